This design comes from an exercise in tuning for small area, a short achievable clock period and few clock cycles per item on the open sky130 flow, not from production work. Function was checked by simulation only, so behaviour that the tests miss may differ from the original. The runs stand in the order in which they began. Some may have run side by side, so a run need not build on the results above it, and the first need not be the original design. The series may have gaps, and a smaller design here may also do less where the tests do not look. No activity file was given, so power comes from the tool's default toggle rates.

## design.v

```verilog
`timescale 1ns / 1ps
`default_nettype none
package rcpm_pkg;
    localparam int LAYERS_DEF         = 3;
    localparam int LEDS_PER_LAYER_DEF = 9;
    localparam int DRIVE_W  = 27;
    localparam int SELECT_W = 3;
    localparam logic [7:0] PERIOD_RESET = 8'd255;
    localparam logic CMD_TICK  = 1'b0;
    localparam logic CMD_WRITE = 1'b1;
    localparam int COLOUR_W = 24;
    localparam int IN_W        = 31;
    localparam int IN_CMD      = 30;
    localparam int IN_LAYER_LO = 28;
    localparam int IN_LED_LO   = 24;
    localparam int OUT_W = 38;
endpackage
`default_nettype wire
`timescale 1ns / 1ps
`default_nettype none
module rcpm_colour_store #(
    parameter int LAYERS         = rcpm_pkg::LAYERS_DEF,
    parameter int LEDS_PER_LAYER = rcpm_pkg::LEDS_PER_LAYER_DEF,
    parameter int LW             = $clog2(LAYERS)
) (
    input  wire logic                         aclk,
    input  wire logic                         aresetn,
    input  wire logic                         wr_en,
    input  wire logic [1:0]                   wr_layer,
    input  wire logic [3:0]                   wr_led,
    input  wire logic [23:0]                  wr_colour,
    input  wire logic [LW-1:0]                rd_layer,
    output logic [LEDS_PER_LAYER*24-1:0]      rd_row
);
    localparam int ROW_W = LEDS_PER_LAYER * 24;
    logic [LAYERS*ROW_W-1:0] store_reg;
    for (genvar l = 0; l < LAYERS; l++) begin : g_layer
        for (genvar i = 0; i < LEDS_PER_LAYER; i++) begin : g_led
            always_ff @(posedge aclk) begin
                if (!aresetn) begin
                    store_reg[(l*ROW_W + i*24) +: 24] <= '0;
                end else if (wr_en && (32'(wr_layer) == l) && (32'(wr_led) == i)) begin
                    store_reg[(l*ROW_W + i*24) +: 24] <= wr_colour;
                end
            end
        end
    end
    assign rd_row = store_reg[32'(rd_layer)*ROW_W +: ROW_W];
endmodule
`default_nettype wire
`timescale 1ns / 1ps
`default_nettype none
module rcpm_compare #(
    parameter int LEDS_PER_LAYER = rcpm_pkg::LEDS_PER_LAYER_DEF
) (
    input  wire logic [7:0]                      pos,
    input  wire logic [LEDS_PER_LAYER*24-1:0]    row,
    output logic [rcpm_pkg::DRIVE_W-1:0]         drive_bits
);
    localparam int BW = 3 * LEDS_PER_LAYER;
    logic [BW-1:0] raw;
    for (genvar i = 0; i < LEDS_PER_LAYER; i++) begin : g_led
        assign raw[3*i]   = pos < row[i*24 + 16 +: 8];
        assign raw[3*i+1] = pos < row[i*24 + 8 +: 8];
        assign raw[3*i+2] = pos < row[i*24 +: 8];
    end
    assign drive_bits = rcpm_pkg::DRIVE_W'(raw);
endmodule
`default_nettype wire
`timescale 1ns / 1ps
`default_nettype none
module rcpm_pwm_counter #(
    parameter int LAYERS = rcpm_pkg::LAYERS_DEF,
    parameter int LW     = $clog2(LAYERS)
) (
    input  wire logic          aclk,
    input  wire logic          aresetn,
    input  wire logic          cfg_wr_en,
    input  wire logic [7:0]    cfg_wr_data,
    input  wire logic          tick,
    output logic [7:0]         pos_next,
    output logic [LW-1:0]      layer_next
);
    logic [7:0]    period_reg;
    logic [7:0]    pos_reg;
    logic [LW-1:0] layer_reg;
    logic [8:0]    pos_inc;
    logic [LW:0]   layer_inc;
    logic          wrap;
    always_comb begin
        pos_inc   = {1'b0, pos_reg} + 9'd1;
        wrap      = pos_inc >= {1'b0, period_reg};
        layer_inc = {1'b0, layer_reg} + (LW+1)'(1);
        pos_next  = wrap ? 8'd0 : pos_inc[7:0];
        if (!wrap) begin
            layer_next = layer_reg;
        end else if (layer_inc >= (LW+1)'(LAYERS)) begin
            layer_next = '0;
        end else begin
            layer_next = layer_inc[LW-1:0];
        end
    end
    always_ff @(posedge aclk) begin
        if (!aresetn) begin
            period_reg <= rcpm_pkg::PERIOD_RESET;
            pos_reg    <= '0;
            layer_reg  <= '0;
        end else begin
            if (cfg_wr_en) begin
                period_reg <= cfg_wr_data;
            end
            if (tick) begin
                pos_reg   <= pos_next;
                layer_reg <= layer_next;
            end
        end
    end
endmodule
`default_nettype wire
`timescale 1ns / 1ps
`default_nettype none
module rgb_cube_pwm_multiplexer #(
    parameter int LAYERS         = rcpm_pkg::LAYERS_DEF,
    parameter int LEDS_PER_LAYER = rcpm_pkg::LEDS_PER_LAYER_DEF
) (
    input  wire logic          aclk,
    input  wire logic          aresetn,
    input  wire logic          cfg_wr_en,
    input  wire logic [7:0]    cfg_wr_data,
    input  wire logic          s_valid,
    output logic               s_ready,
    input  wire logic [30:0]   s_data,
    output logic               m_valid,
    input  wire logic          m_ready,
    output logic [37:0]        m_data
);
    localparam int LW = $clog2(LAYERS);
    logic [30:0] in_reg;
    logic        in_valid_reg;
    logic [37:0] out_reg;
    logic        out_valid_reg;
    logic                             advance;
    logic                             is_tick;
    logic                             tick;
    logic                             wr_en;
    logic [7:0]                       pos_next;
    logic [LW-1:0]                    layer_next;
    logic [LAYERS-1:0]                layer_onehot;
    logic [LEDS_PER_LAYER*24-1:0]     row;
    logic [rcpm_pkg::DRIVE_W-1:0]     drive_bits;
    assign is_tick = in_reg[rcpm_pkg::IN_CMD] == rcpm_pkg::CMD_TICK;
    assign advance = in_valid_reg && (!is_tick || !out_valid_reg || m_ready);
    assign tick    = advance && is_tick;
    assign wr_en   = advance && (in_reg[rcpm_pkg::IN_CMD] == rcpm_pkg::CMD_WRITE);
    assign s_ready = !in_valid_reg || advance;
    rcpm_colour_store #(
        .LAYERS         (LAYERS),
        .LEDS_PER_LAYER (LEDS_PER_LAYER),
        .LW             (LW)
    ) u_store (
        .aclk      (aclk),
        .aresetn   (aresetn),
        .wr_en     (wr_en),
        .wr_layer  (in_reg[rcpm_pkg::IN_LAYER_LO +: 2]),
        .wr_led    (in_reg[rcpm_pkg::IN_LED_LO +: 4]),
        .wr_colour (in_reg[23:0]),
        .rd_layer  (layer_next),
        .rd_row    (row)
    );
    rcpm_pwm_counter #(
        .LAYERS (LAYERS),
        .LW     (LW)
    ) u_counter (
        .aclk        (aclk),
        .aresetn     (aresetn),
        .cfg_wr_en   (cfg_wr_en),
        .cfg_wr_data (cfg_wr_data),
        .tick        (tick),
        .pos_next    (pos_next),
        .layer_next  (layer_next)
    );
    rcpm_compare #(
        .LEDS_PER_LAYER (LEDS_PER_LAYER)
    ) u_compare (
        .pos        (pos_next),
        .row        (row),
        .drive_bits (drive_bits)
    );
    assign layer_onehot = LAYERS'(1) << layer_next;
    always_ff @(posedge aclk) begin
        if (!aresetn) begin
            in_valid_reg  <= 1'b0;
            out_valid_reg <= 1'b0;
        end else begin
            if (s_ready) begin
                in_valid_reg <= s_valid;
            end
            if (tick) begin
                out_valid_reg <= 1'b1;
            end else if (m_ready) begin
                out_valid_reg <= 1'b0;
            end
        end
    end
    always_ff @(posedge aclk) begin
        if (s_ready && s_valid) begin
            in_reg <= s_data;
        end
        if (tick) begin
            out_reg <= {drive_bits, rcpm_pkg::SELECT_W'(layer_onehot), pos_next};
        end
    end
    assign m_valid = out_valid_reg;
    assign m_data  = out_reg;
endmodule
`default_nettype wire
```

## run.sh

```bash
#!/bin/bash
# synth_recipe.tcl (not shown) runs the flow's synth.tcl, then flattens the netlist and writes it again
# the make line also repeats each setting of config.mk as NAME=value (left out here)
make -C /OpenROAD-flow-scripts/flow DESIGN_CONFIG=/design/flow/config.mk WORK_HOME=/design/flow/orfs CLKGATE_MAP_FILE= SYNTH_SCRIPT=/design/flow/synth_recipe.tcl finish
```

## config.mk

```make
export PLATFORM = sky130hd
export DESIGN_NAME = rgb_cube_pwm_multiplexer
export DESIGN_NICKNAME = rgb_cube_pwm_multiplexer
export VERILOG_FILES = /design/flow/design.v
export SDC_FILE = /design/flow/constraint.sdc
export NUM_CORES = 4
export LEC_CHECK = 0
export CAP_MARGIN = 20
export CORE_MARGIN = 2
export CORE_UTILIZATION = 40
export SLEW_MARGIN = 20
```

## constraint.sdc

```tcl
create_clock -name core_clock -period 5.5 [get_ports {aclk}]
set_input_delay 1.1000 -clock core_clock [delete_from_list [all_inputs] [get_ports {aclk}]]
set_output_delay 1.1000 -clock core_clock [all_outputs]
set_load 0.01 [all_outputs]
```

==> results of run 1 <==
[stage by stage]
step / worst slack, ns / power, mW / area [sq um] / setup TNS [ns]
after floorplan: 1.091 / 5.859 / 39780 / 0
after global placement: 0.5004 / 6.109 / 41920 / 0
after detailed placement: 0.2930 / 6.112 / 41970 / 0
after CTS: 0.2915 / 11.90 / 44800 / 0
after global routing: -0.001256 / 12.14 / 44910 / -0.001256
final: 0.4073 / 11.84 / 44910 / 0
[cell families (layout without fill, tap and decap cells)]
group | after synthesis | after routing | share of synthesized area
multiplexers | 289 | 289 | 0.07273
XOR/XNOR | 6 | 6 | 0.001321
AND/OR/NAND/NOR | 1654 | 1654 | 0.1680
buffers and inverters | 449 | 395 | 0.04464
adder cells (fa/ha/maj) | 198 | 198 | 0.06228
flip-flops | 737 | 737 | 0.3883
AO/OA/AOI/OAI | 1342 | 1342 | 0.2627
[repair_timing]
item                       in CTS  in global routing
hold buffers                    0                  0
setup buffers                   0                  2
setup endpoints to repair       0                  3
gates resized for setup         0                  1
[placed cells by master (no fill, tap or decap), drive strengths merged, types with 13 or more instances in the layout]
cell / instances
and3: 14
clkbuf: 127
mux2i: 289
nand3: 18
dfxtp: 668
ha: 198
o22ai: 21
a221oi: 251
a22oi: 21
nand2: 1420
a211oi: 21
clkdlybuf4s50: 82
buf: 146
nor2b: 54
edfxtp: 69
a221o: 128
a21o: 57
o21bai: 21
nand4: 24
nor3: 27
a21oi: 53
clkinv: 18
o211ai: 28
o21ai: 43
inv: 13
nand2b: 27
a21boi: 679
nor2: 45
[power by group through the flow]
stage / Clock (mW) / Sequential (mW) / Combinational, mW
after detailed placement: 0 / 5.60 / 0.511
after CTS: 5.90 / 5.48 / 0.513
final: 5.83 / 5.48 / 0.520
after global placement: 0 / 5.60 / 0.508
after floorplan: 0 / 5.59 / 0.272
after global routing: 6.12 / 5.48 / 0.541
[worst min-delay path: stages (launching register included)]
cell and delay [ns]:
dfxtp_1 0.31, nand2_1 0.04, a21boi_0 0.06
[layout make-up]
cell class | instances | area share
inverters | 11 | 0.001031
repair buffers | 228 | 0.04981
clock inverters | 29 | 0.006937
multi-input cells | 3489 | 0.5063
clock buffers | 127 | 0.05611
well taps | 1287 | 0.03586
flip-flops and latches | 737 | 0.3440
[how the worst min path moves through the flow]
stage                                 from                     end  slack (ns)  cells past startpoint
floorplan           u_store.store_reg[104]  u_store.store_reg[104]        0.44                      2
global placement     u_store.store_reg[88]   u_store.store_reg[88]        0.45                      2
detailed placement  u_store.store_reg[176]  u_store.store_reg[176]        0.45                      2
CTS                 u_store.store_reg[176]  u_store.store_reg[176]        0.46                      2
global route        u_store.store_reg[152]  u_store.store_reg[152]        0.48                      2
finish              u_store.store_reg[176]  u_store.store_reg[176]        0.46                      2
[routing by layer]
layer  part of all wire  track usage  up-vias
li1                   -            -    16460
met1               0.45       0.3639    17180
met2               0.44       0.4229     1288
met3              0.073      0.03753      234
met4              0.035      0.09476        0
met5                  0            0        -
==> results.yml, run 1 <==
pwr:
  clockPowerShare: 0.493
  ir_drop_mv: 0.2161
  p_switching_mw: 2.799
  p_leak_nw: 15.39
  power_frac_comb: 0.044
  pwr-share-seq: 0.463
  internal-power_mw: 9.039
  powerDensity_nw_per_um2: 263.6
  netSwitchingFraction: 0.2364
floorplan:
  initial_core_util: 0.4041
  fp.dieW_um: 319.3
  core_sq_um: 98420
  ios: 84
  rows: 115
  fp.dieH_um: 319.3
  die_area_sq_um: 102000
route:
  initialDrtViolationCount: 3418
  dr.pass1.iters: 8
  via_count: 35150
  detail_route.wl_per_cell_um: 23.62
  vias_per_cell: 5.950
  ant_nets: 0
  drc: 0
  wl_mm: 139.5
clock_network:
  cts_max_level: 3
  tritoncts: "built"
  clock_path_buffers: 3
  clockRootBuffer: "clkbuf_16"
  clk_latency_ns: 0.67
  cts_made_buffers: 84
  path_clk_slew_ns: 0.06
  cts_num_sinks: 737
logic_synthesis:
  synth-edff-count: 69
  synth_most_common_cell: "nand2_1"
  syn-num-nets: 4917
  synth_top_cell_area_share: 0.3362
  synth_top_area_cell: "dfxtp_1"
  netlist_area_sq_um: 39780
  yosys_register_bits: 737
  yosysSeqAreaShare: 0.3883
  synth.distinct_cells: 50
  synthFlopType: "dfxtp_1"
  ys_warn_count: 3
  syn-instance-count: 4675
  synthTopCellsByCount: "nand2_1, a21boi_0, dfxtp_1, clkbuf_1, mux2i_1"
  syn_avg_cell_area_sq_um: 8.508
  synthTopCellsByArea: "dfxtp_1, nand2_1, a21boi_0"
  ys_async_sr_fraction: 0
critical_path:
  worstPathMaxFanout: 27
  cpPeakStageDelay_ns: 0.60
  crit_chain: "and3_1 > and3_1 > nand3_1 > xnor2_1 > ha_1 > and3_1 > nor2b_1 > or4_4 > nor3_4 > buf_12 > buf_4 > a221oi_1 > a221o_1 > ha_1 > a21oi_1 > nor2b_1 > o21ai_0 > nand2b_1 > a21oi_1 > nor2b_1 > a211oi_1"
  endpoint: "out_reg[23]"
  ff2ff_path_depth: 21
  reg2reg_from: "u_counter.pos_reg[2]"
  crit_cells: 21
  crit_family: "simple AND/OR/NAND/NOR gates"
  worst-r2r-setup-slack_ns: 0.41
  cp_slowest_cell: "or4_4"
  cp.buffers_inverters: 2
  crit_required_ns: 5.97
  critPathLaunch: "u_counter.pos_reg[2]"
  reg2reg_to: "out_reg[23]"
  start_kind: "flop"
  end_kind: "flop"
  crit_type: "flop to flop"
  cp.arrival_ns: 5.57
timing:
  finalSetupViolCount: 0
  relSlewSlack: 0.2020
  hold_viol_final: 0
  clock_skew_ns: 0.03186
  period_share: 0.9259
  clock.fmax_mhz: 196.4
  final-max-slew-violation-count: 0
  period_needed_ns: 5.093
  worst_hold_slack_ns: 0.4605
  worst_pin_slew_ns: 1.194
placement:
  gp_congestion: 0.8194
  place.port_buffers: 83
  dp_cells: 5746
  post-dp-hpwl_mm: 77.52
global_routing:
  grt_pass1_wl_mm: 209.6
  antenna_found_initial: 0
  track_usage: 0.2649
  grt_overflow: 0
  grt_pass1_vias: 33150
  grt_max_degree: 157
layout:
  diodes: 0
  layout.nets: 4793
  multi_input_area_sq_um: 22740
  drive_gt1_frac: 0.07141
  layout.cells.non_filler: 5908
  fillers: 9524
  largest_reg_flops: 648
  regArea_sq_um: 15450
  fin_util: 0.4563
  area_growth_pct: 12.91
hold_path:
  hp-class: "flop to flop"
status:
  status: "no timing/DRC/antenna violations"
job:
  drv_cap: 0
Testbench counts, summed over its fixed seeds: cycles 16,408, items 16,360.
==> run 2: changes to the inputs <==
==> design.v (replaced) <==
`timescale 1ns / 1ps
`default_nettype none
package rcpm_pkg;
    localparam int LAYERS_DEF         = 3;
    localparam int LEDS_PER_LAYER_DEF = 9;
    localparam int DRIVE_W  = 27;
    localparam int SELECT_W = 3;
    localparam logic [7:0] PERIOD_RESET = 8'd255;
    localparam logic CMD_TICK  = 1'b0;
    localparam logic CMD_WRITE = 1'b1;
    localparam int COLOUR_W = 24;
    localparam int IN_W        = 31;
    localparam int IN_CMD      = 30;
    localparam int IN_LAYER_LO = 28;
    localparam int IN_LED_LO   = 24;
    localparam int OUT_W = 38;
endpackage
`default_nettype wire
`timescale 1ns / 1ps
`default_nettype none
module rcpm_colour_store #(
    parameter int LAYERS         = rcpm_pkg::LAYERS_DEF,
    parameter int LEDS_PER_LAYER = rcpm_pkg::LEDS_PER_LAYER_DEF
) (
    input  wire logic                         aclk,
    input  wire logic                         aresetn,
    input  wire logic                         wr_en,
    input  wire logic [1:0]                   wr_layer,
    input  wire logic [3:0]                   wr_led,
    input  wire logic [23:0]                  wr_colour,
    input  wire logic [LAYERS-1:0]            rd_layer_oh,
    output logic [LEDS_PER_LAYER*24-1:0]      rd_row
);
    localparam int ROW_W = LEDS_PER_LAYER * 24;
    logic [LAYERS*ROW_W-1:0] store_reg;
    logic [23:0]             wdata;
    assign wdata = wr_colour & {24{aresetn}};
    for (genvar l = 0; l < LAYERS; l++) begin : g_layer
        for (genvar i = 0; i < LEDS_PER_LAYER; i++) begin : g_led
            logic en;
            assign en = !aresetn || (wr_en && (wr_layer == 2'(l)) && (wr_led == 4'(i)));
            always_ff @(posedge aclk) begin
                if (en) begin
                    store_reg[(l*ROW_W + i*24) +: 24] <= wdata;
                end
            end
        end
    end
    always_comb begin
        rd_row = '0;
        for (int l = 0; l < LAYERS; l++) begin
            rd_row = rd_row | (store_reg[l*ROW_W +: ROW_W] & {ROW_W{rd_layer_oh[l]}});
        end
    end
endmodule
`default_nettype wire
`timescale 1ns / 1ps
`default_nettype none
module rcpm_compare #(
    parameter int LEDS_PER_LAYER = rcpm_pkg::LEDS_PER_LAYER_DEF
) (
    input  wire logic [7:0]                      pos,
    input  wire logic [LEDS_PER_LAYER*24-1:0]    row,
    output logic [rcpm_pkg::DRIVE_W-1:0]         drive_bits
);
    localparam int BW = 3 * LEDS_PER_LAYER;
    logic [BW-1:0] raw;
    for (genvar i = 0; i < LEDS_PER_LAYER; i++) begin : g_led
        assign raw[3*i]   = pos < row[i*24 + 16 +: 8];
        assign raw[3*i+1] = pos < row[i*24 + 8 +: 8];
        assign raw[3*i+2] = pos < row[i*24 +: 8];
    end
    assign drive_bits = rcpm_pkg::DRIVE_W'(raw);
endmodule
`default_nettype wire
`timescale 1ns / 1ps
`default_nettype none
module rcpm_pwm_counter #(
    parameter int LAYERS = rcpm_pkg::LAYERS_DEF
) (
    input  wire logic              aclk,
    input  wire logic              aresetn,
    input  wire logic              cfg_wr_en,
    input  wire logic [7:0]        cfg_wr_data,
    input  wire logic              tick,
    input  wire logic              recalc,
    input  wire logic [7:0]        pos_cur,
    input  wire logic [LAYERS-1:0] layer_cur_oh,
    output logic [7:0]             pos_next,
    output logic [LAYERS-1:0]      layer_next_oh
);
    logic [7:0]        period_reg;
    logic [7:0]        base_pos;
    logic [LAYERS-1:0] base_layer;
    logic [8:0]        pos_inc;
    logic              wrap;
    logic [7:0]        step_pos;
    logic [LAYERS-1:0] step_layer;
    always_comb begin
        base_pos   = recalc ? pos_cur : pos_next;
        base_layer = recalc ? layer_cur_oh : layer_next_oh;
        pos_inc    = {1'b0, base_pos} + 9'd1;
        wrap       = pos_inc >= {1'b0, period_reg};
        step_pos   = wrap ? 8'd0 : pos_inc[7:0];
        step_layer = wrap ? {base_layer[LAYERS-2:0], base_layer[LAYERS-1]} : base_layer;
    end
    always_ff @(posedge aclk) begin
        if (!aresetn) begin
            period_reg    <= rcpm_pkg::PERIOD_RESET;
            pos_next      <= 8'd1;
            layer_next_oh <= LAYERS'(1);
        end else begin
            if (cfg_wr_en) begin
                period_reg <= cfg_wr_data;
            end
            if (tick || recalc) begin
                pos_next      <= step_pos;
                layer_next_oh <= step_layer;
            end
        end
    end
endmodule
`default_nettype wire
`timescale 1ns / 1ps
`default_nettype none
module rgb_cube_pwm_multiplexer #(
    parameter int LAYERS         = rcpm_pkg::LAYERS_DEF,
    parameter int LEDS_PER_LAYER = rcpm_pkg::LEDS_PER_LAYER_DEF
) (
    input  wire logic          aclk,
    input  wire logic          aresetn,
    input  wire logic          cfg_wr_en,
    input  wire logic [7:0]    cfg_wr_data,
    input  wire logic          s_valid,
    output logic               s_ready,
    input  wire logic [30:0]   s_data,
    output logic               m_valid,
    input  wire logic          m_ready,
    output logic [37:0]        m_data
);
    logic                         ready_reg;
    logic                         pend_reg;
    logic                         recalc_reg;
    logic                         out_valid_reg;
    logic [26:0]                  drive_reg;
    logic [LAYERS-1:0]            sel_reg;
    logic [7:0]                   pos_reg;
    logic                         acc;
    logic                         acc_tick;
    logic                         acc_write;
    logic                         want;
    logic                         load;
    logic                         pend_d;
    logic [7:0]                   pos_next;
    logic [LAYERS-1:0]            layer_next_oh;
    logic [LEDS_PER_LAYER*24-1:0] row;
    logic [rcpm_pkg::DRIVE_W-1:0] drive_bits;
    assign acc       = s_valid && ready_reg;
    assign acc_tick  = acc && (s_data[rcpm_pkg::IN_CMD] == rcpm_pkg::CMD_TICK);
    assign acc_write = acc && (s_data[rcpm_pkg::IN_CMD] == rcpm_pkg::CMD_WRITE);
    assign want      = acc_tick || pend_reg;
    assign load      = want && (!out_valid_reg || m_ready);
    assign pend_d    = want && out_valid_reg && !m_ready;
    rcpm_colour_store #(
        .LAYERS         (LAYERS),
        .LEDS_PER_LAYER (LEDS_PER_LAYER)
    ) u_store (
        .aclk        (aclk),
        .aresetn     (aresetn),
        .wr_en       (acc_write),
        .wr_layer    (s_data[rcpm_pkg::IN_LAYER_LO +: 2]),
        .wr_led      (s_data[rcpm_pkg::IN_LED_LO +: 4]),
        .wr_colour   (s_data[23:0]),
        .rd_layer_oh (layer_next_oh),
        .rd_row      (row)
    );
    rcpm_pwm_counter #(
        .LAYERS (LAYERS)
    ) u_counter (
        .aclk          (aclk),
        .aresetn       (aresetn),
        .cfg_wr_en     (cfg_wr_en),
        .cfg_wr_data   (cfg_wr_data),
        .tick          (load),
        .recalc        (recalc_reg),
        .pos_cur       (pos_reg),
        .layer_cur_oh  (sel_reg),
        .pos_next      (pos_next),
        .layer_next_oh (layer_next_oh)
    );
    rcpm_compare #(
        .LEDS_PER_LAYER (LEDS_PER_LAYER)
    ) u_compare (
        .pos        (pos_next),
        .row        (row),
        .drive_bits (drive_bits)
    );
    always_ff @(posedge aclk) begin
        if (!aresetn) begin
            ready_reg     <= 1'b1;
            pend_reg      <= 1'b0;
            recalc_reg    <= 1'b0;
            out_valid_reg <= 1'b0;
        end else begin
            ready_reg     <= !pend_d && !cfg_wr_en;
            pend_reg      <= pend_d;
            recalc_reg    <= cfg_wr_en;
            out_valid_reg <= load || (out_valid_reg && !m_ready);
        end
    end
    always_ff @(posedge aclk) begin
        if (!aresetn) begin
            sel_reg <= LAYERS'(1);
            pos_reg <= 8'd0;
        end else if (load) begin
            sel_reg <= layer_next_oh;
            pos_reg <= pos_next;
        end
    end
    always_ff @(posedge aclk) begin
        if (load) begin
            drive_reg <= drive_bits;
        end
    end
    assign s_ready = ready_reg;
    assign m_valid = out_valid_reg;
    assign m_data  = {drive_reg, sel_reg, pos_reg};
endmodule
`default_nettype wire
==> run 2 against run 1 <==
Net effect: utilization rose by 1.3 points; wire length down 46%; cell count fell by 51%; count of clock-buffer cells in the layout fell by 29; sequential cell count decreased by 28; non-clock buffer count fell by 84; critical endpoint is now u_counter.layer_next_oh[0]; first-iteration DRC count is 31% lower; synthesized cell count fell by 63%.
==> results.yml, run 2 <==
logic_synthesis:
  syn-instance-count: 1745
  synth_most_common_cell: "edfxtp_1"
  syn_avg_cell_area_sq_um: 16.61
  netlist_area_sq_um: 28980
  synth-edff-count: 675
  syn-num-nets: 1987
  synth_top_area_cell: "edfxtp_1"
  ys_warn_count: 3
  ys_async_sr_fraction: 0
  synth.distinct_cells: 43
  synthTopCellsByCount: "edfxtp_1, a222oi_1, ha_1, nand2_1, nand3_1"
  yosys_register_bits: 709
  synthTopCellsByArea: "edfxtp_1, ha_1, a222oi_1"
  yosysSeqAreaShare: 0.7228
  synthFlopType: "edfxtp_1"
  synth_top_cell_area_share: 0.6993
floorplan:
  rows: 98
  fp.dieW_um: 273.2
  core_sq_um: 71610
  fp.dieH_um: 273.2
  initial_core_util: 0.4048
  ios: 84
  die_area_sq_um: 74630
placement:
  place.port_buffers: 83
  dpl-instance-area_sq_um: 31300
  post-dp-hpwl_mm: 38.87
  gp_congestion: 0.7989
critical_path:
  crit_type: "flop to flop"
  cp.arrival_ns: 3.96
  crit_required_ns: 5.99
  worstPathMaxFanout: 31
  start_kind: "flop"
  end_kind: "flop"
route:
  drc: 0
  via_count: 17280
  initialDrtViolationCount: 2358
  vias_per_cell: 6.017
  detail_route.wl_per_cell_um: 26.39
  dr.pass1.iters: 7
  wl_mm: 75.78
  ant_nets: 0
timing:
  tns_ns: 0
  final-max-slew-violation-count: 0
  clock_skew_ns: 0.02457
  finalSetupViolCount: 0
  hold_viol_final: 0
  rsz0062_at_grt: "false"
  worst_pin_slew_ns: 1.087
  period_needed_ns: 3.466
  relSlewSlack: 0.2750
  period_share: 0.6301
  clock.fmax_mhz: 288.6
clock_network:
  cts_num_sinks: 709
  post_cts_buffers: 0
  path_clk_slew_ns: 0.06
  tritoncts: "built"
  post_cts_resized: 0
  cts_made_buffers: 73
  clk_latency_ns: 0.61
  clockRootBuffer: "clkbuf_16"
  hold_buffers: 0
  cts_max_level: 3
  clock_path_buffers: 3
global_routing:
  grt_overflow: 0
  grt_max_degree: 92
  grt_pass1_wl_mm: 110.7
  track_usage: 0.2009
  grt_pass1_vias: 17180
  antenna_found_initial: 5
layout:
  fillers: 6092
  area_growth_pct: 15.85
  final_common_cell: "edfxtp_1"
  drive_gt1_frac: 0.1129
  fin_area_sq_um: 33580
  diodes: 0
  layout.nets: 2113
  largest_reg_flops: 648
  mostFrequentLayoutCells: "edfxtp_1, a222oi_1, ha_1, nand2_1, nand3_1"
job:
  drv_cap: 0
pwr:
  ir_drop_mv: 0.1947
  p_leak_nw: 12.36
  powerDensity_nw_per_um2: 352.6
  totalPowerFinal_mw: 11.84
status:
  status: "no timing/DRC/antenna violations"
hold_path:
  hp-class: "flop to flop"
-- run 2: changes by cell type after synthesis, moves of 29 or more --
cell,before,now
edfxtp_1,69,675
nand3_1,18,100
nor2b_1,54,7
mux2i_1,289,11
nor2_1,44,10
clkbuf_1,384,79
nand2_1,1420,103
dfxtp_1,668,34
a21boi_0,679,9
buf_2,36,6
a222oi_1,0,217
a221oi_1,251,0
a221o_1,128,0
a21o_1,57,28
-- run 2: worst paths after layout --
check	from	to	slack, ns	cells past startpoint
worst max-delay path	u_counter.pos_next[1]	u_counter.layer_next_oh[0]	2.03	13
worst max register to register	u_counter.pos_next[1]	u_counter.layer_next_oh[0]	2.03	13
worst min-delay path	u_counter.period_reg[5]	u_counter.period_reg[5]	0.52	2
worst min register to register	u_counter.period_reg[5]	u_counter.period_reg[5]	0.52	2
-- run 2: stage by stage --
step                      std cells  hold WS, ns  worst slack [ns]    util
after floorplan                1745       0.4484             1.646       -
after global placement         2746       0.4915             2.011  0.4371
after detailed placement       2746       0.5056             2.016  0.4371
after CTS                      2872       0.5146             2.062  0.4689
after global routing           2872       0.5250             1.773  0.4689
final                          2872       0.5217             2.034  0.4689
-- run 2: cell families after synthesis --
kind of cell | Yosys count | synth area share
flops | 709 | 0.7228
fa+ha+maj | 198 | 0.08547
buf+inv | 104 | 0.01412
simple gates | 289 | 0.05116
compound gates | 423 | 0.1187
xor+xnor | 5 | 0.001511
mux | 17 | 0.006259
-- run 2: final cells by class --
type / instances / area (sq um) / share of cell area
flip-flops and latches: 709 / 20970 / 0.6245
clock buffers: 98 / 2016 / 0.06003
well taps: 950 / 1189 / 0.03540
repair buffers: 144 / 1359 / 0.04047
clock inverters: 28 / 264.0 / 0.007862
inverters: 11 / 41.29 / 0.001230
multi-input cells: 932 / 7739 / 0.2305
-- run 2: worst max-delay path, stage by stage (launching register included) --
cell and delay (ns):
dfxtp_2 0.31, buf_4 0.51, mux2_2 0.28, ha_1 0.21, nand4b_1 0.17, a22oi_1 0.26, xor2_1 0.20, inv_1 0.07
ha_1 0.29, nand2_1 0.07, o21ai_0 0.16, a21oi_1 0.10, o21ai_4 0.37, mux2_4 0.33
-- run 2: metal layers --
layer,part of all wire,vias up,track usage,wire [um]
met3,0.085,135,0.03526,6412
met1,0.43,8699,0.2815,32540
met5,0.00037,-,0,28
met4,0.029,6,0.06989,2222
li1,-,7655,-,-
met2,0.46,787,0.3165,34580
-- run 2: power by group --
part,switching [mW],internal (mW)
logic,0.472,0.270
registers,0.0795,6.24
clock network,1.98,2.80
total,2.53,9.30
Testbench counts for the RTL of run 2, summed over its fixed seeds: cycles 16,384, items 16,360.
==> run 3: changes to the inputs <==
--- a/design.v
+++ b/design.v
@@ -66,8 +66,16 @@
     localparam int BW = 3 * LEDS_PER_LAYER;
     logic [BW-1:0] raw;
+    function automatic logic lt8(input logic [7:0] p, input logic [7:0] c);
+        logic r;
+        r = 1'b0;
+        for (int k = 0; k < 8; k++) begin
+            r = (c[k] & ~p[k]) | ((c[k] | ~p[k]) & r);
+        end
+        lt8 = r;
+    endfunction
     for (genvar i = 0; i < LEDS_PER_LAYER; i++) begin : g_led
-        assign raw[3*i]   = pos < row[i*24 + 16 +: 8];
-        assign raw[3*i+1] = pos < row[i*24 + 8 +: 8];
-        assign raw[3*i+2] = pos < row[i*24 +: 8];
+        assign raw[3*i]   = lt8(pos, row[i*24 + 16 +: 8]);
+        assign raw[3*i+1] = lt8(pos, row[i*24 + 8 +: 8]);
+        assign raw[3*i+2] = lt8(pos, row[i*24 +: 8]);
     end
     assign drive_bits = rcpm_pkg::DRIVE_W'(raw);
@@ -90,27 +98,34 @@
     output logic [LAYERS-1:0]      layer_next_oh
 );
-    logic [7:0]        period_reg;
+    logic [7:0]        pm1_reg;
+    logic              low_reg;
+    logic              wrap;
     logic [7:0]        base_pos;
     logic [LAYERS-1:0] base_layer;
-    logic [8:0]        pos_inc;
-    logic              wrap;
     logic [7:0]        step_pos;
     logic [LAYERS-1:0] step_layer;
     always_comb begin
-        base_pos   = recalc ? pos_cur : pos_next;
-        base_layer = recalc ? layer_cur_oh : layer_next_oh;
-        pos_inc    = {1'b0, base_pos} + 9'd1;
-        wrap       = pos_inc >= {1'b0, period_reg};
-        step_pos   = wrap ? 8'd0 : pos_inc[7:0];
+        if (recalc) begin
+            wrap       = low_reg || (pos_cur >= pm1_reg);
+            base_pos   = pos_cur;
+            base_layer = layer_cur_oh;
+        end else begin
+            wrap       = low_reg || (pos_next == pm1_reg);
+            base_pos   = pos_next;
+            base_layer = layer_next_oh;
+        end
+        step_pos   = wrap ? 8'd0 : base_pos + 8'd1;
         step_layer = wrap ? {base_layer[LAYERS-2:0], base_layer[LAYERS-1]} : base_layer;
     end
     always_ff @(posedge aclk) begin
         if (!aresetn) begin
-            period_reg    <= rcpm_pkg::PERIOD_RESET;
+            pm1_reg       <= rcpm_pkg::PERIOD_RESET - 8'd1;
+            low_reg       <= 1'b0;
             pos_next      <= 8'd1;
             layer_next_oh <= LAYERS'(1);
         end else begin
             if (cfg_wr_en) begin
-                period_reg <= cfg_wr_data;
+                pm1_reg <= cfg_wr_data - 8'd1;
+                low_reg <= cfg_wr_data <= 8'd1;
             end
             if (tick || recalc) begin
==> run 3 against run 2 <==
Net effect: still clean on timing, DRC and antenna; hold slack worse by 0.029 ns; setup slack better by 0.23 ns; critical path depth shrank 6; critical path type unchanged.
==> results.yml, run 3 <==
status:
  status: "no timing/DRC/antenna violations"
timing:
  worst_hold_slack_ns: 0.4926
  period_share: 0.5886
  period_needed_ns: 3.237
  worst_pin_slew_ns: 1.064
  clock_skew_ns: 0.02482
  layout_setup_ws_ns: 2.263
  clock.fmax_mhz: 308.9
  tns_ns: 0
  rsz0062_at_grt: "false"
  final-max-slew-violation-count: 0
  relSlewSlack: 0.2906
  finalSetupViolCount: 0
  hold_viol_final: 0
critical_path:
  crit_required_ns: 5.97
  cp.arrival_ns: 3.71
  crit_family: "compound AO/OA/AOI/OAI gates"
  cp.buffers_inverters: 1
  cp_slowest_cell: "dfxtp_4"
  start_kind: "flop"
  worstPathMaxFanout: 62
  crit_type: "flop to flop"
  end_kind: "flop"
  crit_chain: "buf_4 > a222oi_1 > and2_1 > a2111oi_0 > nor3_1 > o2bb2ai_1 > maj3_2"
  cpPeakStageDelay_ns: 0.88
  worst-r2r-setup-slack_ns: 2.26
global_routing:
  grt_max_degree: 87
  grt_pass1_wl_mm: 111.2
  antenna_found_initial: 3
  grt_overflow: 0
  grt_pass1_vias: 17810
  track_usage: 0.2008
pwr:
  power_frac_comb: 0.069
  netSwitchingFraction: 0.2201
  powerDensity_nw_per_um2: 362.5
  pwr-share-seq: 0.535
  p_switching_mw: 2.616
  clockPowerShare: 0.396
  p_leak_nw: 11.07
  internal-power_mw: 9.270
  ir_drop_mv: 0.1864
floorplan:
  fp.dieH_um: 271.0
  die_area_sq_um: 73450
  fp.dieW_um: 271.0
  ios: 84
  rows: 97
  initial_core_util: 0.4059
  core_sq_um: 70270
layout:
  fin_area_sq_um: 32790
  final_common_cell: "edfxtp_1"
  drive_gt1_frac: 0.1238
  mostFrequentLayoutCells: "edfxtp_1, a222oi_1, nand2_1, clkdlybuf4s50_1"
  area_growth_pct: 14.97
  fin_util: 0.4666
  layout.nets: 1980
  largest_reg_flops: 648
logic_synthesis:
  synth.distinct_cells: 52
  synth_top_area_cell: "edfxtp_1"
  ys_async_sr_fraction: 0
  synthTopCellsByArea: "edfxtp_1, a222oi_1, dfxtp_1"
  synth_top_cell_area_share: 0.7107
  synth-edff-count: 675
  synthFlopType: "edfxtp_1"
  synth_most_common_cell: "edfxtp_1"
  syn-num-nets: 1903
  yosys_register_bits: 710
  netlist_area_sq_um: 28520
  syn-instance-count: 1848
  yosysSeqAreaShare: 0.7352
  syn_avg_cell_area_sq_um: 15.43
  ys_warn_count: 4
  synthTopCellsByCount: "edfxtp_1, a222oi_1, nand2_1, and2_1, clkbuf_1"
route:
  drc: 0
  dr.pass1.iters: 7
  initialDrtViolationCount: 2756
  wl_mm: 75.07
  ant_nets: 0
  via_count: 17870
  vias_per_cell: 6.119
  detail_route.wl_per_cell_um: 25.70
placement:
  place.port_buffers: 83
  dpl-instance-area_sq_um: 30530
  pre_cts_ws_ns: 1.902
  gp_congestion: 0.7771
  post-dp-hpwl_mm: 39.63
clock_network:
  clock_path_buffers: 3
  post_cts_resized: 0
  cts_num_sinks: 710
  clockRootBuffer: "clkbuf_16"
  tritoncts: "built"
  path_clk_slew_ns: 0.06
  hold_buffers: 0
  clk_latency_ns: 0.61
  post_cts_buffers: 0
  cts_max_level: 3
  cts_made_buffers: 73
hold_path:
  hp-class: "flop to flop"
job:
  drv_cap: 0
[run 3: routing by layer]
metal | track usage | vias up | part of all wire | wire length (um)
met5 | 0 | - | 0 | 0
met4 | 0.06455 | 0 | 0.024 | 1805
met3 | 0.03852 | 112 | 0.089 | 6682
met2 | 0.3219 | 836 | 0.47 | 35150
met1 | 0.2757 | 9116 | 0.42 | 31430
li1 | - | 7809 | - | -
[run 3: worst register-to-register path: cells and delay by family, from the launching register on]
| family | cells | cell delay, ns |
|---|---|---|
| AO/OA/AOI/OAI | 3 | 0.94 |
| flip-flops | 1 | 0.88 |
| AND/OR/NAND/NOR | 2 | 0.41 |
| adder cells (fa/ha/maj) | 1 | 0.21 |
| buffers and inverters | 1 | 0.68 |
[run 3: cells by family after synthesis]
| logic type | Yosys count | synth area share |
|---|---|---|
| DFF | 710 | 0.7352 |
| AOI/OAI and AO/OA | 533 | 0.1495 |
| buffers and inverters | 192 | 0.03053 |
| muxes | 18 | 0.006492 |
| adders and majority gates | 38 | 0.01549 |
| xor gates and xnor gates | 20 | 0.006142 |
| and+or+nand+nor | 337 | 0.05664 |
[run 3: power by group through the flow]
stage | clock (mW) | sequential [mW] | combinational [mW]
floorplan | 0 | 6.43 | 0.527
global route | 4.99 | 6.38 | 0.895
CTS | 4.79 | 6.36 | 0.829
global placement | 0 | 6.46 | 0.807
detailed placement | 0 | 6.47 | 0.825
finish | 4.70 | 6.36 | 0.826
[run 3: metrics by stage]
step	total power [mW]	cells
floorplan	6.957	1848
CTS	11.98	2919
finish	11.89	2921
global placement	7.264	2790
global route	12.27	2919
detailed placement	7.296	2790
[run 3: path summary, 6_finish.rpt]
path | startpoint | endpoint | depth (start not counted)
worst max-delay path | u_counter.layer_next_oh[0] | drive_reg[14] | 7
worst min-delay path | u_counter.low_reg | u_counter.low_reg | 2
worst max register to register | u_counter.layer_next_oh[0] | drive_reg[14] | 7
worst min register to register | u_counter.low_reg | u_counter.low_reg | 2
[run 3: layout make-up]
cell class / count / area [sq um]
clock inverter: 33 / 279.0
antenna: 2 / 5.005
multi-input combinational: 946 / 6808
inverter: 42 / 157.7
fill: 5933 / 37480
timing repair buffer: 152 / 1394
sequential: 710 / 20990
tap: 940 / 1176
clock buffer: 96 / 1977
Testbench counts for the RTL of run 3, summed over its fixed seeds: cycles 16,384, items 16,360.
==> run 4: changes to the inputs <==
--- a/design.v
+++ b/design.v
@@ -226,14 +226,11 @@
     always_ff @(posedge aclk) begin
         if (!aresetn) begin
-            sel_reg <= LAYERS'(1);
-            pos_reg <= 8'd0;
+            drive_reg <= '0;
+            sel_reg   <= LAYERS'(1);
+            pos_reg   <= 8'd0;
         end else if (load) begin
-            sel_reg <= layer_next_oh;
-            pos_reg <= pos_next;
-        end
-    end
-    always_ff @(posedge aclk) begin
-        if (load) begin
             drive_reg <= drive_bits;
+            sel_reg   <= layer_next_oh;
+            pos_reg   <= pos_next;
         end
     end
--- a/config.mk
+++ b/config.mk
@@ -9,3 +9,4 @@
 export CORE_MARGIN = 2
 export CORE_UTILIZATION = 40
+export SETUP_SLACK_MARGIN = 3.3
 export SLEW_MARGIN = 20
==> run 4 against run 3 <==
Net effect: still clean; sequential power barely moved; die area fell by 1.4%; count of clock-buffer cells in the layout rose by 4; sequential share of layout area fell by 5.1 points; critical path depth fell by 5; critical path type is now input pin to flop; critical endpoint is now u_store.store_reg[69]; largest power group unchanged.
==> results.yml, run 4 <==
status:
  status: "no timing/DRC/antenna violations"
clock_network:
  clock_path_buffers: 3
  tritoncts: "built"
  path_clk_slew_ns: 0.06
  cts_num_sinks: 710
  hold_buffers: 0
  cts_max_level: 3
  clk_latency_ns: 0.62
  cts_made_buffers: 71
  clockRootBuffer: "clkbuf_16"
critical_path:
  cp_slowest_cell: "and2_2"
  crit_chain: "buf_4 > and2_2"
  end_kind: "flop"
  reg2reg_from: "u_counter.layer_next_oh[1]"
  crit_type: "input pin to flop"
  worstPathMaxFanout: 51
  cpPeakStageDelay_ns: 0.91
  ff2ff_path_depth: 7
  worst-r2r-setup-slack_ns: 3.35
  reg2reg_to: "drive_reg[5]"
  crit_family: "simple AND/OR/NAND/NOR gates"
  start_kind: "input pin"
  cp.arrival_ns: 2.54
  crit_required_ns: 5.77
  cp.buffers_inverters: 1
global_routing:
  grt_overflow: 0
  grt_use_met1: 0.3165
  grt_pass1_vias: 18500
  grt_max_degree: 83
  grt-busiest-layer: "met2"
  grt_use_met2: 0.4015
  antenna_found_initial: 1
  track_usage: 0.2379
  grt_pass1_wl_mm: 125.0
  grt_use_met3: 0.03251
layout:
  largest_reg_flops: 648
  diodes: 0
  layout.nets: 2092
  mostFrequentLayoutCells: "edfxtp_1, a222oi_1, buf_4, o22ai_1, clkbuf_16"
  final_common_cell: "edfxtp_1"
  layout.cells.non_filler: 3035
  drive_gt1_frac: 0.2630
  area_growth_pct: 25.84
floorplan:
  fp.dieH_um: 269.1
  core_sq_um: 69790
  ios: 84
  fp.dieW_um: 269.1
  rows: 97
  die_area_sq_um: 72410
  initial_core_util: 0.4028
logic_synthesis:
  syn-num-nets: 1873
  synthTopCellsByArea: "edfxtp_1, a222oi_1, dfxtp_1"
  synth_top_cell_area_share: 0.6923
  synth-edff-count: 648
  synthTopCellsByCount: "edfxtp_1, a222oi_1, o22ai_1, nor2_1, nand2_1"
  synth.distinct_cells: 62
  yosys_register_bits: 710
  syn-instance-count: 1818
  ys_async_sr_fraction: 0
  yosysSeqAreaShare: 0.7364
  synth_most_common_cell: "edfxtp_1"
  synthFlopType: "edfxtp_1"
  synth_top_area_cell: "edfxtp_1"
  netlist_area_sq_um: 28110
  ys_warn_count: 4
  syn_avg_cell_area_sq_um: 15.46
route:
  dr.pass1.iters: 10
  initialDrtViolationCount: 3042
  detail_route.wl_per_cell_um: 29.18
  drc: 0
  via_count: 19150
  wl_mm: 88.57
  vias_per_cell: 6.310
  ant_nets: 0
hold_path:
  whs_path_depth: 2
  min_to: "pos_reg[0]"
  hp-start: "pos_reg[0]"
  hp-class: "flop to flop"
placement:
  dp_cells: 2710
  post-dp-hpwl_mm: 40.11
  gp_congestion: 0.7755
  place.port_buffers: 83
timing:
  final-max-slew-violation-count: 0
  period_needed_ns: 2.270
  worst_hold_slack_ns: 0.5106
  rsz0062_at_grt: "true"
  clock.fmax_mhz: 440.5
  clock_skew_ns: 0.01260
  period_share: 0.4128
  finalSetupViolCount: 0
  hold_viol_final: 0
  relSlewSlack: 0.3427
  tns_ns: 0
  worst_pin_slew_ns: 0.9860
pwr:
  clockPowerShare: 0.393
  pwr-share-seq: 0.513
  netSwitchingFraction: 0.2296
  p_switching_mw: 2.845
  internal-power_mw: 9.545
  p_leak_nw: 12.22
  powerDensity_nw_per_um2: 350.3
  ir_drop_mv: 0.2127
  totalPowerFinal_mw: 12.39
  power_frac_comb: 0.094
job:
  drv_cap: 0
run 4: cell types whose count changed in the layout (fill, tap and decap cells not counted), sizes merged, moves of 49 or more:
cell / previous run / this run
a21oi: 39 / 88
a22oi: 2 / 54
clkdlybuf4s50: 82 / 33
o22ai: 31 / 97
buf: 70 / 225
nand2: 141 / 79
run 4: final cells by class:
| cell class | instances | area, sq um |
|---|---|---|
| fill | 5662 | 34410 |
| timing repair buffer | 272 | 3234 |
| inverter | 16 | 60.06 |
| sequential | 710 | 20840 |
| clock buffer | 100 | 2019 |
| multi-input combinational | 966 | 7727 |
| clock inverter | 31 | 315.3 |
| tap | 940 | 1176 |
run 4: through the flow:
step           area (sq um)  setup slack (ns)  utilization
6_report              35370             3.230       0.5069
2_1_floorplan         28680             2.902            -
5_1_grt               35370             3.230       0.5069
3_3_place_gp          30100             1.628       0.4314
3_5_place_dp          30100             1.515       0.4314
4_1_cts               34950             3.241       0.5008
run 4: power by group through the flow:
| stage | Clock, mW | Sequential (mW) | Combinational (mW) |
|---|---|---|---|
| after CTS | 4.93 | 6.36 | 1.11 |
| after global placement | 0 | 6.46 | 0.896 |
| final | 4.87 | 6.35 | 1.17 |
| after global routing | 5.13 | 6.37 | 1.24 |
| after detailed placement | 0 | 6.48 | 0.912 |
| after floorplan | 0 | 6.42 | 0.595 |
run 4: how the worst max path moves through the flow:
stage                             start  cells past startpoint  slack, ns                      to
after floorplan              s_data[30]                      4       2.90  u_store.store_reg[216]
after global placement       s_data[30]                      8       1.63            drive_reg[0]
after detailed placement     s_data[30]                      8       1.51            drive_reg[0]
after CTS                 drive_reg[13]                      1       3.24              m_data[24]
after global routing            aresetn                      2       3.23   u_store.store_reg[69]
final                           aresetn                      2       3.23   u_store.store_reg[69]
run 4: kinds of logic after synthesis:
| kind of cell | share of synthesized area |
|---|---|
| DFF | 0.7364 |
| AOI/OAI and AO/OA | 0.1743 |
| and+or+nand+nor | 0.04264 |
| buffers and inverters | 0.02880 |
| xor gates and xnor gates | 0.006544 |
| adders and majority gates | 0.007923 |
| muxes | 0.003339 |
run 4: per-layer routing:
| layer | share of wire | up-vias | wire (um) |
|---|---|---|---|
| li1 | - | 8196 | - |
| met1 | 0.38 | 9756 | 34000 |
| met2 | 0.49 | 1044 | 43560 |
| met3 | 0.095 | 154 | 8387 |
| met4 | 0.030 | 0 | 2623 |
| met5 | 0 | - | 0 |
run 4: what timing repair did:
item,CTS,global route
setup buffers,140,20
resized for setup,355,47
setup endpoints to repair,734,766
gates cloned,30,4
pin swaps,62,19
Testbench counts for the RTL of run 4, summed over its fixed seeds: cycles 16,384, items 16,360.
==> run 5: changes to the inputs <==
--- a/design.v
+++ b/design.v
@@ -226,11 +226,16 @@
     always_ff @(posedge aclk) begin
         if (!aresetn) begin
+            sel_reg <= LAYERS'(1);
+            pos_reg <= 8'd0;
+        end else if (load) begin
+            sel_reg <= layer_next_oh;
+            pos_reg <= pos_next;
+        end
+    end
+    always_ff @(posedge aclk) begin
+        if (!aresetn) begin
             drive_reg <= '0;
-            sel_reg   <= LAYERS'(1);
-            pos_reg   <= 8'd0;
-        end else if (load) begin
+        end else if (!out_valid_reg || m_ready) begin
             drive_reg <= drive_bits;
-            sel_reg   <= layer_next_oh;
-            pos_reg   <= pos_next;
         end
     end
==> flow/run.sh (new file) <==
#!/bin/bash
# The standard layout, with plain buf_2 cells as the port buffers (instead of the delay cells
# the port-buffering step otherwise picks). Each tool's output goes to its log under orfs/logs;
# the whole make run is also kept in standard.log.
set -euo pipefail
export BUFFER_PORTS_ARGS="-buffer_cell sky130_fd_sc_hd__buf_2"
bash standard.sh > standard.log 2>&1
==> standard.sh (new file) <==
#!/bin/bash
# synth_recipe.tcl (not shown) runs the flow's synth.tcl, then flattens the netlist and writes it again
# the make line also repeats each setting of config.mk as NAME=value (left out here)
make -C /OpenROAD-flow-scripts/flow DESIGN_CONFIG=/design/flow/config.mk WORK_HOME=/design/flow/orfs CLKGATE_MAP_FILE= SYNTH_SCRIPT=/design/flow/synth_recipe.tcl "${@:-finish}"
--- a/config.mk
+++ b/config.mk
@@ -9,4 +9,6 @@
 export CORE_MARGIN = 2
 export CORE_UTILIZATION = 40
-export SETUP_SLACK_MARGIN = 3.3
+export CTS_CLUSTER_DIAMETER = 100
+export CTS_CLUSTER_SIZE = 20
+export SETUP_SLACK_MARGIN = 3.15
 export SLEW_MARGIN = 20
removed: run.sh
==> run 5 against run 4 <==
Net effect: still clean; sequential share of layout area up 7.1 points; sequential power about the same; synthesized area barely moved; sequential cell count stayed put; register-to-register slack lost 0.09 ns; first-iteration DRC count grew 0.30%; non-clock buffer count decreased by 133; global-route usage fell by 3.0 points; count of clock-buffer cells in the layout decreased by 29; via count decreased by 4.1%; critical endpoint is now u_store.store_reg[241].
==> results.yml, run 5 <==
critical_path:
  crit_chain: "buf_2 > nand3_4 > nor2_1 > nand2_4 > o21ai_4"
  cp.buffers_inverters: 1
  cpPeakStageDelay_ns: 0.86
  worst-r2r-setup-slack_ns: 3.26
  reg2reg_from: "u_counter.layer_next_oh[1]"
  end_kind: "flop"
  ff2ff_path_depth: 7
  crit_family: "compound AO/OA/AOI/OAI gates"
  cp.arrival_ns: 2.67
  crit_required_ns: 5.71
  crit_type: "input pin to flop"
  worstPathMaxFanout: 24
  reg2reg_to: "drive_reg[24]"
  cp_slowest_cell: "o21ai_4"
  start_kind: "input pin"
route:
  drc: 0
  detail_route.wl_per_cell_um: 28.20
  dr.pass1.iters: 10
  initialDrtViolationCount: 3051
  ant_nets: 0
  wl_mm: 81.54
  via_count: 18370
  vias_per_cell: 6.356
clock_network:
  cts_num_sinks: 710
  hold_buffers: 0
  tritoncts: "built"
  cts_made_buffers: 41
  clock_path_buffers: 3
  cts_max_level: 2
  path_clk_slew_ns: 0.09
  clockRootBuffer: "clkbuf_16"
  clk_latency_ns: 0.59
logic_synthesis:
  synth_top_area_cell: "edfxtp_1"
  syn-num-nets: 1940
  synth_top_cell_area_share: 0.6916
  syn_avg_cell_area_sq_um: 14.93
  synthTopCellsByCount: "edfxtp_1, a222oi_1, nor2_1, a21oi_1, clkbuf_1"
  synthTopCellsByArea: "edfxtp_1, a222oi_1, dfxtp_1"
  synth_most_common_cell: "edfxtp_1"
  yosysSeqAreaShare: 0.7357
  netlist_area_sq_um: 28130
  syn-instance-count: 1885
  yosys_register_bits: 710
  ys_async_sr_fraction: 0
  synthFlopType: "edfxtp_1"
  synth.distinct_cells: 47
  ys_warn_count: 4
  synth-edff-count: 648
timing:
  worst_pin_slew_ns: 1.213
  tns_ns: 0
  final-max-slew-violation-count: 0
  relSlewSlack: 0.1876
  finalSetupViolCount: 0
  period_share: 0.4471
  clock.fmax_mhz: 406.6
  clock_skew_ns: 0.01373
  hold_viol_final: 0
  period_needed_ns: 2.459
  rsz0062_at_grt: "true"
  worst_hold_slack_ns: 0.5023
hold_path:
  hp-class: "flop to flop"
  min_to: "u_counter.low_reg"
  hp-start: "u_counter.low_reg"
  whs_path_depth: 2
job:
  drv_cap: 0
floorplan:
  ios: 84
  fp.dieW_um: 269.2
  rows: 97
  initial_core_util: 0.4032
  fp.dieH_um: 269.2
  die_area_sq_um: 72470
  core_sq_um: 69790
layout:
  area_growth_pct: 11.77
  fillers: 6039
  multi_input_area_sq_um: 7181
  regArea_sq_um: 20750
  mostFrequentLayoutCells: "edfxtp_1, a222oi_1, nor2_1, a21oi_1, buf_2"
  largest_reg_flops: 648
  layout.nets: 1974
  drive_gt1_frac: 0.1555
  final_common_cell: "edfxtp_1"
pwr:
  ir_drop_mv: 0.1994
  p_switching_mw: 2.410
  netSwitchingFraction: 0.2320
  pwr-share-seq: 0.611
  internal-power_mw: 7.977
  p_leak_nw: 10.64
  clockPowerShare: 0.304
  power_frac_comb: 0.085
  powerDensity_nw_per_um2: 330.3
global_routing:
  track_usage: 0.2074
  grt_use_met2: 0.3625
  grt_use_met1: 0.2727
  grt-busiest-layer: "met2"
  grt_use_met3: 0.02627
  antenna_found_initial: 6
  grt_pass1_vias: 17170
  grt_pass1_wl_mm: 112.7
  grt_max_degree: 108
  grt_overflow: 0
placement:
  post-dp-hpwl_mm: 40.90
  place.port_buffers: 83
  gp_congestion: 0.8225
status:
  status: "no timing/DRC/antenna violations"
==> run 5: changes by cell type in the layout (fill, tap and decap cells not counted), moves of 47 or more <==
cell      delta
a211oi_1    +48
o21ai_1     -47
o22ai_1     -69
buf_2       +79
a31oi_1     +51
nor2_1      +63
buf_4       -80
==> run 5: metal layers <==
layer,part of all wire,vias to the layer above
met2,0.50,969
met5,0,-
met3,0.082,127
li1,-,7919
met1,0.39,9359
met4,0.030,0
==> run 5: worst max-delay path by stage <==
stage | cells past startpoint | end | from
after global routing | 4 | u_store.store_reg[39] | s_data[30]
after CTS | 4 | u_store.store_reg[25] | s_data[30]
after global placement | 2 | u_store.store_reg[275] | aresetn
after detailed placement | 3 | u_store.store_reg[309] | aresetn
final | 5 | u_store.store_reg[241] | s_data[30]
after floorplan | 4 | u_store.store_reg[0] | s_data[30]
==> run 5: layout make-up <==
class,instances,area share
antenna,2,0.0001592
clock buffer,71,0.03756
clock inverter,2,0.0006366
inverter,12,0.001432
multi-input combinational,1015,0.2283
sequential,710,0.6599
tap,940,0.03740
timing repair buffer,139,0.03454
==> run 5: kinds of logic after synthesis <==
logic type / count (synthesis) / synth area share
DFF: 710 / 0.7357
AOI/OAI and AO/OA: 619 / 0.1664
and+or+nand+nor: 343 / 0.05497
buffers and inverters: 171 / 0.02762
xor gates and xnor gates: 20 / 0.006226
adders and majority gates: 13 / 0.005603
muxes: 9 / 0.003424
==> run 5: timing repair <==
item | CTS | global route
pin swaps | 9 | 18
gates cloned | 3 | 11
setup buffers | 3 | 13
setup endpoints to repair | 458 | 763
resized for setup | 24 | 18
==> run 5: metrics by stage <==
step / power [mW] / util / cell area [sq um] / std cells / worst slack, ns
global route: 10.72 / 0.4506 / 31450 / 2891 / 2.985
CTS: 10.40 / 0.4455 / 31090 / 2865 / 3.091
detailed placement: 7.288 / 0.4260 / 29730 / 2786 / 2.449
finish: 10.39 / 0.4506 / 31450 / 2891 / 3.041
global placement: 7.260 / 0.4260 / 29730 / 2786 / 2.450
floorplan: 6.954 / - / 28530 / 1885 / 2.944
==> run 5: power groups by stage <==
stage,logic [mW],clock network (mW),registers (mW)
6_report,0.882,3.16,6.35
5_1_grt,0.949,3.39,6.37
4_1_cts,0.831,3.22,6.35
3_5_place_dp,0.807,0,6.48
3_3_place_gp,0.794,0,6.47
2_1_floorplan,0.546,0,6.41
==> run 5: tightest hold or removal path, delay by kind of cell, from the launching register on <==
| family | cells | cell delay [ns] |
|---|---|---|
| AND/OR/NAND/NOR | 1 | 0.06 |
| flip-flops | 1 | 0.33 |
| AO/OA/AOI/OAI | 1 | 0.06 |
Testbench counts for the RTL of run 5, summed over its fixed seeds: cycles 16,384, items 16,360.
==> run 6: changes to the inputs <==
==> flow/run.sh (replaced) <==
#!/bin/bash
# The standard layout with two changes:
# - plain buf_2 cells as the port buffers (instead of the delay cells the port-buffering step
#   otherwise picks);
# - after the placement resizer, each net that drives more than 14 register enable (DE) pins
#   is split by place into groups, each driven by its own buffer (post_resize.tcl), so the
#   write enables of the colour store reach their flip-flops in time.
# Each tool's output goes to its log under orfs/logs; the whole make run is also kept in
# standard.log.
set -euo pipefail
export BUFFER_PORTS_ARGS="-buffer_cell sky130_fd_sc_hd__buf_2"
export POST_RESIZE_TCL="$PWD/flow/post_resize.tcl"
export FO_MAX=14
export FO_BUF=sky130_fd_sc_hd__buf_2
export FO_PIN=DE
bash standard.sh > standard.log 2>&1
==> flow/post_resize.tcl (new file) <==
# Split high-fanout signal nets: group each net's loads by place into groups of at most
# FANOUT_MAX and drive each group from its own buffer at the group's centre.
proc fo_split_net {net maxfo bufcell} {
  set loads {}
  foreach it [$net getITerms] {
    if {[$it isInputSignal]} {
      set inst [$it getInst]
      lassign [$inst getLocation] x y
      lappend loads [list $x $y "[$inst getName]/[[$it getMTerm] getName]"]
    }
  }
  set n [llength $loads]
  if {$n <= $maxfo} { return 0 }
  set g [expr {int(ceil(double($n) / $maxfo))}]
  set strips [expr {max(1, int(round(sqrt($g))))}]
  set per_strip [expr {int(ceil(double($n) / $strips))}]
  set loads [lsort -integer -index 0 $loads]
  set made 0
  for {set s 0} {$s < $strips} {incr s} {
    set strip [lrange $loads [expr {$s * $per_strip}] [expr {($s + 1) * $per_strip - 1}]]
    set strip [lsort -integer -index 1 $strip]
    set m [llength $strip]
    set k [expr {int(ceil(double($m) / $maxfo))}]
    set per [expr {int(ceil(double($m) / $k))}]
    for {set i 0} {$i < $m} {incr i $per} {
      set grp [lrange $strip $i [expr {$i + $per - 1}]]
      set sx 0; set sy 0; set pins {}
      foreach l $grp { set sx [expr {$sx + [lindex $l 0]}]; set sy [expr {$sy + [lindex $l 1]}]; lappend pins [get_pins [lindex $l 2]] }
      set dbu [[ord::get_db_tech] getDbUnitsPerMicron]
      set cx [expr {double($sx) / [llength $grp] / $dbu}]
      set cy [expr {double($sy) / [llength $grp] / $dbu}]
      insert_buffer -buffer_cell $bufcell -net [$net getName] -load_pins $pins -location [list $cx $cy]
      incr made
    }
  }
  return $made
}

proc fo_split_all {maxfo bufcell {pinpat *}} {
  set total 0
  set nets {}
  foreach net [[ord::get_db_block] getNets] {
    if {[$net getSigType] ne "SIGNAL"} continue
    if {[$net isSpecial]} continue
    set nl 0
    set np 0
    foreach it [$net getITerms] {
      if {[$it isInputSignal]} {
        incr nl
        if {[string match $pinpat [[$it getMTerm] getName]]} { incr np }
      }
    }
    if {$nl > $maxfo && 2 * $np >= $nl} { lappend nets $net }
  }
  foreach net $nets {
    # skip the clock
    set drv [$net getFirstOutput]
    if {[string match -nocase "*clk*" [$net getName]]} continue
    incr total [fo_split_net $net $maxfo $bufcell]
  }
  puts "fanout split: [llength $nets] nets, $total buffers"
}

fo_split_all $::env(FO_MAX) $::env(FO_BUF) $::env(FO_PIN)
--- a/config.mk
+++ b/config.mk
@@ -11,4 +11,4 @@
 export CTS_CLUSTER_DIAMETER = 100
 export CTS_CLUSTER_SIZE = 20
-export SETUP_SLACK_MARGIN = 3.15
+export SETUP_SLACK_MARGIN = 3.25
 export SLEW_MARGIN = 20
==> run 6 against run 5 <==
Net effect: hold slack got worse by 0.0066 ns; sequential power about the same; die area unchanged; synthesized area unchanged; critical path depth decreased by 4; clock skew increased by 0.0070 ns; setup slack improved by 0.21 ns.
==> results.yml, run 6 <==
timing:
  worst_hold_slack_ns: 0.4957
  relSlewSlack: 0.3184
  clock_skew_ns: 0.02071
  rsz0062_at_grt: "true"
  finalSetupViolCount: 0
  period_share: 0.4083
  hold_viol_final: 0
  worst_pin_slew_ns: 1.022
  layout_setup_ws_ns: 3.254
  tns_ns: 0
  final-max-slew-violation-count: 0
  period_needed_ns: 2.246
  clock.fmax_mhz: 445.3
pwr:
  ir_drop_mv: 0.2208
  internal-power_mw: 7.967
  clockPowerShare: 0.304
  pwr-share-seq: 0.608
  netSwitchingFraction: 0.2340
  powerDensity_nw_per_um2: 326.8
  p_leak_nw: 10.89
  power_frac_comb: 0.088
  p_switching_mw: 2.434
placement:
  dpl-instance-area_sq_um: 30020
  post-dp-hpwl_mm: 43.75
  place.port_buffers: 83
  gp_congestion: 0.8233
  pre_cts_ws_ns: 2.250
clock_network:
  path_clk_slew_ns: 0.09
  clockRootBuffer: "clkbuf_16"
  clock_path_buffers: 3
  tritoncts: "built"
  cts_max_level: 2
  cts_made_buffers: 41
  hold_buffers: 0
  cts_num_sinks: 710
  clk_latency_ns: 0.60
logic_synthesis:
  synth-edff-count: 648
  post_synth_fa_ha_maj_area_fraction: 0.005603
  synthTopCellsByArea: "edfxtp_1, a222oi_1, dfxtp_1"
  synth.distinct_cells: 47
  ys_async_sr_fraction: 0
  synthTopCellsByCount: "edfxtp_1, a222oi_1, nor2_1, a21oi_1, clkbuf_1"
  synth_top_cell_area_share: 0.6916
  syn_avg_cell_area_sq_um: 14.93
  netlist_area_sq_um: 28130
  yosysSeqAreaShare: 0.7357
  yosys.area_share.simple: 0.05497
  syn-instance-count: 1885
  synth_top_area_cell: "edfxtp_1"
  ys_warn_count: 4
  synthXorXnorAreaFrac: 0.006226
  yosys_register_bits: 710
  synthFlopType: "edfxtp_1"
  syn-num-nets: 1940
  synth_mux_area_frac: 0.003424
  synth_comb_area_leader: "compound AO/OA/AOI/OAI gates"
  synth_compound_area_frac: 0.1664
  synth_most_common_cell: "edfxtp_1"
status:
  status: "no timing/DRC/antenna violations"
hold_path:
  hp-class: "flop to flop"
  whs_path_depth: 2
floorplan:
  ios: 84
  die_area_sq_um: 72470
  rows: 97
  fp.dieH_um: 269.2
  core_sq_um: 69790
  initial_core_util: 0.4032
  fp.dieW_um: 269.2
global_routing:
  grt_pass1_wl_mm: 116.7
  grt_max_degree: 89
  grt_overflow: 0
  antenna_found_initial: 6
  grt_pass1_vias: 17510
  track_usage: 0.2148
layout:
  drive_gt1_frac: 0.1854
  fin_area_sq_um: 31830
  final_common_cell: "edfxtp_1"
  layout.nets: 2029
  largest_reg_flops: 648
  mostFrequentLayoutCells: "edfxtp_1, a222oi_1, nor2_1, buf_2, a21oi_1"
  area_growth_pct: 13.12
  fin_util: 0.4561
route:
  detail_route.wl_per_cell_um: 27.71
  via_count: 18530
  dr.pass1.iters: 10
  initialDrtViolationCount: 3115
  wl_mm: 81.71
  ant_nets: 0
  vias_per_cell: 6.285
  drc: 0
critical_path:
  crit_type: "flop to primary output"
  worstPathMaxFanout: 2
  start_kind: "flop"
  cp.arrival_ns: 1.15
  crit_required_ns: 4.40
  ff2ff_path_depth: 7
  cp.buffers_inverters: 1
  cp_slowest_cell: "dfxtp_4"
  crit_chain: "buf_6"
  cpPeakStageDelay_ns: 0.41
  end_kind: "primary output"
  crit_family: "flip-flops"
  crit_cells: 1
job:
  drv_cap: 0
-- run 6: cell counts after synthesis --
No cell type changed its count.
-- run 6: kinds of logic (layout without fill, tap and decap cells) --
family / count (synthesis) / count (layout)
other cells: 0 / 3
buf+inv: 171 / 291
simple gates: 343 / 344
compound gates: 619 / 619
fa+ha+maj: 13 / 13
xor+xnor: 20 / 20
mux: 9 / 9
flops: 710 / 710
-- run 6: worst paths after layout --
| check | from | endpoint | slack, ns |
|---|---|---|---|
| setup / recovery | drive_reg[14] | m_data[25] | 3.25 |
| setup reg to reg | u_counter.layer_next_oh[2] | drive_reg[0] | 3.37 |
| hold reg to reg | sel_reg[1] | sel_reg[1] | 0.50 |
| hold / removal | sel_reg[1] | sel_reg[1] | 0.50 |
-- run 6: stage by stage --
stage | total power, mW | std cells
5_1_grt | 10.75 | 2947
2_1_floorplan | 6.954 | 1885
3_5_place_dp | 7.311 | 2841
6_report | 10.40 | 2949
4_1_cts | 10.43 | 2928
3_3_place_gp | 7.260 | 2787
-- run 6: timing repair --
| item | 4_1_cts | 5_1_grt |
|---|---|---|
| setup endpoints to repair | 438 | 132 |
| gates cloned | 0 | 1 |
| resized for setup | 67 | 27 |
| setup buffers | 12 | 17 |
| pin swaps | 1 | 1 |
-- run 6: power by group through the flow --
| stage | Sequential, mW | Combinational [mW] | Clock [mW] |
|---|---|---|---|
| 2_1_floorplan | 6.41 | 0.546 | 0 |
| 3_3_place_gp | 6.46 | 0.802 | 0 |
| 3_5_place_dp | 6.47 | 0.843 | 0 |
| 4_1_cts | 6.33 | 0.874 | 3.22 |
| 5_1_grt | 6.35 | 0.982 | 3.41 |
| 6_report | 6.33 | 0.913 | 3.16 |
-- run 6: area by class of cell --
| type | instances | area, sq um |
|---|---|---|
| flip-flops and latches | 710 | 20820 |
| fillers | 6031 | 37960 |
| repair buffers | 204 | 1515 |
| well taps | 940 | 1176 |
| inverters | 12 | 45.04 |
| clock inverters | 2 | 27.53 |
| clock buffers | 73 | 1167 |
| diodes | 3 | 7.507 |
| multi-input cells | 1005 | 7069 |
-- run 6: per-layer routing --
metal  global-route usage  vias up  wire (um)
met5                    0        -          0
met1               0.2879     9430      32280
met2               0.3631      937      39950
met4              0.06807        0       2751
met3              0.02859      134       6726
li1                     -     8033          -
==> run 7: changes to the inputs <==
--- a/design.v
+++ b/design.v
@@ -36,8 +36,16 @@
     logic [23:0]             wdata;
     assign wdata = wr_colour & {24{aresetn}};
+    logic [LAYERS-1:0]         layer_sel;
+    logic [LEDS_PER_LAYER-1:0] led_sel;
+    for (genvar l = 0; l < LAYERS; l++) begin : g_layer_sel
+        assign layer_sel[l] = !aresetn || (wr_en && (wr_layer == 2'(l)));
+    end
+    for (genvar i = 0; i < LEDS_PER_LAYER; i++) begin : g_led_sel
+        assign led_sel[i] = !aresetn || (wr_led == 4'(i));
+    end
     for (genvar l = 0; l < LAYERS; l++) begin : g_layer
         for (genvar i = 0; i < LEDS_PER_LAYER; i++) begin : g_led
             logic en;
-            assign en = !aresetn || (wr_en && (wr_layer == 2'(l)) && (wr_led == 4'(i)));
+            assign en = layer_sel[l] && led_sel[i];
             always_ff @(posedge aclk) begin
                 if (en) begin
==> run 7 against run 6 <==
Net effect: still clean on timing, DRC and antenna; hold slack lost 0.0019 ns; global-route usage grew 0.21 points; via count shrank 1.1%; wire length shrank 2.0%; fmax grew 0.18%; critical path depth is the same.
==> results.yml, run 7 <==
logic_synthesis:
  synth_mux_area_frac: 0.003428
  synth_top_area_cell: "edfxtp_1"
  synth.distinct_cells: 45
  synth-edff-count: 648
  synth_comb_area_leader: "compound AO/OA/AOI/OAI gates"
  netlist_area_sq_um: 28100
  yosys.area_share.simple: 0.05668
  syn-instance-count: 1884
  syn-num-nets: 1939
  synthTopCellsByArea: "edfxtp_1, a222oi_1, dfxtp_1"
  synth_most_common_cell: "edfxtp_1"
  syn_avg_cell_area_sq_um: 14.92
  synth_top_cell_area_share: 0.6924
  yosysSeqAreaShare: 0.7366
  synthXorXnorAreaFrac: 0.006233
  ys_async_sr_fraction: 0
  ys_warn_count: 4
  synth_compound_area_frac: 0.1630
  synthFlopType: "edfxtp_1"
  yosys_register_bits: 710
  post_synth_fa_ha_maj_area_fraction: 0.005699
  synthTopCellsByCount: "edfxtp_1, a222oi_1, nor2_1, a21oi_1, clkbuf_1"
route:
  vias_per_cell: 6.215
  via_count: 18330
  ant_nets: 0
  drc: 0
  initialDrtViolationCount: 3299
  dr.pass1.iters: 7
  wl_mm: 80.08
  detail_route.wl_per_cell_um: 27.16
timing:
  finalSetupViolCount: 0
  tns_ns: 0
  final-max-slew-violation-count: 0
  clock.fmax_mhz: 446.1
  hold_viol_final: 0
  layout_setup_ws_ns: 3.258
  worst_pin_slew_ns: 0.9771
  clock_skew_ns: 0.02512
  period_needed_ns: 2.242
  period_share: 0.4076
  rsz0062_at_grt: "true"
  relSlewSlack: 0.3486
critical_path:
  end_kind: "primary output"
  start_kind: "flop"
  crit_required_ns: 4.40
  crit_chain: "buf_2"
  crit_type: "flop to primary output"
  cpPeakStageDelay_ns: 0.40
  cp.buffers_inverters: 1
  crit_family: "flip-flops"
  cp_slowest_cell: "dfxtp_2"
  cp.arrival_ns: 1.14
  worstPathMaxFanout: 2
placement:
  place.port_buffers: 83
  dpl-instance-area_sq_um: 29890
  gp_congestion: 0.8011
  post-dp-hpwl_mm: 43.99
  pre_cts_ws_ns: 2.310
floorplan:
  core_sq_um: 69790
  fp.dieH_um: 269.1
  fp.dieW_um: 269.1
  die_area_sq_um: 72390
  rows: 97
  initial_core_util: 0.4027
  ios: 84
layout:
  largest_reg_flops: 648
  mostFrequentLayoutCells: "edfxtp_1, a222oi_1, nor2_1, buf_2, a21oi_1"
  fin_util: 0.4536
  area_growth_pct: 12.65
  final_common_cell: "edfxtp_1"
  drive_gt1_frac: 0.1898
  fin_area_sq_um: 31660
  layout.nets: 2033
pwr:
  ir_drop_mv: 0.1853
  powerDensity_nw_per_um2: 324.2
  p_leak_nw: 10.68
clock_network:
  path_clk_slew_ns: 0.08
  clock_path_buffers: 3
  tritoncts: "built"
  cts_made_buffers: 41
  cts_num_sinks: 710
  cts_max_level: 2
  hold_buffers: 0
  clk_latency_ns: 0.59
  clockRootBuffer: "clkbuf_16"
global_routing:
  track_usage: 0.2168
  grt_pass1_wl_mm: 115.4
  antenna_found_initial: 4
  grt_max_degree: 86
  grt_overflow: 0
  grt_pass1_vias: 17180
job:
  drv_cap: 0
status:
  status: "no timing/DRC/antenna violations"
hold_path:
  hp-class: "flop to flop"
[run 7: area by class of cell]
class | count | area, sq um
inverters | 14 | 60.06
flip-flops and latches | 710 | 20790
multi-input cells | 1005 | 6987
clock inverters | 1 | 11.26
clock buffers | 71 | 1139
diodes | 2 | 5.005
fillers | 6029 | 38130
repair buffers | 206 | 1491
well taps | 940 | 1176
[run 7: power breakdown]
part | switching [mW] | leakage (nW) | internal, mW | total, mW
clock network | 1.68 | 0.547 | 1.42 | 3.10
registers | 0.0967 | 7.01 | 6.16 | 6.26
logic | 0.625 | 3.13 | 0.281 | 0.906
total | 2.40 | 10.7 | 7.86 | 10.3
[run 7: final timing paths]
kind                                            startpoint            end  slack [ns]  cells after the start
worst max-delay path                         drive_reg[25]     m_data[36]        3.26                      1
worst min register to register                  sel_reg[2]     sel_reg[2]        0.49                      2
worst min-delay path                            sel_reg[2]     sel_reg[2]        0.49                      2
worst max register to register  u_counter.layer_next_oh[1]  drive_reg[24]        3.26                      7
[run 7: timing repair]
action	4_1_cts	5_1_grt
endpoints found under the setup margin	1004	661
gates cloned	0	0
pin swaps	1	6
setup buffers	14	20
endpoints found under the hold margin	0	0
resized for setup	52	28
[run 7: worst min-delay path, cell delays in order, from the launching register on]
cell     delay, ns
dfxtp_2       0.34
nand2_1       0.06
a21oi_1       0.06
[run 7: through the flow]
stage,hold WS [ns],power (mW),cells
after global routing,0.4991,10.60,2947
after CTS,0.5033,10.30,2927
after floorplan,0.4572,6.882,1884
after detailed placement,0.4919,7.243,2841
final,0.4938,10.26,2949
after global placement,0.4866,7.187,2786
[run 7: cells by family after synthesis]
family / after synthesis
adder cells (fa/ha/maj): 13
AND/OR/NAND/NOR: 361
multiplexers: 9
AO/OA/AOI/OAI: 602
buffers and inverters: 169
XOR/XNOR: 20
flip-flops: 710
[run 7: metal layers]
metal  vias up  global-route usage  routed length, um
met2       927              0.3600              38640
met5         -                   0                  0
met3       108             0.02749               6748
met4         0             0.05946               2047
li1       8011                   -                  -
met1      9281              0.3013              32650
Testbench counts for the RTL of run 7, summed over its fixed seeds: cycles 16,384, items 16,360.
==> run 8: changes to the inputs <==
--- a/design.v
+++ b/design.v
@@ -36,16 +36,8 @@
     logic [23:0]             wdata;
     assign wdata = wr_colour & {24{aresetn}};
-    logic [LAYERS-1:0]         layer_sel;
-    logic [LEDS_PER_LAYER-1:0] led_sel;
-    for (genvar l = 0; l < LAYERS; l++) begin : g_layer_sel
-        assign layer_sel[l] = !aresetn || (wr_en && (wr_layer == 2'(l)));
-    end
-    for (genvar i = 0; i < LEDS_PER_LAYER; i++) begin : g_led_sel
-        assign led_sel[i] = !aresetn || (wr_led == 4'(i));
-    end
     for (genvar l = 0; l < LAYERS; l++) begin : g_layer
         for (genvar i = 0; i < LEDS_PER_LAYER; i++) begin : g_led
             logic en;
-            assign en = layer_sel[l] && led_sel[i];
+            assign en = !aresetn || (wr_en && (wr_layer == 2'(l)) && (wr_led == 4'(i)));
             always_ff @(posedge aclk) begin
                 if (en) begin
--- a/flow/run.sh
+++ b/flow/run.sh
@@ -3,5 +3,5 @@
 # - plain buf_2 cells as the port buffers (instead of the delay cells the port-buffering step
 #   otherwise picks);
-# - after the placement resizer, each net that drives more than 14 register enable (DE) pins
+# - after the placement resizer, each net that drives more than 14 loads, most of them register enable (DE) or data (D) pins,
 #   is split by place into groups, each driven by its own buffer (post_resize.tcl), so the
 #   write enables of the colour store reach their flip-flops in time.
@@ -13,4 +13,4 @@
 export FO_MAX=14
 export FO_BUF=sky130_fd_sc_hd__buf_2
-export FO_PIN=DE
+export FO_PIN="DE D"
 bash standard.sh > standard.log 2>&1
--- a/flow/post_resize.tcl
+++ b/flow/post_resize.tcl
@@ -48,5 +48,6 @@
       if {[$it isInputSignal]} {
         incr nl
-        if {[string match $pinpat [[$it getMTerm] getName]]} { incr np }
+        set mt [[$it getMTerm] getName]
+        foreach pp $pinpat { if {[string match $pp $mt]} { incr np; break } }
       }
     }
--- a/config.mk
+++ b/config.mk
@@ -11,4 +11,4 @@
 export CTS_CLUSTER_DIAMETER = 100
 export CTS_CLUSTER_SIZE = 20
-export SETUP_SLACK_MARGIN = 3.25
+export SETUP_SLACK_MARGIN = 3.3
 export SLEW_MARGIN = 20
==> run 8 against run 7 <==
Net effect: utilization is 1.1 points higher; combinational power is 7.4% higher; sequential share of layout area is 1.4 points lower; largest cell class unchanged; first-iteration DRC count is 3.2% lower; hold slack better by 0.00053 ns; count of clock-buffer cells in the layout stayed put; register-to-register slack better by 0.09 ns; synthesized area is 0.12% higher; total power is 2.0% higher; still clean.
==> results.yml, run 8 <==
timing:
  period_share: 0.4087
  final-max-slew-violation-count: 0
  rsz0062_at_grt: "true"
  period_needed_ns: 2.248
  worst_pin_slew_ns: 0.8369
  tns_ns: 0
  clock.fmax_mhz: 444.9
  hold_viol_final: 0
  layout_setup_ws_ns: 3.252
  finalSetupViolCount: 0
  clock_skew_ns: 0.01450
  relSlewSlack: 0.4420
floorplan:
  die_area_sq_um: 72470
  core_sq_um: 69790
  fp.dieW_um: 269.2
  rows: 97
  initial_core_util: 0.4032
  ios: 84
  fp.dieH_um: 269.2
layout:
  largest_reg_flops: 648
  area_growth_pct: 15.17
  final_common_cell: "edfxtp_1"
  mostFrequentLayoutCells: "edfxtp_1, a222oi_1, nor2_1, buf_2, a21oi_1"
  layout.nets: 2073
  drive_gt1_frac: 0.2183
  layout.cells.non_filler: 2992
  multi_input_area_sq_um: 7134
  fillers: 5963
  regArea_sq_um: 20830
  fin_area_sq_um: 32400
global_routing:
  track_usage: 0.2276
  grt_pass1_vias: 18230
  antenna_found_initial: 7
  grt_pass1_wl_mm: 122.3
  grt_overflow: 0
  grt_max_degree: 87
logic_synthesis:
  synth_most_common_cell: "edfxtp_1"
  syn_avg_cell_area_sq_um: 14.93
  synth-edff-count: 648
  yosysSeqAreaShare: 0.7357
  synthTopCellsByArea: "edfxtp_1, a222oi_1, dfxtp_1"
  synth.distinct_cells: 47
  synthFlopType: "edfxtp_1"
  ys_async_sr_fraction: 0
  yosys_register_bits: 710
  syn-instance-count: 1885
  synthTopCellsByCount: "edfxtp_1, a222oi_1, nor2_1, a21oi_1, clkbuf_1"
  syn-num-nets: 1940
  ys_warn_count: 4
  synth_top_cell_area_share: 0.6916
  netlist_area_sq_um: 28130
  synth_top_area_cell: "edfxtp_1"
route:
  drc: 0
  vias_per_cell: 6.340
  ant_nets: 0
  detail_route.wl_per_cell_um: 29.11
  initialDrtViolationCount: 3193
  via_count: 18970
  dr.pass1.iters: 7
  wl_mm: 87.11
critical_path:
  cpPeakStageDelay_ns: 0.43
  crit_chain: "buf_6"
  cp_slowest_cell: "dfxtp_4"
  cp.arrival_ns: 1.15
  crit_required_ns: 4.40
  crit_type: "flop to primary output"
  crit_family: "flip-flops"
  cp.buffers_inverters: 1
  end_kind: "primary output"
  worstPathMaxFanout: 2
  start_kind: "flop"
clock_network:
  tritoncts: "built"
  clock_path_buffers: 3
  cts_num_sinks: 710
  clockRootBuffer: "clkbuf_16"
  path_clk_slew_ns: 0.09
  hold_buffers: 0
  clk_latency_ns: 0.59
  cts_max_level: 2
  cts_made_buffers: 41
placement:
  place.port_buffers: 83
  dpl-instance-area_sq_um: 30120
  pre_cts_ws_ns: 2.313
  post-dp-hpwl_mm: 49.82
  dp_cells: 2871
  gp_congestion: 0.8302
hold_path:
  hp-class: "flop to flop"
job:
  drv_cap: 0
pwr:
  powerDensity_nw_per_um2: 323.1
  p_leak_nw: 11.21
  ir_drop_mv: 0.2068
status:
  status: "no timing/DRC/antenna violations"
## run 8: worst paths after layout
path | cells after the start | slack [ns] | from | endpoint
setup / recovery | 1 | 3.25 | drive_reg[14] | m_data[25]
hold / removal | 2 | 0.49 | sel_reg[2] | sel_reg[2]
setup reg to reg | 8 | 3.35 | u_counter.layer_next_oh[2] | drive_reg[20]
hold reg to reg | 2 | 0.49 | sel_reg[2] | sel_reg[2]
## run 8: area by class of cell
cell class | instances | area share
antenna | 4 | 0.0003089
clock buffer | 71 | 0.03645
clock inverter | 2 | 0.0006179
inverter | 12 | 0.001390
multi-input combinational | 1005 | 0.2202
sequential | 710 | 0.6428
tap | 940 | 0.03630
timing repair buffer | 248 | 0.06194
## run 8: cells by family (layout without fill, tap and decap cells)
| logic type | Yosys count | in the layout | share of synthesized area |
|---|---|---|---|
| AO/OA/AOI/OAI | 619 | 619 | 0.1664 |
| XOR/XNOR | 20 | 20 | 0.006226 |
| adder cells (fa/ha/maj) | 13 | 13 | 0.005603 |
| buffers and inverters | 171 | 333 | 0.02762 |
| flip-flops | 710 | 710 | 0.7357 |
| multiplexers | 9 | 9 | 0.003424 |
| other | 0 | 4 | 0 |
| AND/OR/NAND/NOR | 343 | 344 | 0.05497 |
## run 8: per-stage QoR
step	util	total power [mW]	hold slack, ns
3_5_place_dp	0.4316	7.335	0.4831
3_3_place_gp	0.4243	7.244	0.4703
5_1_grt	0.4642	10.79	0.5435
4_1_cts	0.4581	10.48	0.4905
6_report	0.4643	10.47	0.4943
2_1_floorplan	-	6.956	0.4542
## run 8: layer usage
metal  wire length [um]  GRT usage  part of all wire  up-vias
met4               4765     0.1144             0.055        2
li1                   -          -                 -     8139
met2              41910     0.3783              0.48     1057
met1              32830     0.2940              0.38     9596
met5                 13          0           0.00015        -
met3               7596    0.02992             0.087      176
## run 8: what timing repair did
action / 4_1_cts / 5_1_grt
setup buffers: 19 / 20
cloned: 3 / 2
endpoints found under the setup margin: 794 / 348
resized for setup: 100 / 64
pin swaps: 0 / 7
hold endpoints to repair: 0 / 0
## run 8: power by group
part           total (mW)  switching (mW)  internal, mW
Sequential           6.33           0.115          6.21
Clock                3.17            1.69          1.48
Combinational       0.973           0.647         0.326
Total                10.5            2.45          8.01
Testbench counts for the RTL of run 8, summed over its fixed seeds: cycles 16,384, items 16,360.

==> what the ideal ports hide <==
The flow's constraints put no driver on any port. The routed layouts listed below were extracted and timed again, unchanged, in two steps. Step 1: set_driving_cell puts a clkbuf_16 on aclk and a buf_2 on each other input, an assumption about the parent block. Step 2 adds t to the input delays and takes it off the output delays; t is the mean of the earliest and latest rising clock arrival at the registers after step 1. Input paths then give back, and output paths get back, about the clock's delay inside the block. a / b / c = ideal ports / drivers / drivers and shift; a / b = the first two.
run | t (ns) | slack for setup (ns) | worst hold slack (ns) | latest minus earliest clock arrival (ns) | slew at the worst register clock pin (ns)
run 1 | 0.728 | 0.407 / 0.407 / 0.407 | 0.460 / 0.460 / 0.460 | 0.032 / 0.033 | 0.06 / 0.06
run 2 | 0.667 | 2.034 / 2.034 / 2.008 | 0.522 / 0.522 / 0.522 | 0.028 / 0.027 | 0.06 / 0.06
run 3 | 0.665 | 2.263 / 2.263 / 1.885 | 0.493 / 0.493 / 0.493 | 0.024 / 0.024 | 0.06 / 0.06
run 4 | 0.669 | 3.230 / 3.211 / 2.597 | 0.511 / 0.511 / 0.511 | 0.015 / 0.016 | 0.06 / 0.06
run 5 | 0.649 | 3.041 / 3.072 / 2.430 | 0.502 / 0.502 / 0.502 | 0.019 / 0.019 | 0.09 / 0.09
run 6 | 0.656 | 3.254 / 3.190 / 2.641 | 0.496 / 0.496 / 0.496 | 0.026 / 0.026 | 0.09 / 0.09
run 7 | 0.643 | 3.258 / 3.196 / 2.704 | 0.494 / 0.494 / 0.494 | 0.027 / 0.027 | 0.10 / 0.10
run 8 | 0.651 | 3.252 / 3.188 / 2.690 | 0.494 / 0.494 / 0.494 | 0.019 / 0.019 | 0.09 / 0.09
After both steps every run listed still meets setup and hold. For run 4, which loses most, drivers alone change the setup slack by -0.019 ns; drivers and shift together by -0.633 ns.
